From an optimization exercise on the open Yosys and OpenROAD flow, aimed at small area, a short achievable clock period and few clock cycles; shortcuts taken in it are not production practice. RTL that was checked went through simulation tests only; none was proved equivalent to the original. Order is by start time. A run may have started before the one above it ended, and the first run may already hold edits. The series may have gaps, and a smaller design here may also do less where the tests do not look. Function not checked in runs 2 to 4: the RTL went through the layout flow alone. Power is estimated from default activity; no workload was simulated. No driver is modelled on the clock port, so clocking that relies on it looks cheaper here than on a real chip.

[design.v]
module udp_send_top #(
    parameter logic [15:0] SRC_PORT  = 16'h1234,
    parameter logic [7:0]  IP_TTL    = 8'h40,
    parameter int          BUF_WORDS = 128
) (
    input  logic        clk,
    input  logic        reset,
    input  logic [31:0] local_IP_in,
    input  logic [47:0] local_MAC_in,
    input  logic [31:0] remote_ip_addr_in,
    input  logic [47:0] remote_mac_addr_in,
    input  logic        arp_reply_in,
    output logic        arp_reply_ack_out,
    input  logic        udp_from_app_valid,
    input  logic [31:0] udp_from_app_data,
    input  logic [3:0]  udp_from_app_keep,
    input  logic        udp_from_app_last,
    output logic        udp_to_app_ready,
    input  logic [31:0] dest_ip_addr,
    input  logic [15:0] dest_port,
    input  logic [15:0] data_from_app_length,
    input  logic [7:0]  tcp_ctrl_type,
    output logic [7:0]  axis_tdata_out,
    output logic        axis_tvalid_out,
    output logic        axis_tlast_out,
    input  logic        axis_tready_in
);
    localparam int R   = 128;       
    localparam int QR  = 8;         
    localparam int NRT = R / QR;    
    localparam int QW  = 32;        
    localparam int NWT = R / QW;    
    localparam int EQ  = 4;         
    localparam logic [18:0] CSUM0 = 19'h4500 + 19'd28 + 19'h4000 + 19'({IP_TTL, 8'h11});
    logic        ack_q, arp_valid_q;
    logic [31:0] arp_ip_q;
    logic [47:0] arp_mac_q;
    logic        arp_take, arp_hit;
    assign arp_take = arp_reply_in && !ack_q;
    assign arp_hit  = arp_valid_q && (arp_ip_q == dest_ip_addr);
    always_ff @(posedge clk or posedge reset) begin
        if (reset) begin
            ack_q       <= 1'b0;
            arp_valid_q <= 1'b0;
        end else begin
            ack_q <= arp_take;
            if (arp_take) arp_valid_q <= 1'b1;
        end
    end
    always_ff @(posedge clk) begin
        if (arp_take) begin
            arp_ip_q  <= remote_ip_addr_in;
            arp_mac_q <= remote_mac_addr_in;
        end
    end
    logic [31:0] ring [R];
    logic [NWT-1:0] wsel_q;         
    always_ff @(posedge clk) begin
        for (int p = 0; p < R; p++) begin
            if (p % QW == 0 && wsel_q[p / QW]) ring[p] <= udp_from_app_data;
            else                              ring[p] <= ring[(p + R - 1) % R];
        end
    end
    logic        ready_q;
    logic [6:0]  npos_q, npos_d;
    logic [7:0]  occ_q, occ_d;
    logic [6:0]  wc_q;
    logic [1:0]  nst_q, nst_d;      
    logic        acc, fin, ready_d;
    logic [47:0] n_dmac, n_lmac;
    logic [31:0] n_lip, n_dip;
    logic [15:0] n_dport, n_dlen;
    logic [6:0]  n_nm1;
    logic [9:0]  n_L;
    logic        fetch, load;
    logic [7:0]  skip_amt;
    assign acc = udp_from_app_valid && ready_q;
    assign fin = acc && (udp_from_app_last || wc_q == 7'd127);
    always_comb begin
        npos_d  = acc ? npos_q : npos_q + 7'd1;
        occ_d   = occ_q + {7'd0, acc} - {7'd0, fetch} - skip_amt;
        nst_d   = fin ? 2'd1 : (nst_q == 2'd1) ? 2'd2 : (load ? 2'd0 : nst_q);
        ready_d = (npos_d % 7'(QW) == 7'd0) && (occ_d < 8'(R)) && (nst_d == 2'd0);
    end
    always_ff @(posedge clk or posedge reset) begin
        if (reset) begin
            ready_q <= 1'b0;
            npos_q  <= 7'(R - 1);
            occ_q   <= '0;
            wc_q    <= '0;
            nst_q   <= '0;
            wsel_q  <= '0;
        end else begin
            ready_q <= ready_d;
            npos_q  <= npos_d;
            occ_q   <= occ_d;
            nst_q   <= nst_d;
            if (acc) wc_q <= fin ? 7'd0 : wc_q + 7'd1;
            for (int k = 0; k < NWT; k++) wsel_q[k] <= ready_d && (npos_d / 7'(QW) == 7'(k));
        end
    end
    always_ff @(posedge clk) begin
        if (fin) begin
            n_dmac  <= arp_hit ? arp_mac_q : '1;
            n_lmac  <= local_MAC_in;
            n_lip   <= local_IP_in;
            n_dip   <= dest_ip_addr;
            n_dport <= dest_port;
            n_dlen  <= data_from_app_length;
            n_nm1   <= wc_q;
        end
        if (nst_q == 2'd1) begin
            n_L <= (n_dlen < 16'({n_nm1 + 8'd1, 2'b00})) ? n_dlen[9:0] : 10'({n_nm1 + 8'd1, 2'b00});
        end
    end
    logic        active_q;
    logic [9:0]  bc_q;              
    logic [47:0] c_dmac, c_lmac;
    logic [31:0] c_lip, c_dip;
    logic [15:0] c_dport;
    logic [9:0]  c_L, c_last;
    logic [7:0]  fleft_q, skip_q;   
    logic [6:0]  rpos_q;            
    logic [15:0] id_q;
    logic [18:0] cacc_q;            
    logic [3:0]  cs_q;
    logic [31:0] q [EQ];
    logic [1:0]  qr_q, qw_q;
    logic [2:0]  qc_q;
    logic        tvalid_q, tlast_q;
    logic [7:0]  tdata_q;
    logic        adv, in_hdr, have, is_last, take, pop, done, skip_now;
    logic [1:0]  bsel;
    logic [7:0]  hb, pb, need;
    logic [31:0] rdata, qword;
    logic [15:0] totlen, udplen, cterm;
    always_comb begin
        adv      = !tvalid_q || axis_tready_in;
        in_hdr   = bc_q < 10'd42;
        have     = active_q && (in_hdr || qc_q != 3'd0);
        is_last  = bc_q == c_last;
        take     = adv && have;
        bsel     = {~bc_q[1], bc_q[0]};
        pop      = take && !in_hdr && (bsel == 2'd3 || is_last);
        done     = take && is_last;
        load     = nst_q == 2'd2 && (!active_q || done);
        skip_now = fleft_q == 8'd0 && skip_q != 8'd0;
        skip_amt = skip_now ? skip_q : 8'd0;
        fetch    = active_q && fleft_q != 8'd0 && qc_q != 3'(EQ) && rpos_q % 7'(QR) == 7'd0;
        rdata    = ring[(rpos_q / 7'(QR)) * QR];
        need     = 8'((11'(n_L) + 11'd3) >> 2);
        qword    = q[qr_q];
        pb       = qword[8 * (3 - bsel) +: 8];
        totlen   = 16'(c_L) + 16'd28;
        udplen   = 16'(c_L) + 16'd8;
        case (bc_q[5:0])
            6'd0:  hb = c_dmac[47:40];
            6'd1:  hb = c_dmac[39:32];
            6'd2:  hb = c_dmac[31:24];
            6'd3:  hb = c_dmac[23:16];
            6'd4:  hb = c_dmac[15:8];
            6'd5:  hb = c_dmac[7:0];
            6'd6:  hb = c_lmac[47:40];
            6'd7:  hb = c_lmac[39:32];
            6'd8:  hb = c_lmac[31:24];
            6'd9:  hb = c_lmac[23:16];
            6'd10: hb = c_lmac[15:8];
            6'd11: hb = c_lmac[7:0];
            6'd12: hb = 8'h08;
            6'd13: hb = 8'h00;
            6'd14: hb = 8'h45;
            6'd15: hb = 8'h00;
            6'd16: hb = totlen[15:8];
            6'd17: hb = totlen[7:0];
            6'd18: hb = id_q[15:8];
            6'd19: hb = id_q[7:0];
            6'd20: hb = 8'h40;
            6'd21: hb = 8'h00;
            6'd22: hb = IP_TTL;
            6'd23: hb = 8'h11;
            6'd24: hb = ~cacc_q[15:8];
            6'd25: hb = ~cacc_q[7:0];
            6'd26: hb = c_lip[31:24];
            6'd27: hb = c_lip[23:16];
            6'd28: hb = c_lip[15:8];
            6'd29: hb = c_lip[7:0];
            6'd30: hb = c_dip[31:24];
            6'd31: hb = c_dip[23:16];
            6'd32: hb = c_dip[15:8];
            6'd33: hb = c_dip[7:0];
            6'd34: hb = SRC_PORT[15:8];
            6'd35: hb = SRC_PORT[7:0];
            6'd36: hb = c_dport[15:8];
            6'd37: hb = c_dport[7:0];
            6'd38: hb = udplen[15:8];
            6'd39: hb = udplen[7:0];
            default: hb = 8'h00;
        endcase
        case (cs_q)
            4'd1:    cterm = 16'(c_L);
            4'd2:    cterm = id_q;
            4'd3:    cterm = c_lip[31:16];
            4'd4:    cterm = c_lip[15:0];
            4'd5:    cterm = c_dip[31:16];
            default: cterm = c_dip[15:0];
        endcase
    end
    always_ff @(posedge clk or posedge reset) begin
        if (reset) begin
            active_q <= 1'b0;
            bc_q     <= '0;
            fleft_q  <= '0;
            skip_q   <= '0;
            rpos_q   <= 7'(R - 2);
            id_q     <= '0;
            cs_q     <= '0;
            qr_q     <= '0;
            qw_q     <= '0;
            qc_q     <= '0;
            tvalid_q <= 1'b0;
        end else begin
            if (load) begin
                active_q <= 1'b1;
                bc_q     <= '0;
            end else if (done) begin
                active_q <= 1'b0;
            end else if (take) begin
                bc_q <= bc_q + 10'd1;
            end
            if (done) id_q <= id_q + 16'd1;
            if (load) begin
                fleft_q <= need;
                skip_q  <= 8'({1'b0, n_nm1} + 8'd1) - need;
            end else begin
                if (fetch) fleft_q <= fleft_q - 8'd1;
                if (skip_now) skip_q <= '0;
            end
            rpos_q <= rpos_q + 7'd1 - 7'(fetch) - 7'(skip_amt);
            if (fetch) qw_q <= qw_q + 2'd1;
            if (pop)   qr_q <= qr_q + 2'd1;
            qc_q <= qc_q + 3'(fetch) - 3'(pop);
            if (load) cs_q <= 4'd1;
            else if (cs_q != 4'd0 && cs_q != 4'd9) cs_q <= cs_q + 4'd1;
            if (adv) tvalid_q <= have;
        end
    end
    always_ff @(posedge clk) begin
        if (load) begin
            c_dmac  <= n_dmac;
            c_lmac  <= n_lmac;
            c_lip   <= n_lip;
            c_dip   <= n_dip;
            c_dport <= n_dport;
            c_L     <= n_L;
            c_last  <= n_L + 10'd41;
            cacc_q  <= CSUM0;
        end else if (cs_q >= 4'd1 && cs_q <= 4'd6) begin
            cacc_q <= cacc_q + 19'(cterm);
        end else if (cs_q == 4'd7 || cs_q == 4'd8) begin
            cacc_q <= 19'(cacc_q[15:0]) + 19'(cacc_q[18:16]);
        end
        if (fetch) q[qw_q] <= rdata;
        if (take) begin
            tdata_q <= in_hdr ? hb : pb;
            tlast_q <= is_last;
        end
    end
    logic unused;
    assign unused            = ^{tcp_ctrl_type, udp_from_app_keep};
    assign udp_to_app_ready  = ready_q;
    assign arp_reply_ack_out = ack_q;
    assign axis_tdata_out    = tdata_q;
    assign axis_tvalid_out   = tvalid_q;
    assign axis_tlast_out    = tlast_q;
endmodule
[run.sh]
#!/bin/bash
# synth_recipe.tcl (not shown) runs the flow's synth.tcl, then flattens the netlist and writes it again
# the make line also repeats each setting of config.mk as NAME=value (left out here)
make -C /OpenROAD-flow-scripts/flow DESIGN_CONFIG=/design/flow/config.mk WORK_HOME=/design/flow/orfs CLKGATE_MAP_FILE= SYNTH_SCRIPT=/design/flow/synth_recipe.tcl finish
[constraint.sdc]
create_clock -name core_clock -period 11.0 [get_ports {clk}]
set_input_delay 2.2000 -clock core_clock [delete_from_list [all_inputs] [get_ports {clk}]]
set_output_delay 2.2000 -clock core_clock [all_outputs]
set_load 0.01 [all_outputs]
[config.mk]
export PLATFORM = sky130hd
export DESIGN_NAME = udp_send_top
export DESIGN_NICKNAME = udp_send_top
export VERILOG_FILES = /design/flow/design.v
export SDC_FILE = /design/flow/constraint.sdc
export NUM_CORES = 4
export LEC_CHECK = 0
export CAP_MARGIN = 20
export CORE_MARGIN = 2
export CORE_UTILIZATION = 40
export SLEW_MARGIN = 20
==> metrics.cfg, run 1 <==
[status]
outcome = finished clean

[worst_setup_path]
critPathKind = input port to flip-flop
critical-path-top-delay-family = simple AND/OR/NAND/NOR gates
cpPeakStageDelay_ns = 0.99
cp_common_cell = nand4_1
rrSetupSlack_ns = 6.04
path_buf_inv = 1
critPathCaptureType = flip-flop
path_cells = clkdlybuf4s50_1 > xnor2_1 > nand4_1 > nor4_2 > nand4_1 > or4_4 > or2_2
cp_max_fo = 48
startpoint_type = input port
required_ns = 11.66
cp.arrival_ns = 5.78
cp_slowest_cell = nor4_2

[grt]
use_met3_pct = 3.01
first_global_vias = 54500
gr-usage-met1_pct = 23.3
grt_max_degree = 138
grt_overflow_total = 0
grt_pass1_wl_um = 363000
track_usage_pct = 16.3
grt.busiest_layer = met2
antenna_found_initial = 27
grtUsageMet2_pct = 25.0

[timing]
clock_skew_ns = 0.0852
final_max_slew_viol_count = 0
setup_viol = 0
final.setup.tns_ns = 0
period_share_pct = 46.5
worst_slew_pin_slew_ns = 1.19
finalHoldViolCount = 0
slew_headroom_pct = 20.0
fin_crit_ns = 5.12
rsz0062_at_grt = no
fmax_mhz = 195

[route]
wl_um = 250000
antenna_left = 0
drt_iter0_drc = 4078
drt_first_pass_iters = 6
vias = 53700
route.detailed.wl_per_inst_um = 21.1
via_per_inst = 4.52
drc = 0

[synth]
syn_inst = 6979
seq_area_frac_synth_pct = 87.1
synth_area_per_cell_um2 = 17.0
synth-edff-count = 622
ys.flop_type = dfxtp_1
async_flop_share_pct = 1.93
synth_top_area_cell = dfxtp_1
yosysUniqueCellTypes = 92
synth_area_leaders = dfxtp_1 69%, edfxtp_1 16%, dfrtp_1 1.7%, mux2_2 1.3%, ha_1 1.0%
synth_top_area_share_pct = 69.4
syn_nets = 7358
yosys_register_bits = 4830
ys_warn_count = 2
syn-cell-area_um2 = 119000

[job]
drv_cap = 0

[floorplanning]
dieWidth_um = 549
fp.coreArea_um2 = 295000
dieArea_um2 = 301000
ios = 286
start_util_pct = 40.3
dieHeight_um = 549
row_count = 199

[clocking]
htreeDepth = 5
clk_pin_slew_ns = 0.06
cts_root_buffer = clkbuf_16
clock-sinks = 4830
cts_buffers = 426
cts_tree = done
ctsResizeCount = 0
cts_max_path_buffers = 4
cts_hold_buffers = 0
clkLatencyLatePin_ns = 0.97
post_cts_buffers = 0

[placement]
dpl.hpwl_um = 154000
gp_congestion = 0.899
portBuffers = 273
place_inst = 11100

[pwr]
ir_worst_vdd_mv = 0.187
p_leak_nw = 54.5
p_per_area_nw_per_um2 = 257

[layout]
fin_cells = 11900
final_common_cell = dfxtp_1
nets = 7967
area_delta_synth_final_pct = 19.0
drive_gt1_share_pct = 13.5
mostFrequentLayoutCells = 4115 x dfxtp_1, 622 x edfxtp_1, 440 x clkbuf_16

[min_path]
hp-class = flip-flop to flip-flop

-- report_power, final --
group          total, W  leakage (nW)  switching, W  internal [W]
combinational   0.00291          7.10       0.00212      0.000789
sequential       0.0182          40.2      0.000111        0.0181
clock            0.0152          7.25       0.00638       0.00878
-- sequential cells by signal, indices dropped and copies added (netlist names), 48 cells and up --
| signal | flops |
|---|---|
| q | 128 |
| c_dmac | 48 |
| n_dmac | 48 |
| n_lmac | 48 |
| ring | 4096 |
| arp_mac_q | 48 |
| c_lmac | 48 |
-- worst paths after layout --
path,cells after the start,end,startpoint
worst max-delay path,7,n_dmac[28],dest_ip_addr[16]
worst min-delay path,0,ring[6][0],ring[5][0]
worst max register to register,16,wsel_q[0],fleft_q[2]
worst min register to register,0,ring[6][0],ring[5][0]
max in group asynchronous,3,qr_q[0],reset
min in group asynchronous,2,tvalid_q,reset
-- cells by family (layout without fill, tap and decap cells) --
logic type / after synthesis / in the layout / synth area share (%)
and+or+nand+nor: 779 / 779 / 3.40
other: 0 / 7 / 0
DFF: 4830 / 4830 / 87.1
buffers and inverters: 279 / 1245 / 0.957
muxes: 225 / 225 / 2.48
adders and majority gates: 105 / 105 / 1.16
xor gates and xnor gates: 159 / 159 / 1.17
AOI/OAI and AO/OA: 602 / 602 / 3.68
-- cell type report --
cell class	count	area, µm²
Fill cell	24500	153000
Timing Repair Buffer	352	3340
Multi-Input combinational cell	1870	14400
Clock buffer	620	12700
Inverter	108	415
Tap cell	3919	4900
Antenna cell	7	17.5
Clock inverter	165	2050
Sequential cell	4830	103000
-- routing by layer --
layer,wire (µm),part of all wire [%]
met2,111000,44
met1,119000,47
met5,53,0.021
met4,6970,2.8
met3,13700,5.5
-- Yosys cell counts, types with 10 or more instances --
cell	instances
mux2i_1	47
mux4_2	42
buf_2	35
buf_1	26
nand2b_1	17
nand4_1	51
nor2b_1	18
inv_1	103
nand3_1	144
dfstp_2	13
dfxtp_1	4115
nor3_1	35
nand3b_1	11
xnor2_1	106
o21ai_0	89
or2_2	52
a222oi_1	26
xor2_1	53
o21a_1	13
and2_1	24
dfrtp_1	80
a211oi_1	10
nand2_1	147
a32oi_1	19
ha_1	96
a221oi_1	38
a31oi_1	32
nor2_1	162
clkbuf_1	100
a22oi_1	137
a21oi_1	80
o2111ai_1	17
mux2_2	136
edfxtp_1	622
a21o_1	14
nor4_1	21
a22o_1	30
and3_1	41
-- metrics by stage --
stage	total power, W	instance area, µm²	utilization [%]	hold slack [ns]	worst slack [ns]
floorplan	0.0198	119000	-	0.310	2.09
global placement	0.0214	126000	42.9	0.310	5.04
detailed placement	0.0215	126000	42.9	0.312	4.96
CTS	0.0365	141000	47.9	0.252	5.77
global route	0.0374	141000	47.9	0.264	5.67
finish	0.0362	141000	47.9	0.255	5.88
Testbench counts, summed over its fixed seeds: cycles 37,268.
==> run 2: changes to the inputs <==
--- a/design.v
+++ b/design.v
@@ -118,7 +118,9 @@
     logic [47:0] c_dmac, c_lmac;
     logic [31:0] c_lip, c_dip;
     logic [15:0] c_dport;
-    logic [9:0]  c_L, c_last;
+    logic [9:0]  c_L, a_last;       
+    logic [6:0]  c_nm1;
+    logic        hv_q;              
     logic [7:0]  fleft_q, skip_q;   
     logic [6:0]  rpos_q;            
     logic [15:0] id_q;
@@ -129,7 +131,7 @@
     logic [2:0]  qc_q;
     logic        tvalid_q, tlast_q;
     logic [7:0]  tdata_q;
-    logic        adv, in_hdr, have, is_last, take, pop, done, skip_now;
+    logic        adv, in_hdr, have, is_last, take, pop, done, skip_now, start;
     logic [1:0]  bsel;
     logic [7:0]  hb, pb, need;
     logic [31:0] rdata, qword;
@@ -138,17 +140,18 @@
         adv      = !tvalid_q || axis_tready_in;
         in_hdr   = bc_q < 10'd42;
         have     = active_q && (in_hdr || qc_q != 3'd0);
-        is_last  = bc_q == c_last;
+        is_last  = bc_q == a_last;
         take     = adv && have;
         bsel     = {~bc_q[1], bc_q[0]};
         pop      = take && !in_hdr && (bsel == 2'd3 || is_last);
         done     = take && is_last;
-        load     = nst_q == 2'd2 && (!active_q || done);
+        start    = hv_q && (!active_q || done);
+        load     = nst_q == 2'd2 && !hv_q && (!active_q || !in_hdr || done);
         skip_now = fleft_q == 8'd0 && skip_q != 8'd0;
         skip_amt = skip_now ? skip_q : 8'd0;
         fetch    = active_q && fleft_q != 8'd0 && qc_q != 3'(EQ) && rpos_q % 7'(QR) == 7'd0;
         rdata    = ring[(rpos_q / 7'(QR)) * QR];
-        need     = 8'((11'(n_L) + 11'd3) >> 2);
+        need     = 8'((11'(c_L) + 11'd3) >> 2);
         qword    = q[qr_q];
         pb       = qword[8 * (3 - bsel) +: 8];
         totlen   = 16'(c_L) + 16'd28;
@@ -212,14 +215,15 @@
             fleft_q  <= '0;
             skip_q   <= '0;
             rpos_q   <= 7'(R - 2);
-            id_q     <= '0;
+            id_q     <= '1;
+            hv_q     <= 1'b0;
             cs_q     <= '0;
             qr_q     <= '0;
             qw_q     <= '0;
             qc_q     <= '0;
             tvalid_q <= 1'b0;
         end else begin
-            if (load) begin
+            if (start) begin
                 active_q <= 1'b1;
                 bc_q     <= '0;
             end else if (done) begin
@@ -227,10 +231,12 @@
             end else if (take) begin
                 bc_q <= bc_q + 10'd1;
             end
-            if (done) id_q <= id_q + 16'd1;
-            if (load) begin
+            if (load) hv_q <= 1'b1;
+            else if (start) hv_q <= 1'b0;
+            if (load) id_q <= id_q + 16'd1;
+            if (start) begin
                 fleft_q <= need;
-                skip_q  <= 8'({1'b0, n_nm1} + 8'd1) - need;
+                skip_q  <= 8'({1'b0, c_nm1} + 8'd1) - need;
             end else begin
                 if (fetch) fleft_q <= fleft_q - 8'd1;
                 if (skip_now) skip_q <= '0;
@@ -252,13 +258,14 @@
             c_dip   <= n_dip;
             c_dport <= n_dport;
             c_L     <= n_L;
-            c_last  <= n_L + 10'd41;
+            c_nm1   <= n_nm1;
             cacc_q  <= CSUM0;
         end else if (cs_q >= 4'd1 && cs_q <= 4'd6) begin
             cacc_q <= cacc_q + 19'(cterm);
         end else if (cs_q == 4'd7 || cs_q == 4'd8) begin
             cacc_q <= 19'(cacc_q[15:0]) + 19'(cacc_q[18:16]);
         end
+        if (start) a_last <= c_L + 10'd41;
         if (fetch) q[qw_q] <= rdata;
         if (take) begin
             tdata_q <= in_hdr ? hb : pb;
--- a/config.mk
+++ b/config.mk
@@ -7,5 +7,6 @@
 export LEC_CHECK = 0
 export CAP_MARGIN = 20
 export CORE_MARGIN = 2
-export CORE_UTILIZATION = 40
+export CORE_UTILIZATION = 60
+export CTS_BUF_LIST = sky130_fd_sc_hd__clkbuf_4 sky130_fd_sc_hd__clkbuf_8
 export SLEW_MARGIN = 20
==> run 2 against run 1 <==
Against the previous run:
- flip-flop and latch count increased by 8
- sequential share of layout area increased by 1.2 points
- cell area decreased by 1.4%
- die area decreased by 33%
- via count increased by 0.79%
- power increased by 5.1%
- critical path depth increased by 1
- clock power decreased by 5%
- critical path type is now flip-flop to flip-flop
- largest cell class unchanged
- largest power group unchanged
==> metrics.cfg, run 2 <==
[status]
outcome = finished clean

[clocking]
post_cts_buffers = 0
clkLatencyLatePin_ns = 1.08
htreeDepth = 6
clk_pin_slew_ns = 0.06
cts_buffers = 697
cts_max_path_buffers = 4
clock-sinks = 4838
ctsResizeCount = 0
cts_hold_buffers = 0
cts_root_buffer = clkbuf_8
cts_tree = done

[pwr]
seqPwrFrac_pct = 50.6
ir_worst_vdd_mv = 0.194
p_leak_nw = 54.8
p_clk_share_pct = 38.0
switchingPower_w = 0.00966
combPwrFrac_pct = 11.5
p_per_area_nw_per_um2 = 273
p_int_w = 0.0284
switching_share_pct = 25.4

[timing]
period_share_pct = 44.9
slew_headroom_pct = 28.4
clock_skew_ns = 0.0768
rsz0062_at_grt = no
worst_slew_pin_slew_ns = 1.07
setup_viol = 0
finalHoldViolCount = 0
final_max_slew_viol_count = 0
fin_crit_ns = 4.94
fmax_mhz = 203
fin_hold_ws_ns = 0.282
final.setup.tns_ns = 0

[layout]
final_common_cell = dfxtp_1
fillerInstances = 13000
drive_gt1_share_pct = 19.2
top_regs = ring: 4096 flops, q: 128 flops
largest_reg_flops = 4096
largest-register = ring
mostFrequentLayoutCells = 4115 x dfxtp_1, 863 x clkbuf_8, 629 x edfxtp_1
nets = 8129
area_delta_synth_final_pct = 17.6

[synth]
yosysMostFrequentCell = dfxtp_1
syn_inst = 6863
synth_top_area_share_pct = 69.6
synth-edff-count = 629
yosys_register_bits = 4838
synth_area_per_cell_um2 = 17.2
yosysUniqueCellTypes = 88
syn_nets = 7245
ys_warn_count = 2
synth_area_leaders = dfxtp_1 70%, edfxtp_1 16%, dfrtp_1 1.4%, mux2_2 1.3%, ha_1 1.0%
async_flop_share_pct = 1.94
synth_top_area_cell = dfxtp_1
syn-cell-area_um2 = 118000
yosys-top-cells-count = 4115 x dfxtp_1, 629 x edfxtp_1, 151 x nor2_1, 144 x nand2_1, 141 x mux2_2
ys.flop_type = dfxtp_1
seq_area_frac_synth_pct = 87.6

[grt]
grt_max_degree = 83
antenna_found_initial = 26
track_usage_pct = 24.7
grt_overflow_total = 0
grt_pass1_wl_um = 359000
first_global_vias = 55600

[placement]
dpl.hpwl_um = 154000
portBuffers = 273
gp_congestion = 0.924

[floorplanning]
row_count = 163
start_util_pct = 60.2
dieHeight_um = 448
dieWidth_um = 448
ios = 286
fp.coreArea_um2 = 197000
dieArea_um2 = 201000

[route]
via_per_inst = 4.96
wl_um = 247000
antenna_left = 0
route.detailed.wl_per_inst_um = 22.6
drt_first_pass_iters = 6
drc = 0
vias = 54100
drt_iter0_drc = 3788

[worst_setup_path]
cp.arrival_ns = 5.64
cp_max_fo = 20
startpoint_type = flip-flop
path_buf_inv = 2
cp_common_cell = buf_4
critPathKind = flip-flop to flip-flop
critPathCaptureType = flip-flop
critical-path-top-delay-family = simple AND/OR/NAND/NOR gates
rrSetupSlack_ns = 6.06
path_cells = buf_4 > nand2b_1 > nor2_2 > buf_4 > a221oi_1 > o2111ai_1 > nor2_1 > a21oi_1
cpPeakStageDelay_ns = 0.94
required_ns = 11.70
cp_slowest_cell = nor2_2

[job]
drv_cap = 0

[min_path]
hp-class = flip-flop to flip-flop

-- run 2: cell count changes after synthesis, sizes merged, moves of 8 or more --
cell | previous run | this run
dfstp | 13 | 29
dfrtp | 80 | 65
buf | 71 | 56
xnor2 | 106 | 98
nor2 | 162 | 151
o21ai | 93 | 66
nand3 | 144 | 86
a32oi | 19 | 37
and3 | 41 | 23
nand3b | 11 | 3
-- run 2: path summary, 6_finish.rpt --
kind	from	to	depth (start not counted)
max reg2reg	rpos_q[5]	q[0][15]	8
min	ring[37][0]	ring[38][0]	0
max	rpos_q[5]	q[0][15]	8
min in group asynchronous	reset	occ_q[5]	2
min reg2reg	ring[37][0]	ring[38][0]	0
max in group asynchronous	reset	arp_valid_q	3
-- run 2: per-layer routing --
| metal | vias to the layer above | wire (µm) | part of all wire [%] | global-route usage [%] |
|---|---|---|---|---|
| met3 | 463 | 12700 | 5.1 | 5.31 |
| met1 | 26900 | 113000 | 46 | 34.7 |
| met5 | - | 27 | 0.011 | 0 |
| met4 | 4 | 7560 | 3.1 | 8.95 |
| li1 | 25400 | - | - | - |
| met2 | 1402 | 113000 | 46 | 38.2 |
-- run 2: layout make-up --
type                       count  area [µm²]  area share (%)
tap                         2640        3300            2.37
antenna                       19        47.5          0.0341
multi-input combinational   1762       13800            9.94
sequential                  4838      104000            74.5
inverter                     102         393           0.282
clock buffer                1110       13700            9.86
timing repair buffer         346        3300            2.37
clock inverter               108         953           0.685
-- run 2: kinds of logic (layout without fill, tap and decap cells) --
logic type	count (synthesis)	count (layout)	synth area share, %
xor gates and xnor gates	152	152	1.12
AOI/OAI and AO/OA	613	613	3.82
other	0	19	0
muxes	231	231	2.55
buffers and inverters	263	1666	0.891
and+or+nand+nor	658	658	2.84
DFF	4838	4838	87.6
adders and majority gates	108	108	1.20
-- run 2: stage by stage --
stage	power (W)	utilization (%)	std cells	setup WS, ns	instance area (µm²)
5_1_grt	0.0396	70.8	10900	5.88	139000
3_5_place_dp	0.0240	63.3	9688	5.10	124000
3_3_place_gp	0.0239	63.3	9688	5.17	124000
4_1_cts	0.0384	70.8	10900	6.00	139000
6_report	0.0381	70.8	10900	6.06	139000
2_1_floorplan	0.0219	-	6863	3.13	118000
-- run 2: power groups by stage --
stage,Clock [W],Combinational (W),Sequential [W]
2_1_floorplan,0,0.00253,0.0193
4_1_cts,0.0148,0.00438,0.0193
6_report,0.0145,0.00436,0.0193
3_3_place_gp,0,0.00431,0.0196
3_5_place_dp,0,0.00436,0.0196
5_1_grt,0.0156,0.00465,0.0193
-- run 2: worst register-to-register path, stage by stage (launching register included) --
cell and delay, ns:
dfstp_4 0.90, buf_4 0.56, nand2b_1 0.44, nor2_2 0.94
buf_4 0.51, a221oi_1 0.21, o2111ai_1 0.17, nor2_1 0.06
a21oi_1 0.79
==> run 3: changes to the inputs <==
--- a/config.mk
+++ b/config.mk
@@ -7,6 +7,6 @@
 export LEC_CHECK = 0
 export CAP_MARGIN = 20
 export CORE_MARGIN = 2
-export CORE_UTILIZATION = 60
-export CTS_BUF_LIST = sky130_fd_sc_hd__clkbuf_4 sky130_fd_sc_hd__clkbuf_8
+export CORE_UTILIZATION = 40
+export CTS_BUF_LIST = sky130_fd_sc_hd__clkbuf_8
 export SLEW_MARGIN = 20
==> run 3 against run 2 <==
Against the previous run:
- clock skew rose by 0.017 ns
- still clean on timing, DRC and antenna
- sequential share of layout area fell by 0.15 points
- highest routed layer unchanged
- synthesized cell count did not move
- flip-flop and latch count did not move
- clock power fell by 8%
- area after synthesis did not move
- largest cell class unchanged
- non-clock buffer count did not move
- combinational power rose by 2%
==> metrics.cfg, run 3 <==
[synth]
yosysUniqueCellTypes = 88
yosys_register_bits = 4838
ys.flop_type = dfxtp_1
synth-edff-count = 629
synth_area_leaders = dfxtp_1 70%, edfxtp_1 16%, dfrtp_1 1.4%, mux2_2 1.3%, ha_1 1.0%
synth_area_per_cell_um2 = 17.2
syn_inst = 6863
synth_top_area_share_pct = 69.6
async_flop_share_pct = 1.94
syn_nets = 7245
ys_warn_count = 2
yosys-top-cells-count = 4115 x dfxtp_1, 629 x edfxtp_1, 151 x nor2_1, 144 x nand2_1, 141 x mux2_2
yosysMostFrequentCell = dfxtp_1
seq_area_frac_synth_pct = 87.6
syn-cell-area_um2 = 118000
synth_top_area_cell = dfxtp_1

[route]
vias = 54400
drt_iter0_drc = 4105
drt_first_pass_iters = 6
drc = 0
antenna_left = 0
via_per_inst = 4.46
wl_um = 246000
route.detailed.wl_per_inst_um = 20.2

[layout]
largest-register = ring
area_delta_synth_final_pct = 17.9
drive_gt1_share_pct = 16.1
final_common_cell = dfxtp_1
top_regs = ring: 4096 flops, q: 128 flops
nets = 8117
largest_reg_flops = 4096
mostFrequentLayoutCells = 4115 x dfxtp_1, 826 x clkbuf_8, 629 x edfxtp_1

[worst_setup_path]
cp.arrival_ns = 5.63
ff2ff_path_depth = 8
worstReg2RegEnd = q[1][5]
r2r_start = rpos_q[5]
critPathKind = flip-flop to flip-flop
cpPeakStageDelay_ns = 0.88
rrSetupSlack_ns = 6.04
startpoint_type = flip-flop
cp.depth = 8
cp_max_fo = 23
path_cells = buf_4 > nand2b_1 > nor2_4 > buf_4 > a222oi_1 > o2111ai_1 > nor2_1 > a21oi_1
cp_common_cell = buf_4
critical-path-top-delay-family = simple AND/OR/NAND/NOR gates
path_buf_inv = 2
required_ns = 11.67
cp_slowest_cell = a21oi_1
critPathCaptureType = flip-flop

[floorplanning]
row_count = 199
dieArea_um2 = 300000
start_util_pct = 40.2
dieWidth_um = 548
ios = 286
fp.coreArea_um2 = 294000
dieHeight_um = 548

[clocking]
cts_max_path_buffers = 4
htreeDepth = 6
clock-sinks = 4838
post_cts_buffers = 0
cts_hold_buffers = 0
cts_tree = done
cts_buffers = 685
clkLatencyLatePin_ns = 1.03
cts_root_buffer = clkbuf_8
clk_pin_slew_ns = 0.06
ctsResizeCount = 0

[placement]
gp_congestion = 0.894
dpl.hpwl_um = 150000
portBuffers = 273

[min_path]
holdPathStages = 0
hp-class = flip-flop to flip-flop
hold_path_end = ring[117][27]
hp-start = ring[116][27]

[grt]
grt_pass1_wl_um = 359000
first_global_vias = 55600
antenna_found_initial = 31
track_usage_pct = 16.1
grt_overflow_total = 0
grt_max_degree = 144

[pwr]
p_per_area_nw_per_um2 = 265
p_leak_nw = 54.8
ir_worst_vdd_mv = 0.136
p_total_w = 0.0370

[timing]
worst_slew_pin_slew_ns = 1.27
setup_viol = 0
period_share_pct = 45.1
slew_headroom_pct = 15.0
clock_skew_ns = 0.0943
final_max_slew_viol_count = 0
finalHoldViolCount = 0
final.setup.tns_ns = 0
fin_crit_ns = 4.96
fmax_mhz = 202
rsz0062_at_grt = no

[job]
drv_cap = 0

[status]
outcome = finished clean

==> run 3: cell types whose count changed in the layout (fill, tap and decap cells not counted), sizes merged <==
cell / previous run / this run
clkbuf: 1110 / 826
inv: 109 / 362
clkinv: 72 / 98
diode: 19 / 13
bufinv: 14 / 10
clkinvlp: 15 / 12
==> run 3: worst max-delay path by stage <==
stage | from | to
6_report | rpos_q[5] | q[1][5]
3_3_place_gp | axis_tready_in | c_dip[21]
2_1_floorplan | udp_from_app_valid | wc_q[1]
3_5_place_dp | axis_tready_in | c_dmac[7]
5_1_grt | cs_q[0] | cacc_q[18]
4_1_cts | rpos_q[3] | q[3][10]
==> run 3: cell type report <==
cell class,instances,area (µm²)
Antenna cell,13,32.5
Clock buffer,826,11400
Clock inverter,380,2010
Fill cell,24700,155000
Inverter,102,393
Multi-Input combinational cell,1762,13800
Sequential cell,4838,104000
Tap cell,3919,4900
Timing Repair Buffer,346,3300
==> run 3: where the power goes <==
part / internal, W / switching [W]
registers: 0.0187 / 0.000490
clock network: 0.00705 / 0.00631
logic: 0.00145 / 0.00299
==> run 3: routing by layer <==
metal  share of wire (%)  vias to the layer above  GRT usage [%]
met5               0.036                        -              0
met4                 2.5                       14           5.10
met3                 6.0                      458           3.88
met2                  44                     1578           23.9
met1                  48                    27000           23.1
li1                    -                    25300              -
==> run 3: cell families (layout without fill, tap and decap cells) <==
| family | Yosys count | count (layout) | synth area share [%] |
|---|---|---|---|
| buffers and inverters | 263 | 1654 | 0.891 |
| AND/OR/NAND/NOR | 658 | 658 | 2.84 |
| multiplexers | 231 | 231 | 2.55 |
| other | 0 | 13 | 0 |
| adder cells (fa/ha/maj) | 108 | 108 | 1.20 |
| AO/OA/AOI/OAI | 613 | 613 | 3.82 |
| flip-flops | 4838 | 4838 | 87.6 |
| XOR/XNOR | 152 | 152 | 1.12 |
==> run 3: through the flow <==
step	hold WS [ns]	setup slack [ns]	utilization, %	std cells	instance area (µm²)
2_1_floorplan	0.310	3.13	-	6863	118000
3_3_place_gp	0.310	5.06	42.9	11000	126000
3_5_place_dp	0.312	5.03	42.9	11000	126000
4_1_cts	0.275	6.07	47.4	12200	139000
5_1_grt	0.289	5.61	47.4	12200	139000
6_report	0.283	6.04	47.4	12200	140000
==> run 3: worst reg2reg max path, stage by stage (launching register included) <==
cell and delay, ns:
dfstp_2 0.87, buf_4 0.62, nand2b_1 0.46, nor2_4 0.83, buf_4 0.54, a222oi_1 0.20
o2111ai_1 0.15, nor2_1 0.10, a21oi_1 0.88
==> run 4: changes to the inputs <==
==> design.v (replaced) <==
module udp_send_top #(
    parameter logic [15:0] SRC_PORT  = 16'h1234,
    parameter logic [7:0]  IP_TTL    = 8'h40,
    parameter int          BUF_WORDS = 128
) (
    input  logic        clk,
    input  logic        reset,
    input  logic [31:0] local_IP_in,
    input  logic [47:0] local_MAC_in,
    input  logic [31:0] remote_ip_addr_in,
    input  logic [47:0] remote_mac_addr_in,
    input  logic        arp_reply_in,
    output logic        arp_reply_ack_out,
    input  logic        udp_from_app_valid,
    input  logic [31:0] udp_from_app_data,
    input  logic [3:0]  udp_from_app_keep,
    input  logic        udp_from_app_last,
    output logic        udp_to_app_ready,
    input  logic [31:0] dest_ip_addr,
    input  logic [15:0] dest_port,
    input  logic [15:0] data_from_app_length,
    input  logic [7:0]  tcp_ctrl_type,
    output logic [7:0]  axis_tdata_out,
    output logic        axis_tvalid_out,
    output logic        axis_tlast_out,
    input  logic        axis_tready_in
);
    localparam int R   = 128;       
    localparam int QR  = 8;         
    localparam int QW  = 32;        
    localparam int NWT = R / QW;    
    localparam int EQ  = 4;         
    localparam logic [16:0] CS0   = 17'h4500 + 17'h4000 + 17'({IP_TTL, 8'h11});
    localparam logic [15:0] CSUM0 = CS0[15:0] + 16'(CS0[16]);
    logic        ack_q, arp_valid_q, hit_q;
    logic [31:0] arp_ip_q;
    logic [47:0] arp_mac_q;
    logic        arp_take;
    assign arp_take = arp_reply_in && !ack_q;
    always_ff @(posedge clk or posedge reset) begin
        if (reset) begin
            ack_q       <= 1'b0;
            arp_valid_q <= 1'b0;
        end else begin
            ack_q <= arp_take;
            if (arp_take) arp_valid_q <= 1'b1;
        end
    end
    always_ff @(posedge clk) begin
        if (arp_take) begin
            arp_ip_q  <= remote_ip_addr_in;
            arp_mac_q <= remote_mac_addr_in;
        end
        hit_q <= arp_valid_q && (arp_ip_q == dest_ip_addr);
    end
    logic [31:0] ring [R];
    logic [NWT-1:0] wsel_q;         
    always_ff @(posedge clk) begin
        for (int p = 0; p < R; p++) begin
            if (p % QW == 0 && wsel_q[p / QW]) ring[p] <= udp_from_app_data;
            else                              ring[p] <= ring[(p + R - 1) % R];
        end
    end
    logic        ready_q, wc127_q;
    logic [6:0]  npos_q, npos_d, npos1;
    logic [7:0]  occ_q, occ_d, occ_b, occ_b1;
    logic [6:0]  wc_q;
    logic [1:0]  nst_q, nst_d, nst_nf;   
    logic        acc, fin_part, fin, ready_d, ra, rn;
    logic [NWT-1:0] wsel_a, wsel_n;
    logic [47:0] n_dmac, n_lmac;
    logic [31:0] n_lip, n_dip;
    logic [15:0] n_dport, n_dlen;
    logic [6:0]  n_nm1;
    logic [9:0]  n_L;
    logic        fetch, load, skip_now;
    logic [7:0]  fleft_q, rsub;
    assign acc      = udp_from_app_valid && ready_q;
    assign fin_part = udp_from_app_last || wc127_q;
    assign fin      = acc && fin_part;
    always_comb begin
        rsub    = fetch ? 8'd1 : (skip_now ? fleft_q : 8'd0);
        occ_b   = occ_q - rsub;
        occ_b1  = occ_b + 8'd1;
        npos1   = npos_q + 7'd1;
        nst_nf  = (nst_q == 2'd1) ? 2'd2 : (load ? 2'd0 : nst_q);
        ra      = (npos_q % 7'(QW) == 7'd0) && !occ_b1[7] && nst_nf == 2'd0;
        rn      = (npos1 % 7'(QW) == 7'd0) && !occ_b[7] && nst_nf == 2'd0;
        for (int k = 0; k < NWT; k++) begin
            wsel_a[k] = ra && (npos_q / 7'(QW) == 7'(k));
            wsel_n[k] = rn && (npos1 / 7'(QW) == 7'(k));
        end
        npos_d  = acc ? npos_q : npos1;
        occ_d   = acc ? occ_b1 : occ_b;
        nst_d   = fin ? 2'd1 : nst_nf;
        ready_d = acc ? (!fin_part && ra) : rn;
    end
    always_ff @(posedge clk or posedge reset) begin
        if (reset) begin
            ready_q <= 1'b0;
            npos_q  <= 7'(R - 1);
            occ_q   <= '0;
            wc_q    <= '0;
            wc127_q <= 1'b0;
            nst_q   <= '0;
            wsel_q  <= '0;
        end else begin
            ready_q <= ready_d;
            npos_q  <= npos_d;
            occ_q   <= occ_d;
            nst_q   <= nst_d;
            if (acc) begin
                wc_q    <= fin_part ? 7'd0 : wc_q + 7'd1;
                wc127_q <= !fin_part && wc_q == 7'd126;
            end
            wsel_q  <= acc ? (fin_part ? '0 : wsel_a) : wsel_n;
        end
    end
    always_ff @(posedge clk) begin
        if (ready_q) begin
            n_lmac  <= local_MAC_in;
            n_lip   <= local_IP_in;
            n_dip   <= dest_ip_addr;
            n_dport <= dest_port;
            n_dlen  <= data_from_app_length;
            n_nm1   <= wc_q;
        end
        if (ready_q)                    n_dmac <= arp_mac_q;
        else if (nst_q == 2'd1 && !hit_q) n_dmac <= '1;
        if (nst_q == 2'd1) begin
            n_L <= (n_dlen < 16'({n_nm1 + 8'd1, 2'b00})) ? n_dlen[9:0] : 10'({n_nm1 + 8'd1, 2'b00});
        end
    end
    logic        active_q, hv_q, in_hdr_q, is_last_q, fok_q;
    logic [9:0]  bc_q;              
    logic [47:0] c_dmac, c_lmac;
    logic [31:0] c_lip, c_dip;
    logic [15:0] c_dport;
    logic [9:0]  c_tot, c_udp, c_lastm1, a_lastm1;
    logic [6:0]  c_nm1;
    logic [10:0] brem_q;            
    logic        bpos_q;            
    logic [6:0]  rpos_q;            
    logic [7:0]  id_lo, id_hi;
    logic        idc_q;
    logic [8:0]  cs_lo, cs_hi;      
    logic [3:0]  cs_q;
    logic [31:0] q [EQ];
    logic [1:0]  qr_q, qw_q;
    logic [2:0]  qc_q, qc_d;
    logic        tvalid_q, tlast_q;
    logic [7:0]  tdata_q;
    logic        adv, have, take, pop, done, start, active_d;
    logic [1:0]  bsel;
    logic [7:0]  hb, pb;
    logic [31:0] rdata, qword;
    logic [15:0] cterm;
    always_comb begin
        adv      = !tvalid_q || axis_tready_in;
        have     = active_q && (in_hdr_q || qc_q != 3'd0);
        take     = adv && have;
        bsel     = {~bc_q[1], bc_q[0]};
        pop      = take && !in_hdr_q && (bsel == 2'd3 || is_last_q);
        done     = take && is_last_q;
        start    = hv_q && (!active_q || done);
        load     = nst_q == 2'd2 && !hv_q && (!active_q || !in_hdr_q);
        active_d = start || (active_q && !done);
        skip_now = fleft_q != 8'd0 && !bpos_q && active_q;
        fetch    = fok_q && rpos_q % 7'(QR) == 7'd0;
        qc_d     = qc_q + 3'(fetch) - 3'(pop);
        rdata    = ring[(rpos_q / 7'(QR)) * QR];
        qword    = q[qr_q];
        pb       = qword[8 * (3 - bsel) +: 8];
        case (bc_q[5:0])
            6'd0:  hb = c_dmac[47:40];
            6'd1:  hb = c_dmac[39:32];
            6'd2:  hb = c_dmac[31:24];
            6'd3:  hb = c_dmac[23:16];
            6'd4:  hb = c_dmac[15:8];
            6'd5:  hb = c_dmac[7:0];
            6'd6:  hb = c_lmac[47:40];
            6'd7:  hb = c_lmac[39:32];
            6'd8:  hb = c_lmac[31:24];
            6'd9:  hb = c_lmac[23:16];
            6'd10: hb = c_lmac[15:8];
            6'd11: hb = c_lmac[7:0];
            6'd12: hb = 8'h08;
            6'd13: hb = 8'h00;
            6'd14: hb = 8'h45;
            6'd15: hb = 8'h00;
            6'd16: hb = 8'(c_tot[9:8]);
            6'd17: hb = c_tot[7:0];
            6'd18: hb = id_hi;
            6'd19: hb = id_lo;
            6'd20: hb = 8'h40;
            6'd21: hb = 8'h00;
            6'd22: hb = IP_TTL;
            6'd23: hb = 8'h11;
            6'd24: hb = ~cs_hi[7:0];
            6'd25: hb = ~cs_lo[7:0];
            6'd26: hb = c_lip[31:24];
            6'd27: hb = c_lip[23:16];
            6'd28: hb = c_lip[15:8];
            6'd29: hb = c_lip[7:0];
            6'd30: hb = c_dip[31:24];
            6'd31: hb = c_dip[23:16];
            6'd32: hb = c_dip[15:8];
            6'd33: hb = c_dip[7:0];
            6'd34: hb = SRC_PORT[15:8];
            6'd35: hb = SRC_PORT[7:0];
            6'd36: hb = c_dport[15:8];
            6'd37: hb = c_dport[7:0];
            6'd38: hb = 8'(c_udp[9:8]);
            6'd39: hb = c_udp[7:0];
            default: hb = 8'h00;
        endcase
        case (cs_q)
            4'd1:    cterm = 16'(c_tot);
            4'd2:    cterm = {id_hi, id_lo};
            4'd3:    cterm = c_lip[31:16];
            4'd4:    cterm = c_lip[15:0];
            4'd5:    cterm = c_dip[31:16];
            4'd6:    cterm = c_dip[15:0];
            default: cterm = 16'd0;
        endcase
    end
    always_ff @(posedge clk or posedge reset) begin
        if (reset) begin
            active_q  <= 1'b0;
            hv_q      <= 1'b0;
            in_hdr_q  <= 1'b0;
            is_last_q <= 1'b0;
            fok_q     <= 1'b0;
            bc_q      <= '0;
            fleft_q   <= '0;
            brem_q    <= '0;
            bpos_q    <= 1'b0;
            rpos_q    <= 7'(R - 2);
            id_lo     <= '1;
            id_hi     <= '1;
            idc_q     <= 1'b0;
            cs_q      <= '0;
            qr_q      <= '0;
            qw_q      <= '0;
            qc_q      <= '0;
            tvalid_q  <= 1'b0;
        end else begin
            active_q <= active_d;
            if (start) begin
                bc_q      <= '0;
                in_hdr_q  <= 1'b1;
                is_last_q <= 1'b0;
            end else if (take) begin
                bc_q      <= bc_q + 10'd1;
                in_hdr_q  <= in_hdr_q && bc_q != 10'd41;
                is_last_q <= bc_q == a_lastm1;
            end
            if (load) hv_q <= 1'b1;
            else if (start) hv_q <= 1'b0;
            if (load) begin
                id_lo <= id_lo + 8'd1;
                idc_q <= id_lo == 8'hff;
            end else begin
                idc_q <= 1'b0;
            end
            if (idc_q) id_hi <= id_hi + 8'd1;
            if (start) begin
                fleft_q <= 8'({1'b0, c_nm1} + 8'd1);
                brem_q  <= 11'(c_udp);
                bpos_q  <= c_udp > 10'd8;
            end else if (fetch) begin
                fleft_q <= fleft_q - 8'd1;
                brem_q  <= brem_q - 11'd4;
                bpos_q  <= brem_q > 11'd12;
            end else if (skip_now) begin
                fleft_q <= '0;
            end
            fok_q  <= active_d && (start ? c_udp > 10'd8 : fetch ? brem_q > 11'd12 : bpos_q)
                      && (qc_q + 3'(fetch) < 3'(EQ));
            rpos_q <= rpos_q + 7'd1 - 7'(rsub);
            if (fetch) qw_q <= qw_q + 2'd1;
            if (pop)   qr_q <= qr_q + 2'd1;
            qc_q <= qc_d;
            if (load) cs_q <= 4'd1;
            else if (cs_q != 4'd0 && cs_q != 4'd12) cs_q <= cs_q + 4'd1;
            if (adv) tvalid_q <= have;
        end
    end
    always_ff @(posedge clk) begin
        if (load) begin
            c_dmac   <= n_dmac;
            c_lmac   <= n_lmac;
            c_lip    <= n_lip;
            c_dip    <= n_dip;
            c_dport  <= n_dport;
            c_nm1    <= n_nm1;
            c_tot    <= n_L + 10'd28;
            c_udp    <= n_L + 10'd8;
            c_lastm1 <= n_L + 10'd40;
            cs_lo    <= {1'b0, CSUM0[7:0]};
            cs_hi    <= {1'b0, CSUM0[15:8]};
        end else if (cs_q != 4'd0) begin
            cs_lo <= 9'(cs_lo[7:0]) + 9'(cterm[7:0]) + 9'(cs_hi[8]);
            cs_hi <= 9'(cs_hi[7:0]) + 9'(cterm[15:8]) + 9'(cs_lo[8]);
        end
        if (start) a_lastm1 <= c_lastm1;
        if (fetch) q[qw_q] <= rdata;
        if (take) begin
            tdata_q <= in_hdr_q ? hb : pb;
            tlast_q <= is_last_q;
        end
    end
    logic unused;
    assign unused            = ^{tcp_ctrl_type, udp_from_app_keep, BUF_WORDS};
    assign udp_to_app_ready  = ready_q;
    assign arp_reply_ack_out = ack_q;
    assign axis_tdata_out    = tdata_q;
    assign axis_tvalid_out   = tvalid_q;
    assign axis_tlast_out    = tlast_q;
endmodule
--- a/config.mk
+++ b/config.mk
@@ -8,5 +8,4 @@
 export CAP_MARGIN = 20
 export CORE_MARGIN = 2
 export CORE_UTILIZATION = 40
-export CTS_BUF_LIST = sky130_fd_sc_hd__clkbuf_8
 export SLEW_MARGIN = 20
==> run 4 against run 3 <==
Against the previous run:
- core utilization grew 0.61 points
- sequential power shrank 3%
- critical path depth grew 1
- sequential share of layout area shrank 0.56 points
- clock skew grew 0.0059 ns
- highest routed layer unchanged
==> metrics.cfg, run 4 <==
[status]
outcome = finished clean

[clocking]
clk_pin_slew_ns = 0.06
cts_root_buffer = clkbuf_16
clkLatencyLatePin_ns = 0.94
ctsResizeCount = 0
cts_hold_buffers = 0
cts_max_path_buffers = 4
cts_tree = done
cts_buffers = 426
htreeDepth = 5
post_cts_buffers = 0
clock-sinks = 4860

[timing]
final.setup.tns_ns = 0
rsz0062_at_grt = no
finalHoldViolCount = 0
fmax_mhz = 205
worst_slew_pin_slew_ns = 1.21
slew_headroom_pct = 18.6
setup_viol = 0
period_share_pct = 44.4
fin_crit_ns = 4.89
worst_slack_ns = 6.11
fin_hold_ws_ns = 0.277
final_max_slew_viol_count = 0
clock_skew_ns = 0.100

[synth]
ys_warn_count = 2
async_flop_share_pct = 2.12
yosys_register_bits = 4860
yosys-top-cells-count = 4115 x dfxtp_1, 642 x edfxtp_1, 181 x nand3_1, 162 x a22oi_1, 155 x nand2_1
ys.flop_type = dfxtp_1
synth-edff-count = 642
syn_nets = 7227
synth_area_leaders = dfxtp_1 70%, edfxtp_1 16%, dfrtp_1 1.6%, mux2_2 1.4%, a22oi_1 1.0%
yosysUniqueCellTypes = 78
synth_top_area_share_pct = 69.6
yosysMostFrequentCell = dfxtp_1
syn-cell-area_um2 = 118000
synth_area_per_cell_um2 = 17.2
syn_inst = 6874
seq_area_frac_synth_pct = 88.1
synth_top_area_cell = dfxtp_1

[grt]
grt_max_degree = 90
track_usage_pct = 16.0
grt_pass1_wl_um = 358000
first_global_vias = 53600
grt_overflow_total = 0
antenna_found_initial = 32

[worst_setup_path]
ff2ff_path_depth = 9
required_ns = 11.62
startpoint_type = flip-flop
critPathCaptureType = flip-flop
r2r_start = bc_q[0]
critPathKind = flip-flop to flip-flop
cp_max_fo = 36
cp.arrival_ns = 5.51
critical_path.startpoint = bc_q[0]

[pwr]
combPwrFrac_pct = 9.4
switching_share_pct = 24.3
switchingPower_w = 0.00923
p_per_area_nw_per_um2 = 268
ir_worst_vdd_mv = 0.162
p_clk_share_pct = 41.3
p_leak_nw = 54.2
p_int_w = 0.0287
seqPwrFrac_pct = 49.3

[min_path]
hp-start = ring[85][28]
holdPathStages = 0
hp-class = flip-flop to flip-flop

[placement]
pre_cts_ws_ns = 6.33
dpl.hpwl_um = 151000
gp_congestion = 0.893
placed_area_um2 = 126000
portBuffers = 273

[route]
antenna_left = 0
drc = 0
highest_layer = met5
wl_um = 246000
route.met2.wl_um = 109000
route.detailed.wl_per_inst_um = 20.9
vias = 52800
met3_length_um = 13000
drt_first_pass_iters = 8
via_per_inst = 4.48
drt_iter0_drc = 4105
met1Wirelength_um = 118000

[job]
drv_cap = 0

[layout]
fillerInstances = 24600
drive_gt1_share_pct = 13.5
mostFrequentLayoutCells = 4115 x dfxtp_1, 642 x edfxtp_1, 434 x clkbuf_16
nets = 7830
largest_reg_flops = 4096
final_area_um2 = 141000
top_regs = ring: 4096 flops, q: 128 flops
largest-register = ring
area_delta_synth_final_pct = 19.4
final_common_cell = dfxtp_1

[floorplanning]
dieArea_um2 = 300000
dieHeight_um = 548
dieWidth_um = 548
ios = 286
start_util_pct = 40.2
row_count = 199
fp.coreArea_um2 = 294000

==> run 4: cell count changes in the layout (fill, tap and decap cells not counted), moves of 15 or more <==
cell / change
a221oi_1: -15
a22oi_1: +22
bufinv_16: +44
clkbuf_1: +78
clkbuf_16: +434
clkbuf_8: -736
clkinv_1: -20
ha_1: -28
inv_1: -259
mux2i_1: -30
nand2b_1: +46
nand3_1: +95
nor2_1: -25
or2_2: -42
==> run 4: routing by layer <==
metal,up-vias,track usage (%)
met2,1374,24.5
li1,24800,-
met5,-,0
met1,26300,23.1
met4,10,4.92
met3,412,3.16
==> run 4: power groups by stage <==
stage | combinational (W) | sequential [W] | clock (W)
after global placement | 0.00351 | 0.0191 | 0
final | 0.00357 | 0.0187 | 0.0157
after global routing | 0.00377 | 0.0187 | 0.0167
after floorplan | 0.00189 | 0.0190 | 0
after detailed placement | 0.00357 | 0.0191 | 0
after CTS | 0.00358 | 0.0187 | 0.0160
==> run 4: area by class of cell <==
class / count / area, µm² / area share [%]
diodes: 12 / 30.0 / 0.0212
flip-flops and latches: 4860 / 104000 / 73.7
repair buffers: 353 / 3360 / 2.38
clock buffers: 603 / 12400 / 8.77
well taps: 3919 / 4900 / 3.47
clock inverters: 193 / 2860 / 2.02
multi-input cells: 1759 / 13300 / 9.38
inverters: 77 / 299 / 0.211
==> run 4: worst paths after layout <==
check / endpoint / slack [ns]
max in group asynchronous: arp_valid_q / 8.16
max reg2reg: tdata_q[2] / 6.11
max: tdata_q[2] / 6.11
min: ring[86][28] / 0.28
min reg2reg: ring[86][28] / 0.28
min in group asynchronous: occ_q[1] / 1.72
==> run 4: cells by family after synthesis <==
group	after synthesis	synth area share, %
and+or+nand+nor	761	3.30
DFF	4860	88.1
muxes	202	2.28
adders and majority gates	79	0.873
buffers and inverters	255	0.861
AOI/OAI and AO/OA	571	3.52
xor gates and xnor gates	146	1.08
==> run 4: worst max-delay path, stage by stage (launching register included) <==
cell and delay, ns:
dfrtp_1 0.90, inv_1 0.22, ha_1 0.27, buf_4 0.29, and3b_1 0.47, and2_0 0.50
a22o_1 0.32, or4_1 0.47, nor4_1 0.93, o22ai_1 0.19
==> run 4: through the flow <==
step	util (%)	std cells	total power [W]
after floorplan	-	6874	0.0209
after global placement	42.8	11000	0.0226
after detailed placement	42.8	11000	0.0227
after CTS	48.0	11800	0.0382
after global routing	48.0	11800	0.0392
final	48.0	11800	0.0379
==> run 5: changes to the inputs <==
--- a/design.v
+++ b/design.v
@@ -74,6 +74,7 @@
     logic [6:0]  n_nm1;
     logic [9:0]  n_L;
     logic        fetch, load, skip_now;
+    assign load = load_q;              
     logic [7:0]  fleft_q, rsub;
     assign acc      = udp_from_app_valid && ready_q;
     assign fin_part = udp_from_app_last || wc127_q;
@@ -117,7 +118,7 @@
         end
     end
     always_ff @(posedge clk) begin
-        if (ready_q) begin
+        if (nst_q == 2'd0) begin
             n_lmac  <= local_MAC_in;
             n_lip   <= local_IP_in;
             n_dip   <= dest_ip_addr;
@@ -125,13 +126,14 @@
             n_dlen  <= data_from_app_length;
             n_nm1   <= wc_q;
         end
-        if (ready_q)                    n_dmac <= arp_mac_q;
+        if (nst_q == 2'd0)              n_dmac <= arp_mac_q;
         else if (nst_q == 2'd1 && !hit_q) n_dmac <= '1;
         if (nst_q == 2'd1) begin
             n_L <= (n_dlen < 16'({n_nm1 + 8'd1, 2'b00})) ? n_dlen[9:0] : 10'({n_nm1 + 8'd1, 2'b00});
         end
     end
-    logic        active_q, hv_q, in_hdr_q, is_last_q, fok_q;
+    logic        active_q, hv_q, in_hdr_q, is_last_q, fok_q, load_q;
+    logic        hv_d, in_hdr_d;
     logic [9:0]  bc_q;              
     logic [47:0] c_dmac, c_lmac;
     logic [31:0] c_lip, c_dip;
@@ -140,7 +142,8 @@
     logic [6:0]  c_nm1;
     logic [10:0] brem_q;            
     logic        bpos_q;            
-    logic [6:0]  rpos_q;            
+    logic [6:0]  rpos_q, rpos_d;    
+    logic [R/QR-1:0] rsel_q;        
     logic [7:0]  id_lo, id_hi;
     logic        idc_q;
     logic [8:0]  cs_lo, cs_hi;      
@@ -163,12 +166,15 @@
         pop      = take && !in_hdr_q && (bsel == 2'd3 || is_last_q);
         done     = take && is_last_q;
         start    = hv_q && (!active_q || done);
-        load     = nst_q == 2'd2 && !hv_q && (!active_q || !in_hdr_q);
         active_d = start || (active_q && !done);
+        hv_d     = load || (hv_q && !start);
+        in_hdr_d = start || (in_hdr_q && !(take && bc_q == 10'd41));
         skip_now = fleft_q != 8'd0 && !bpos_q && active_q;
         fetch    = fok_q && rpos_q % 7'(QR) == 7'd0;
         qc_d     = qc_q + 3'(fetch) - 3'(pop);
-        rdata    = ring[(rpos_q / 7'(QR)) * QR];
+        rdata    = '0;
+        for (int j = 0; j < R / QR; j++) rdata |= rsel_q[j] ? ring[j * QR] : 32'd0;
+        rpos_d   = rpos_q + 7'd1 - 7'(rsub);
         qword    = q[qr_q];
         pb       = qword[8 * (3 - bsel) +: 8];
         case (bc_q[5:0])
@@ -231,11 +237,13 @@
             in_hdr_q  <= 1'b0;
             is_last_q <= 1'b0;
             fok_q     <= 1'b0;
+            load_q    <= 1'b0;
             bc_q      <= '0;
             fleft_q   <= '0;
             brem_q    <= '0;
             bpos_q    <= 1'b0;
             rpos_q    <= 7'(R - 2);
+            rsel_q    <= (R/QR)'(1) << ((R - 2) / QR);
             id_lo     <= '1;
             id_hi     <= '1;
             idc_q     <= 1'b0;
@@ -248,15 +256,14 @@
             active_q <= active_d;
             if (start) begin
                 bc_q      <= '0;
-                in_hdr_q  <= 1'b1;
                 is_last_q <= 1'b0;
             end else if (take) begin
                 bc_q      <= bc_q + 10'd1;
-                in_hdr_q  <= in_hdr_q && bc_q != 10'd41;
                 is_last_q <= bc_q == a_lastm1;
             end
-            if (load) hv_q <= 1'b1;
-            else if (start) hv_q <= 1'b0;
+            hv_q     <= hv_d;
+            in_hdr_q <= in_hdr_d;
+            load_q   <= nst_d == 2'd2 && !hv_d && (!active_d || !in_hdr_d);
             if (load) begin
                 id_lo <= id_lo + 8'd1;
                 idc_q <= id_lo == 8'hff;
@@ -277,7 +284,8 @@
             end
             fok_q  <= active_d && (start ? c_udp > 10'd8 : fetch ? brem_q > 11'd12 : bpos_q)
                       && (qc_q + 3'(fetch) < 3'(EQ));
-            rpos_q <= rpos_q + 7'd1 - 7'(rsub);
+            rpos_q <= rpos_d;
+            for (int j = 0; j < R / QR; j++) rsel_q[j] <= rpos_d / 7'(QR) == 7'(j);
             if (fetch) qw_q <= qw_q + 2'd1;
             if (pop)   qr_q <= qr_q + 2'd1;
             qc_q <= qc_d;
--- a/config.mk
+++ b/config.mk
@@ -8,4 +8,5 @@
 export CAP_MARGIN = 20
 export CORE_MARGIN = 2
 export CORE_UTILIZATION = 40
+export CTS_BUF_LIST = sky130_fd_sc_hd__clkbuf_8
 export SLEW_MARGIN = 20
==> run 5 against run 4 <==
Against the previous run:
- critical path depth decreased by 8
- highest routed layer unchanged
- still clean
- non-clock buffer count is 14 lower
- critical endpoint is now axis_tlast_out
- maximum frequency rose by 13%
- global-route usage is 0.54 points lower
- core utilization decreased by 0.48 points
- critical path type is now flip-flop to primary output
==> metrics.cfg, run 5 <==
[route]
via_per_inst = 4.43
wl_um = 237000
highest_layer = met5
drc = 0
antenna_left = 0
met1Wirelength_um = 112000
drt_iter0_drc = 3564
vias = 53500
route.met2.wl_um = 106000
met3_length_um = 12300
drt_first_pass_iters = 6
route.detailed.wl_per_inst_um = 19.6

[timing]
final.setup.tns_ns = 0
finalHoldViolCount = 0
worst_slew_pin_slew_ns = 1.17
slew_headroom_pct = 21.4
setup_viol = 0
fin_crit_ns = 4.34
clock_skew_ns = 0.0759
period_share_pct = 39.5
rsz0062_at_grt = no
fmax_mhz = 230
final_max_slew_viol_count = 0

[status]
outcome = finished clean

[layout]
final_core_utilization_pct = 47.6
drive_gt1_share_pct = 15.8
largest_reg_flops = 4096
area_delta_synth_final_pct = 18.3
mostFrequentLayoutCells = 4115 x dfxtp_1, 851 x clkbuf_8, 642 x edfxtp_1
fillerInstances = 24600
largest-register = ring
top_regs = ring: 4096 flops, q: 128 flops
final_common_cell = dfxtp_1
nets = 7947

[synth]
yosysUniqueCellTypes = 79
synth_top_area_share_pct = 69.7
synth_top_area_cell = dfxtp_1
yosys-top-cells-count = 4115 x dfxtp_1, 642 x edfxtp_1, 141 x a22o_1, 136 x mux2_2
seq_area_frac_synth_pct = 88.5
syn-cell-area_um2 = 118000
synth_area_per_cell_um2 = 17.6
yosysMostFrequentCell = dfxtp_1
async_flop_share_pct = 2.46
syn_nets = 7084
syn_inst = 6731
synth-edff-count = 642
ys_warn_count = 2
yosys_register_bits = 4877
synth_area_leaders = dfxtp_1 70%, edfxtp_1 16%, dfrtp_1 1.9%, mux2_2 1.3%, a22o_1 1.0%
ys.flop_type = dfxtp_1

[clocking]
clk_pin_slew_ns = 0.06
clock-sinks = 4877
cts_max_path_buffers = 4
clkLatencyLatePin_ns = 1.18
cts_buffers = 695
cts_hold_buffers = 0
ctsResizeCount = 0
cts_root_buffer = clkbuf_8
cts_tree = done
htreeDepth = 6
post_cts_buffers = 0

[worst_setup_path]
rrSetupSlack_ns = 6.80
startpoint_type = flip-flop
ff2ff_path_depth = 9
cpPeakStageDelay_ns = 0.59
cp.arrival_ns = 2.14
cp_slowest_cell = clkdlybuf4s50_1
path_buf_inv = 1
path_cells = clkdlybuf4s50_1
cp_max_fo = 1
worstReg2RegEnd = tdata_q[2]
critical-path-top-delay-family = buffers and inverters
required_ns = 8.80
critPathCaptureType = primary output
r2r_start = bc_q[0]
critPathKind = flip-flop to primary output

[placement]
dpl.hpwl_um = 140000
gp_congestion = 0.920
portBuffers = 273

[grt]
grt_pass1_wl_um = 350000
track_usage_pct = 15.5
antenna_found_initial = 28
grt_max_degree = 87
grt_overflow_total = 0
first_global_vias = 55300

[min_path]
hp-class = flip-flop to flip-flop
holdPathStages = 0
hp-start = ring[93][19]
hold_path_end = ring[94][19]

[floorplanning]
dieHeight_um = 548
row_count = 199
dieArea_um2 = 300000
fp.coreArea_um2 = 294000
dieWidth_um = 548
ios = 286
start_util_pct = 40.2

[pwr]
combPwrFrac_pct = 5.4
p_per_area_nw_per_um2 = 243
switching_share_pct = 23.3
switchingPower_w = 0.00791
p_leak_nw = 55.5
p_int_w = 0.0261
p_clk_share_pct = 40.5
seqPwrFrac_pct = 54.1
ir_worst_vdd_mv = 0.125

[job]
drv_cap = 0

run 5: changes by cell type after synthesis, moves of 21 or more:
| cell | before | now |
|---|---|---|
| a21oi_1 | 82 | 48 |
| a222oi_1 | 30 | 9 |
| nor2_1 | 125 | 101 |
| nand2b_1 | 63 | 6 |
| or3_1 | 7 | 55 |
| nand3_1 | 181 | 110 |
| a22oi_1 | 162 | 52 |
| a22o_1 | 34 | 141 |
| nand4_1 | 53 | 89 |
| a221oi_1 | 25 | 130 |
| nand2_1 | 155 | 128 |
| a32oi_1 | 35 | 12 |
run 5: cell type report:
cell class | count | area [µm²] | share of cell area, %
Timing Repair Buffer | 339 | 3230 | 2.31
Tap cell | 3919 | 4900 | 3.51
Sequential cell | 4877 | 105000 | 74.9
Clock buffer | 851 | 11700 | 8.37
Inverter | 71 | 272 | 0.194
Multi-Input combinational cell | 1610 | 12700 | 9.09
Antenna cell | 10 | 25.0 | 0.0179
Clock inverter | 385 | 2270 | 1.63
run 5: per-stage QoR:
step	std cells	instance area (µm²)	power (W)	hold WS, ns	worst slack, ns
after detailed placement	10800	126000	0.0206	0.312	6.10
final	12100	140000	0.0340	0.272	6.66
after global placement	10800	126000	0.0206	0.310	6.12
after CTS	12100	140000	0.0343	0.266	6.49
after floorplan	6731	118000	0.0196	0.310	3.35
after global routing	12100	140000	0.0352	0.267	6.50
run 5: cells by family after synthesis:
logic type,after synthesis,synth area share (%)
buffers and inverters,244,0.795
AO/OA/AOI/OAI,564,3.73
multiplexers,193,2.20
AND/OR/NAND/NOR,624,2.75
XOR/XNOR,150,1.13
adder cells (fa/ha/maj),79,0.874
flip-flops,4877,88.5
run 5: power groups by stage:
stage,Sequential (W),Combinational [W],Clock [W]
finish,0.0184,0.00183,0.0138
global route,0.0184,0.00193,0.0149
CTS,0.0184,0.00184,0.0141
detailed placement,0.0188,0.00183,0
global placement,0.0188,0.00181,0
floorplan,0.0186,0.000985,0
run 5: how the worst max path moves through the flow:
stage                       end           start  cells after the start
6_report         axis_tlast_out         tlast_q                      1
5_1_grt              rsel_q[11]      fleft_q[3]                     16
4_1_cts        udp_to_app_ready         ready_q                      1
3_5_place_dp        a_lastm1[4]  axis_tready_in                      8
2_1_floorplan          n_dip[0]        nst_q[0]                      3
3_3_place_gp        a_lastm1[4]  axis_tready_in                      8
run 5: metal layers:
layer | vias up | track usage [%]
met5 | - | 0
met4 | 16 | 5.43
met3 | 446 | 3.43
met2 | 1460 | 23.7
met1 | 26500 | 21.7
li1 | 25000 | -
Testbench counts for the RTL of run 5, summed over its fixed seeds: cycles 36,367.
==> run 6: changes to the inputs <==
==> flow/run.sh (new file) <==
#!/bin/bash
# Own layout flow: the standard ORFS flow (standard.sh), with ORFS's timing
# repair asked to leave extra setup slack (SETUP_SLACK_MARGIN), so that gates on
# long paths get sized up and the achieved clock period is shorter. The clock
# period and I/O constraints are the standard flow's own (constraint.sdc is not touched).
set -euo pipefail
export SETUP_SLACK_MARGIN=7
bash standard.sh > standard_flow.log 2>&1
==> standard.sh (new file) <==
#!/bin/bash
# synth_recipe.tcl (not shown) runs the flow's synth.tcl, then flattens the netlist and writes it again
# the make line also repeats each setting of config.mk as NAME=value (left out here)
make -C /OpenROAD-flow-scripts/flow DESIGN_CONFIG=/design/flow/config.mk WORK_HOME=/design/flow/orfs CLKGATE_MAP_FILE= SYNTH_SCRIPT=/design/flow/synth_recipe.tcl "${@:-finish}"
removed: run.sh
==> run 6 against run 5 <==
Against the previous run:
- hold slack got worse by 0.0066 ns
- first-iteration DRC count decreased by 1.4%
- sequential power about the same
- still clean on timing, DRC and antenna
- core utilization decreased by 0.089 points
- cell count decreased by 0.33%
- synthesized cell count unchanged
- wire length decreased by 0.70%
- area after synthesis unchanged
- highest routed layer unchanged
- sequential share of layout area increased by 0.14 points
- largest cell class unchanged
==> metrics.cfg, run 6 <==
[worst_setup_path]
required_ns = 8.80
critical-path-top-delay-family = flip-flops
path_cells = buf_2
path_buf_inv = 1
startpoint_type = flip-flop
cp.arrival_ns = 1.80
cp_max_fo = 1
cp_slowest_cell = edfxtp_1
critPathCaptureType = primary output
critPathKind = flip-flop to primary output
cpPeakStageDelay_ns = 0.49

[min_path]
hp-class = flip-flop to flip-flop

[synth]
synth-edff-count = 642
yosysUniqueCellTypes = 79
syn_inst = 6731
syn-cell-area_um2 = 118000
yosys-top-cells-count = 4115 x dfxtp_1, 642 x edfxtp_1, 141 x a22o_1, 136 x mux2_2
synth_top_area_share_pct = 69.7
ys.flop_type = dfxtp_1
ys_warn_count = 2
synth_top_area_cell = dfxtp_1
async_flop_share_pct = 2.46
synth_area_leaders = dfxtp_1 70%, edfxtp_1 16%, dfrtp_1 1.9%, mux2_2 1.3%, a22o_1 1.0%
yosys_register_bits = 4877
seq_area_frac_synth_pct = 88.5
syn_nets = 7084
synth_area_per_cell_um2 = 17.6
yosysMostFrequentCell = dfxtp_1

[layout]
largest-register = ring
top_regs = ring: 4096 flops, q: 128 flops
drive_gt1_share_pct = 16.0
largest_reg_flops = 4096
final_common_cell = dfxtp_1
area_delta_synth_final_pct = 18.0
fillerInstances = 24700
mostFrequentLayoutCells = 4115 x dfxtp_1, 821 x clkbuf_8, 642 x edfxtp_1
nets = 7939

[timing]
final_max_slew_viol_count = 0
worst_slew_pin_slew_ns = 1.17
period_share_pct = 36.4
clock_skew_ns = 0.0935
rsz0062_at_grt = yes
fin_crit_ns = 4.00
slew_headroom_pct = 21.9
finalHoldViolCount = 0
fmax_mhz = 250
setup_viol = 0
final.setup.tns_ns = 0

[pwr]
p_leak_nw = 55.3
p_per_area_nw_per_um2 = 242
p_total_w = 0.0338
ir_worst_vdd_mv = 0.147

[route]
vias = 53000
drt_iter0_drc = 3514
antenna_left = 0
drt_first_pass_iters = 6
drc = 0
route.detailed.wl_per_inst_um = 19.6
via_per_inst = 4.41
wl_um = 235000

[clocking]
clk_pin_slew_ns = 0.06
cts_root_buffer = clkbuf_8
clkLatencyLatePin_ns = 1.16
cts_hold_buffers = 0
htreeDepth = 6
clock-sinks = 4877
cts_max_path_buffers = 4
cts_buffers = 688
cts_tree = done

[placement]
gp_congestion = 0.912
dpl.hpwl_um = 139000
portBuffers = 273

[floorplanning]
row_count = 199
ios = 286
dieHeight_um = 548
dieArea_um2 = 300000
start_util_pct = 40.2
dieWidth_um = 548
fp.coreArea_um2 = 294000

[job]
drv_cap = 0

[status]
outcome = finished clean

[grt]
grt_pass1_wl_um = 347000
track_usage_pct = 15.4
grt_max_degree = 83
grt_overflow_total = 0
first_global_vias = 54900
antenna_found_initial = 28

==> run 6: cell counts after synthesis <==
Identical to the previous run, type by type.
==> run 6: path summary, 6_finish.rpt <==
path / from / to / slack (ns) / cells past startpoint
max in group asynchronous: reset / rsel_q[12] / 7.81 / 4
min in group asynchronous: reset / tvalid_q / 1.66 / 3
max: tdata_q[3] / axis_tdata_out[3] / 7.00 / 1
min: ring[78][30] / ring[79][30] / 0.27 / 0
min reg2reg: ring[78][30] / ring[79][30] / 0.27 / 0
max reg2reg: bc_q[1] / tdata_q[6] / 7.16 / 8
==> run 6: logic make-up (layout without fill, tap and decap cells) <==
kind of cell / after synthesis / count (layout) / share of synthesized area (%)
flops: 4877 / 4877 / 88.5
fa+ha+maj: 79 / 79 / 0.874
mux: 193 / 193 / 2.20
other cells: 0 / 8 / 0
compound gates: 564 / 564 / 3.73
xor+xnor: 150 / 150 / 1.13
buf+inv: 244 / 1608 / 0.795
simple gates: 624 / 624 / 2.75
==> run 6: power breakdown <==
group / switching [W] / internal (W)
sequential: 0.000191 / 0.0182
combinational: 0.00127 / 0.000566
clock: 0.00650 / 0.00711
==> run 6: through the flow <==
stage	cell area (µm²)	hold slack [ns]	utilization (%)	setup slack, ns	instances
finish	140000	0.266	47.5	7.00	12000
CTS	140000	0.260	47.4	6.84	12000
floorplan	118000	0.310	-	7.09	6731
global placement	126000	0.310	42.8	6.04	10800
global route	140000	0.237	47.5	6.90	12000
detailed placement	126000	0.312	42.8	6.00	10800
==> run 6: layout make-up <==
type	instances	area [µm²]	share of cell area [%]
Sequential cell	4877	105000	75.0
Multi-Input combinational cell	1610	12800	9.13
Clock buffer	821	11300	8.09
Tap cell	3919	4900	3.51
Timing Repair Buffer	338	3190	2.29
Clock inverter	378	2420	1.74
Inverter	71	270	0.194
Antenna cell	8	20.0	0.0143
==> run 6: timing repair <==
item,4_1_cts,5_1_grt
gates cloned,0,0
pin swaps,0,1
endpoints found under the setup margin,14,45
setup buffers,1,2
resized for setup,60,12
==> run 6: routing by layer <==
| layer | track usage (%) | share of wire, % | up-vias |
|---|---|---|---|
| met2 | 23.8 | 45 | 1436 |
| met3 | 3.64 | 5.6 | 465 |
| met5 | 0 | 0.020 | - |
| li1 | - | - | 25000 |
| met4 | 5.65 | 2.9 | 8 |
| met1 | 21.0 | 46 | 26200 |
==> run 7: changes to the inputs <==
--- a/design.v
+++ b/design.v
@@ -294,6 +294,15 @@
             if (adv) tvalid_q <= have;
         end
     end
+    always_ff @(posedge clk or posedge reset) begin
+        if (reset) begin
+            tdata_q <= '0;
+            tlast_q <= 1'b0;
+        end else if (take) begin
+            tdata_q <= in_hdr_q ? hb : pb;
+            tlast_q <= is_last_q;
+        end
+    end
     always_ff @(posedge clk) begin
         if (load) begin
             c_dmac   <= n_dmac;
@@ -313,10 +322,6 @@
         end
         if (start) a_lastm1 <= c_lastm1;
         if (fetch) q[qw_q] <= rdata;
-        if (take) begin
-            tdata_q <= in_hdr_q ? hb : pb;
-            tlast_q <= is_last_q;
-        end
     end
     logic unused;
     assign unused            = ^{tcp_ctrl_type, udp_from_app_keep, BUF_WORDS};
--- a/flow/run.sh
+++ b/flow/run.sh
@@ -4,5 +4,5 @@
 # long paths get sized up and the achieved clock period is shorter. The clock
 # period and I/O constraints are the standard flow's own (constraint.sdc is not touched).
 set -euo pipefail
-export SETUP_SLACK_MARGIN=7
+export SETUP_SLACK_MARGIN=7.6
 bash standard.sh > standard_flow.log 2>&1
--- a/config.mk
+++ b/config.mk
@@ -8,5 +8,4 @@
 export CAP_MARGIN = 20
 export CORE_MARGIN = 2
 export CORE_UTILIZATION = 40
-export CTS_BUF_LIST = sky130_fd_sc_hd__clkbuf_8
 export SLEW_MARGIN = 20
==> run 7 against run 6 <==
Against the previous run:
- highest routed layer unchanged
- maximum frequency is 7.6% higher
- clock power is 13% higher
- synthesized cell count is 0.33% lower
- count of clock-buffer cells in the layout is 221 lower
- sequential share of layout area is 0.96 points lower
- die area hardly changed
- global-route usage hardly changed
- first-iteration DRC count is 11% higher
==> metrics.cfg, run 7 <==
[worst_setup_path]
path_cells = buf_6
startpoint_type = flip-flop
cpPeakStageDelay_ns = 0.49
critPathKind = flip-flop to primary output
critical-path-top-delay-family = flip-flops
cp.depth = 1
ff2ff_path_depth = 10
cp_max_fo = 2
path_buf_inv = 1
cp_slowest_cell = dfrtp_2
cp.arrival_ns = 1.51
critPathCaptureType = primary output
required_ns = 8.80

[route]
drt_first_pass_iters = 6
drc = 0
wl_um = 237000
route.detailed.wl_per_inst_um = 20.4
drt_iter0_drc = 3901
antenna_left = 0
vias = 52000
via_per_inst = 4.48

[layout]
drive_gt1_share_pct = 14.9
mostFrequentLayoutCells = 4115 x dfxtp_1, 633 x edfxtp_1, 435 x clkbuf_16
final_common_cell = dfxtp_1
area_delta_synth_final_pct = 19.5
nets = 7692
largest-register = ring
fin_cells = 11600
top_regs = ring: 4096 flops, q: 128 flops
largest_reg_flops = 4096

[synth]
synth_area_per_cell_um2 = 17.6
syn_inst = 6709
yosys_register_bits = 4877
seq_area_frac_synth_pct = 88.5
synth_top_area_cell = dfxtp_1
yosysUniqueCellTypes = 83
ys_warn_count = 2
syn_nets = 7062
async_flop_share_pct = 2.65
syn-cell-area_um2 = 118000
synth_area_leaders = dfxtp_1 70%, edfxtp_1 16%, dfrtp_1 2.1%, mux2_2 1.3%, a22o_1 0.98%
ys.flop_type = dfxtp_1
synth_top_area_share_pct = 69.7
yosysMostFrequentCell = dfxtp_1
yosys-top-cells-count = 4115 x dfxtp_1, 633 x edfxtp_1, 134 x mux2_2, 133 x a22o_1, 131 x a221oi_1
synth-edff-count = 633

[placement]
place_inst = 10800
gp_congestion = 0.915
portBuffers = 273
dpl.hpwl_um = 142000

[pwr]
ir_worst_vdd_mv = 0.166
p_per_area_nw_per_um2 = 271
p_leak_nw = 54.5

[timing]
final.setup.tns_ns = 0
fin_crit_ns = 3.71
rsz0062_at_grt = yes
clock_skew_ns = 0.0889
worst_slew_pin_slew_ns = 1.01
setup_viol = 0
finalHoldViolCount = 0
fmax_mhz = 269
period_share_pct = 33.8
final_max_slew_viol_count = 0
slew_headroom_pct = 32.5

[floorplanning]
row_count = 199
dieWidth_um = 548
dieHeight_um = 548
fp.coreArea_um2 = 294000
ios = 286
dieArea_um2 = 300000
start_util_pct = 40.2

[min_path]
hp-class = flip-flop to flip-flop
holdPathStages = 0

[grt]
grt_overflow_total = 0
first_global_vias = 52700
grt_max_degree = 86
grt_pass1_wl_um = 346000
antenna_found_initial = 23
track_usage_pct = 15.4

[clocking]
cts_max_path_buffers = 4
clock-sinks = 4877
cts_tree = done
cts_hold_buffers = 0
cts_buffers = 424
htreeDepth = 5
clkLatencyLatePin_ns = 0.92
cts_root_buffer = clkbuf_16
clk_pin_slew_ns = 0.06

[job]
drv_cap = 0

[status]
outcome = finished clean

run 7: area by class of cell:
class,instances,area [µm²]
diodes,5,12.5
clock buffers,600,12400
clock inverters,176,2410
fillers,24100,153000
inverters,66,270
multi-input cells,1599,13100
flip-flops and latches,4877,105000
well taps,3919,4900
repair buffers,371,3540
run 7: power by group:
part / internal [W] / switching (W)
registers: 0.0191 / 0.000521
clock network: 0.00895 / 0.00635
logic: 0.00130 / 0.00218
total: 0.0293 / 0.00905
run 7: path summary, 6_finish.rpt:
kind | end | from | slack, ns
setup / recovery | axis_tdata_out[3] | tdata_q[3] | 7.29
hold / removal | ring[87][31] | ring[86][31] | 0.27
setup reg to reg | tdata_q[4] | bc_q[0] | 7.65
hold reg to reg | ring[87][31] | ring[86][31] | 0.27
max in group asynchronous | rsel_q[2] | reset | 7.97
min in group asynchronous | cs_q[2] | reset | 1.90
run 7: logic make-up (layout without fill, tap and decap cells):
family | after synthesis | count (layout) | synth area share [%]
flops | 4877 | 4877 | 88.5
compound gates | 593 | 593 | 3.89
simple gates | 591 | 592 | 2.67
buf+inv | 234 | 1213 | 0.809
mux | 188 | 188 | 2.16
xor+xnor | 147 | 147 | 1.11
fa+ha+maj | 79 | 79 | 0.874
other cells | 0 | 5 | 0
run 7: through the flow:
stage | hold WS (ns) | total power [W] | cell area (µm²) | setup slack [ns] | utilization [%]
finish | 0.270 | 0.0384 | 141000 | 7.29 | 48.1
global route | 0.267 | 0.0397 | 141000 | 7.22 | 48.1
CTS | 0.250 | 0.0385 | 141000 | 7.20 | 48.0
detailed placement | 0.312 | 0.0231 | 126000 | 5.84 | 42.8
global placement | 0.310 | 0.0230 | 126000 | 5.86 | 42.8
floorplan | 0.310 | 0.0218 | 118000 | 7.09 | -
run 7: repair_timing:
| item | 4_1_cts | 5_1_grt |
|---|---|---|
| setup buffers | 16 | 15 |
| gates resized for setup | 144 | 50 |
| pin swaps | 16 | 28 |
| setup endpoints to repair | 307 | 102 |
| cloned | 0 | 1 |
run 7: routing by layer:
layer | track usage [%] | routed length [µm] | part of all wire, % | vias up
li1 | - | - | - | 24300
met3 | 3.52 | 14300 | 6.0 | 410
met5 | 0 | 124 | 0.052 | -
met1 | 22.3 | 113000 | 48 | 25900
met2 | 23.3 | 104000 | 44 | 1359
met4 | 3.97 | 5090 | 2.1 | 18
run 7: worst register-to-register path: cells and delay by family, from the launching register on:
kind / cells / cell delay (ns)
buffers and inverters: 3 / 0.57
AOI/OAI and AO/OA: 2 / 0.45
adders and majority gates: 1 / 0.21
and+or+nand+nor: 4 / 1.38
DFF: 1 / 0.60
Testbench counts for the RTL of run 7, summed over its fixed seeds: cycles 36,367.
==> run 8: changes to the inputs <==
==> flow/run.sh (replaced) <==
#!/bin/bash
# Own layout flow: the standard ORFS flow (standard.sh) with two changes in
# how the layout is made; the clock period and I/O constraints are the standard flow's own
# (constraint.sdc is not touched):
#  - ORFS's timing repair is asked to leave extra setup slack
#    (SETUP_SLACK_MARGIN), so gates on long paths get sized up and the
#    achieved clock period is shorter;
#  - clock tree synthesis runs without dummy loads (-dont_use_dummy_load).
set -euo pipefail
export SETUP_SLACK_MARGIN=7.6
export CTS_ARGS="-sink_clustering_enable -repair_clock_nets -dont_use_dummy_load"
bash standard.sh > standard_flow.log 2>&1
==> run 8 against run 7 <==
Against the previous run:
- still clean on timing, DRC and antenna
- maximum frequency rose by 0.46%
- synthesized cell count unchanged
- power shrank 7.7%
- largest cell class unchanged
==> metrics.cfg, run 8 <==
[status]
outcome = finished clean

[floorplanning]
ios = 286
start_util_pct = 40.2
dieWidth_um = 548
dieArea_um2 = 300000
fp.coreArea_um2 = 294000
dieHeight_um = 548
row_count = 199

[worst_setup_path]
critPathKind = flip-flop to primary output
cp.arrival_ns = 1.50
cp_max_fo = 2
critical-path-top-delay-family = flip-flops
startpoint_type = flip-flop
required_ns = 8.80
cpPeakStageDelay_ns = 0.48
cp_slowest_cell = dfrtp_2
path_buf_inv = 1
critPathCaptureType = primary output
path_cells = buf_6

[route]
wl_um = 235000
drt_iter0_drc = 3929
vias = 51700
drt_first_pass_iters = 7
antenna_left = 0
drc = 0
via_per_inst = 4.59
route.detailed.wl_per_inst_um = 20.8

[synth]
yosysMostFrequentCell = dfxtp_1
syn_inst = 6709
synth-edff-count = 633
yosys-top-cells-count = 4115 x dfxtp_1, 633 x edfxtp_1, 134 x mux2_2, 133 x a22o_1, 131 x a221oi_1
async_flop_share_pct = 2.65
syn-cell-area_um2 = 118000
syn_nets = 7062
yosysUniqueCellTypes = 83
yosys_register_bits = 4877
synth_area_leaders = dfxtp_1 70%, edfxtp_1 16%, dfrtp_1 2.1%, mux2_2 1.3%, a22o_1 0.98%
ys_warn_count = 2
synth_top_area_cell = dfxtp_1
seq_area_frac_synth_pct = 88.5
ys.flop_type = dfxtp_1
synth_top_area_share_pct = 69.7
synth_area_per_cell_um2 = 17.6

[timing]
clock_skew_ns = 0.119
period_share_pct = 33.6
rsz0062_at_grt = yes
fin_crit_ns = 3.70
finalHoldViolCount = 0
final_max_slew_viol_count = 0
final.setup.tns_ns = 0
setup_viol = 0
fmax_mhz = 270
slew_headroom_pct = 30.1
worst_slew_pin_slew_ns = 1.05
fin_hold_ws_ns = 0.234

[layout]
top_regs = ring: 4096 flops, q: 128 flops
mostFrequentLayoutCells = 4115 x dfxtp_1, 633 x edfxtp_1, 424 x clkbuf_16
largest_reg_flops = 4096
area_delta_synth_final_pct = 16.0
final_common_cell = dfxtp_1
regArea_um2 = 105000
largest-register = ring
fillerInstances = 24500
nets = 7696
multi_input_area_um2 = 13100
drive_gt1_share_pct = 12.0

[pwr]
ir_worst_vdd_mv = 0.162
p_leak_nw = 52.4
p_total_w = 0.0354
seqPwrFrac_pct = 55.3
p_clk_share_pct = 34.8
p_int_w = 0.0271
p_per_area_nw_per_um2 = 258
switchingPower_w = 0.00829
combPwrFrac_pct = 9.8
switching_share_pct = 23.4

[clocking]
cts_max_path_buffers = 4
cts_hold_buffers = 0
cts_root_buffer = clkbuf_16
cts_buffers = 424
htreeDepth = 5
clk_pin_slew_ns = 0.06
cts_tree = done
clkLatencyLatePin_ns = 0.91
clock-sinks = 4877

[placement]
dpl.hpwl_um = 142000
gp_congestion = 0.915
portBuffers = 273

[grt]
antenna_found_initial = 22
first_global_vias = 52400
grt_overflow_total = 0
grt_max_degree = 86
track_usage_pct = 15.3
grt_pass1_wl_um = 343000

[job]
drv_cap = 0

[min_path]
hp-class = flip-flop to flip-flop

run 8: cell types whose count changed in the layout (fill, tap and decap cells not counted), moves of 3 or more:
cell and delta:
clkbuf_8 -87, clkbuf_1 -77, clkinv_2 -77, bufinv_16 -45, clkinvlp_4 -13, clkbuf_16 -11
clkinv_4 -8, inv_6 -8, clkinv_16 -7, clkinv_8 -5, inv_16 -5, clkinv_1 -4
diode_2 +3, inv_4 -3
run 8: cell type report:
cell class,instances,area share (%)
multi-input cells,1600,9.55
clock buffers,424,7.73
repair buffers,374,2.61
flip-flops and latches,4877,76.3
inverters,66,0.197
diodes,8,0.0146
well taps,3919,3.57
run 8: per-layer routing:
layer | GRT usage (%) | part of all wire, % | up-vias
met4 | 4.37 | 2.5 | 18
met5 | 0 | 0.050 | -
met3 | 3.36 | 6.3 | 463
li1 | - | - | 24000
met2 | 23.1 | 44 | 1379
met1 | 22.1 | 47 | 25800
run 8: kinds of logic after synthesis:
group | Yosys count | synth area share, %
AO/OA/AOI/OAI | 593 | 3.89
buffers and inverters | 234 | 0.809
XOR/XNOR | 147 | 1.11
flip-flops | 4877 | 88.5
AND/OR/NAND/NOR | 591 | 2.67
multiplexers | 188 | 2.16
adder cells (fa/ha/maj) | 79 | 0.874
run 8: per-stage QoR:
| stage | instances | setup WS, ns | instance area (µm²) | util [%] |
|---|---|---|---|---|
| floorplan | 6709 | 7.09 | 118000 | - |
| global placement | 10800 | 5.86 | 126000 | 42.8 |
| detailed placement | 10800 | 5.84 | 126000 | 42.8 |
| CTS | 11200 | 7.21 | 137000 | 46.5 |
| global route | 11300 | 7.25 | 137000 | 46.7 |
| finish | 11300 | 7.30 | 137000 | 46.7 |
run 8: repair_timing:
action,CTS,global route
cloned,0,2
pin swaps,15,33
endpoints found under the setup margin,309,106
gates resized for setup,143,52
setup buffers,18,16
run 8: worst paths after layout:
kind	cells past startpoint	start	slack [ns]	endpoint
max	1	tdata_q[4]	7.30	axis_tdata_out[4]
min	0	ring[86][31]	0.23	ring[87][31]
max reg2reg	10	bc_q[0]	7.31	tdata_q[5]
min reg2reg	0	ring[86][31]	0.23	ring[87][31]
max in group asynchronous	4	reset	7.91	rsel_q[2]
min in group asynchronous	3	reset	1.93	cs_q[2]
run 8: power groups by stage:
stage               Combinational, W  Clock, W  Sequential [W]
floorplan                    0.00204         0          0.0197
global placement             0.00309         0          0.0199
global route                 0.00373    0.0133          0.0197
detailed placement           0.00315         0          0.0200
finish                       0.00349    0.0123          0.0196
CTS                          0.00331    0.0126          0.0196
==> run 9: changes to the inputs <==
--- a/design.v
+++ b/design.v
@@ -70,7 +70,7 @@
     logic [NWT-1:0] wsel_a, wsel_n;
     logic [47:0] n_dmac, n_lmac;
     logic [31:0] n_lip, n_dip;
-    logic [15:0] n_dport, n_dlen;
+    logic [15:0] n_dport;
     logic [6:0]  n_nm1;
     logic [9:0]  n_L;
     logic        fetch, load, skip_now;
@@ -123,14 +123,12 @@
             n_lip   <= local_IP_in;
             n_dip   <= dest_ip_addr;
             n_dport <= dest_port;
-            n_dlen  <= data_from_app_length;
+            n_L     <= (data_from_app_length < 16'({wc_q + 8'd1, 2'b00}))
+                       ? data_from_app_length[9:0] : 10'({wc_q + 8'd1, 2'b00});
             n_nm1   <= wc_q;
         end
         if (nst_q == 2'd0)              n_dmac <= arp_mac_q;
         else if (nst_q == 2'd1 && !hit_q) n_dmac <= '1;
-        if (nst_q == 2'd1) begin
-            n_L <= (n_dlen < 16'({n_nm1 + 8'd1, 2'b00})) ? n_dlen[9:0] : 10'({n_nm1 + 8'd1, 2'b00});
-        end
     end
     logic        active_q, hv_q, in_hdr_q, is_last_q, fok_q, load_q;
     logic        hv_d, in_hdr_d;
==> flow/run.sh (replaced) <==
#!/bin/bash
# Own layout flow: the standard ORFS flow (standard.sh) with these changes
# in how the layout is made; the clock period and I/O constraints are the standard flow's
# own (constraint.sdc is not touched):
#  - ORFS's timing repair is asked to leave extra setup slack
#    (SETUP_SLACK_MARGIN), so gates on long paths get sized up and the
#    achieved clock period is shorter;
#  - clock tree synthesis runs without dummy loads (-dont_use_dummy_load);
#  - every input and output port still gets a buffer, but the small buf_1
#    (timing repair sizes up the ones on critical paths).
set -euo pipefail
export SETUP_SLACK_MARGIN=7.6
export CTS_ARGS="-sink_clustering_enable -repair_clock_nets -dont_use_dummy_load -sink_clustering_size 30 -sink_clustering_max_diameter 100"
export BUFFER_PORTS_ARGS="-buffer_cell sky130_fd_sc_hd__buf_1"
bash standard.sh > standard_flow.log 2>&1
==> run 9 against run 8 <==
Against the previous run:
- count of clock-buffer cells in the layout shrank 232
- register-to-register slack gained 0.24 ns
- maximum frequency grew 0.70%
- largest power group unchanged
- synthesized cell count shrank 0.52%
- cell area shrank 5.9%
- flip-flop and latch count shrank 16
- critical endpoint is now arp_reply_ack_out
- still clean
==> metrics.cfg, run 9 <==
[layout]
top_regs = ring: 4096 flops, q: 128 flops
final_common_cell = dfxtp_1
largest_reg_flops = 4096
fillerInstances = 25400
regArea_um2 = 104000
area_delta_synth_final_pct = 9.83
mostFrequentLayoutCells = 4115 x dfxtp_1, 617 x edfxtp_1, 261 x buf_1
drive_gt1_share_pct = 8.96
multi_input_area_um2 = 13000
nets = 7442
largest-register = ring

[clocking]
cts_root_buffer = clkbuf_16
cts_buffers = 192
cts_hold_buffers = 0
clkLatencyLatePin_ns = 0.88
clock-sinks = 4861
clk_pin_slew_ns = 0.10
htreeDepth = 4
cts_max_path_buffers = 4
cts_tree = done

[worst_setup_path]
r2r_start = bc_q[1]
crit_path_end = arp_reply_ack_out
cp_max_fo = 2
cp_slowest_cell = dfrtp_2
path_buf_inv = 1
critPathKind = flip-flop to primary output
rrSetupSlack_ns = 7.55
startpoint_type = flip-flop
ff2ff_path_depth = 9
path_cells = buf_6
critPathCaptureType = primary output
cp.depth = 1
critical-path-top-delay-family = flip-flops
critical_path.startpoint = ack_q
required_ns = 8.80
worstReg2RegEnd = tdata_q[1]
cp.arrival_ns = 1.47
cpPeakStageDelay_ns = 0.46

[synth]
synth_comb_area_leader = compound AO/OA/AOI/OAI gates
seq_area_frac_synth_pct = 88.6
yosys_register_bits = 4861
synth_mux_area_share_pct = 2.17
synth_compound_area_share_pct = 3.86
syn-cell-area_um2 = 118000
ys.flop_type = dfxtp_1
syn_inst = 6674
synth_top_area_share_pct = 70.1
yosys-top-cells-count = 4115 x dfxtp_1, 617 x edfxtp_1, 141 x a22o_1, 136 x mux2_2, 131 x a221oi_1
yosys.area_share.simple_pct = 2.67
synth-edff-count = 617
syn_nets = 7026
yosysUniqueCellTypes = 81
synth_area_per_cell_um2 = 17.6
synth_xor_area_share_pct = 1.08
synth_top_area_cell = dfxtp_1
ys_warn_count = 2
synth_area_leaders = dfxtp_1 70%, edfxtp_1 16%, dfrtp_1 2.1%, mux2_2 1.3%, a22o_1 1.1%
synth_fa_ha_area_share_pct = 0.869
async_flop_share_pct = 2.65
yosysMostFrequentCell = dfxtp_1

[floorplanning]
dieArea_um2 = 298000
dieHeight_um = 546
ios = 286
start_util_pct = 40.1
row_count = 199
dieWidth_um = 546
fp.coreArea_um2 = 293000

[timing]
clock_skew_ns = 0.0979
fin_crit_ns = 3.67
final_max_slew_viol_count = 0
period_share_pct = 33.4
fmax_mhz = 272
slew_headroom_pct = 30.8
final.setup.tns_ns = 0
setup_viol = 0
worst_slack_ns = 7.33
finalHoldViolCount = 0
rsz0062_at_grt = yes
worst_slew_pin_slew_ns = 1.04

[pwr]
ir_worst_vdd_mv = 0.176
p_leak_nw = 48.5
p_total_w = 0.0311
p_per_area_nw_per_um2 = 241

[status]
outcome = finished clean

[placement]
dpl.hpwl_um = 138000
gp_congestion = 0.911
portBuffers = 273
pre_cts_ws_ns = 5.92

[route]
drt_iter0_drc = 4001
route.met2.wl_um = 98300
route.detailed.wl_per_inst_um = 20.5
antenna_left = 0
drc = 0
vias = 49300
drt_first_pass_iters = 8
met1Wirelength_um = 110000
wl_um = 225000
met3_length_um = 11100
highest_layer = met5
via_per_inst = 4.48

[job]
drv_cap = 0

[grt]
grt_pass1_wl_um = 327000
grt_max_degree = 83
grt_overflow_total = 0
track_usage_pct = 14.7
antenna_found_initial = 36
first_global_vias = 49200

[min_path]
holdPathStages = 0
hp-class = flip-flop to flip-flop

-- run 9: changes by cell type in the layout (fill, tap and decap cells not counted), sizes merged, moves of 11 or more --
cell,previous run,this run
buf,112,378
clkdlybuf4s50,261,0
clkbuf,425,192
xor2,73,51
nand3,71,91
xnor2,74,93
edfxtp,633,617
nor2,94,105
-- run 9: per-stage QoR --
stage	cell area (µm²)	utilization, %	cells	hold slack, ns
2_1_floorplan	118000	-	6674	0.310
3_3_place_gp	123000	42.1	10800	0.310
3_5_place_dp	123000	42.1	10800	0.312
4_1_cts	129000	43.9	11000	0.286
5_1_grt	129000	44.1	11000	0.295
6_report	129000	44.1	11000	0.281
-- run 9: area by class of cell --
| class | count | share of cell area [%] |
|---|---|---|
| well taps | 3919 | 3.80 |
| inverters | 66 | 0.203 |
| diodes | 7 | 0.0136 |
| repair buffers | 378 | 1.50 |
| clock buffers | 192 | 3.72 |
| multi-input cells | 1591 | 10.0 |
| flip-flops and latches | 4861 | 80.7 |
-- run 9: worst min-delay path by stage --
stage	startpoint	end	slack (ns)
after global placement	ring[9][29]	ring[10][29]	0.31
after floorplan	ring[99][0]	ring[100][0]	0.31
after CTS	ring[12][6]	ring[13][6]	0.29
after global routing	ring[65][30]	ring[66][30]	0.29
after detailed placement	ring[103][8]	ring[104][8]	0.31
final	ring[114][7]	ring[115][7]	0.28
-- run 9: logic make-up (layout without fill, tap and decap cells) --
family | Yosys count | in the layout
buffers and inverters | 222 | 636
AOI/OAI and AO/OA | 580 | 580
xor gates and xnor gates | 144 | 144
DFF | 4861 | 4861
adders and majority gates | 78 | 78
muxes | 188 | 188
and+or+nand+nor | 601 | 601
other | 0 | 7
-- run 9: power by group --
group / internal (W) / switching, W / leakage (nW)
clock: 0.00315 / 0.00487 / 2.37
sequential: 0.0191 / 0.000524 / 40.3
combinational: 0.00127 / 0.00219 / 5.82
-- run 9: timing repair --
item                       in CTS  in global routing
setup buffers                  28                 19
setup endpoints to repair     170                157
pin swaps                      12                 21
gates resized for setup        90                 43
-- run 9: layer usage --
layer	up-vias	track usage, %
li1	23400	-
met1	24500	21.7
met2	1056	22.4
met3	350	2.28
met4	10	4.10
met5	-	0
Testbench counts for the RTL of run 9, summed over its fixed seeds: cycles 36,367.
==> run 10: changes to the inputs <==
--- a/design.v
+++ b/design.v
@@ -136,7 +136,7 @@
     logic [47:0] c_dmac, c_lmac;
     logic [31:0] c_lip, c_dip;
     logic [15:0] c_dport;
-    logic [9:0]  c_tot, c_udp, c_lastm1, a_lastm1;
+    logic [9:0]  c_L, c_tot, c_udp, a_lastm1;
     logic [6:0]  c_nm1;
     logic [10:0] brem_q;            
     logic        bpos_q;            
@@ -157,6 +157,8 @@
     logic [31:0] rdata, qword;
     logic [15:0] cterm;
     always_comb begin
+        c_tot    = c_L + 10'd28;
+        c_udp    = c_L + 10'd8;
         adv      = !tvalid_q || axis_tready_in;
         have     = active_q && (in_hdr_q || qc_q != 3'd0);
         take     = adv && have;
@@ -309,16 +311,14 @@
             c_dip    <= n_dip;
             c_dport  <= n_dport;
             c_nm1    <= n_nm1;
-            c_tot    <= n_L + 10'd28;
-            c_udp    <= n_L + 10'd8;
-            c_lastm1 <= n_L + 10'd40;
+            c_L      <= n_L;
             cs_lo    <= {1'b0, CSUM0[7:0]};
             cs_hi    <= {1'b0, CSUM0[15:8]};
         end else if (cs_q != 4'd0) begin
             cs_lo <= 9'(cs_lo[7:0]) + 9'(cterm[7:0]) + 9'(cs_hi[8]);
             cs_hi <= 9'(cs_hi[7:0]) + 9'(cterm[15:8]) + 9'(cs_lo[8]);
         end
-        if (start) a_lastm1 <= c_lastm1;
+        if (start) a_lastm1 <= c_L + 10'd40;
         if (fetch) q[qw_q] <= rdata;
     end
     logic unused;
==> run 10 against run 9 <==
Against the previous run:
- still clean
- maximum frequency rose by 0.10%
- via count grew 1.0%
- cell count is 0.25% higher
- cell area up 0.33%
- critical path depth stayed put
- combinational power up 8.7%
- flip-flop and latch count fell by 13
- power increased by 0.19%
- clock skew decreased by 0.013 ns
- register-to-register slack worse by 0.13 ns
- non-clock buffer count up 43
- critical path type unchanged
==> metrics.cfg, run 10 <==
[worst_setup_path]
rrSetupSlack_ns = 7.42
path_cells = buf_6
cpPeakStageDelay_ns = 0.46
critPathCaptureType = primary output
critical-path-top-delay-family = flip-flops
crit_path_end = arp_reply_ack_out
worstReg2RegEnd = rsel_q[8]
path_buf_inv = 1
startpoint_type = flip-flop
critPathKind = flip-flop to primary output
cp_slowest_cell = dfrtp_2
cp.arrival_ns = 1.47
critical_path.startpoint = ack_q
r2r_start = fleft_q[0]
ff2ff_path_depth = 20
cp.depth = 1
required_ns = 8.80
cp_max_fo = 2

[timing]
final.setup.tns_ns = 0
period_share_pct = 33.4
slew_headroom_pct = 32.0
fin_hold_ws_ns = 0.253
worst_slew_pin_slew_ns = 1.02
rsz0062_at_grt = yes
fin_crit_ns = 3.67
finalHoldViolCount = 0
setup_viol = 0
final_max_slew_viol_count = 0
clock_skew_ns = 0.0849
fmax_mhz = 273

[placement]
gp_congestion = 0.907
dpl.hpwl_um = 141000
placed_area_um2 = 123000
portBuffers = 273

[synth]
synth_area_per_cell_um2 = 17.5
synth-edff-count = 604
async_flop_share_pct = 2.66
syn-cell-area_um2 = 117000
synth_top_area_share_pct = 70.2
yosysUniqueCellTypes = 86
syn_nets = 7042
yosys-top-cells-count = 4115 x dfxtp_1, 604 x edfxtp_1, 137 x a22o_1, 136 x mux2_2, 132 x a221oi_1
yosys_register_bits = 4848
synth_area_leaders = dfxtp_1 70%, edfxtp_1 15%, dfrtp_1 2.1%, mux2_2 1.3%, a22o_1 1.0%
ys_warn_count = 2
syn_inst = 6689
yosysMostFrequentCell = dfxtp_1
synth_top_area_cell = dfxtp_1
seq_area_frac_synth_pct = 88.4
ys.flop_type = dfxtp_1

[clocking]
clk_pin_slew_ns = 0.10
cts_max_path_buffers = 4
clock-sinks = 4848
cts_root_buffer = clkbuf_16
htreeDepth = 4
cts_tree = done
clkLatencyLatePin_ns = 0.89
cts_buffers = 191
cts_hold_buffers = 0

[layout]
largest-register = ring
mostFrequentLayoutCells = 4115 x dfxtp_1, 604 x edfxtp_1, 261 x buf_1
largest_reg_flops = 4096
nets = 7489
drive_gt1_share_pct = 10.3
final_area_um2 = 130000
final_common_cell = dfxtp_1
area_delta_synth_final_pct = 10.4
top_regs = ring: 4096 flops, q: 128 flops
fillerInstances = 25300

[grt]
first_global_vias = 49900
grt_overflow_total = 0
grt_max_degree = 77
track_usage_pct = 14.9
grt_pass1_wl_um = 332000
antenna_found_initial = 36

[floorplanning]
fp.coreArea_um2 = 291000
dieArea_um2 = 298000
row_count = 198
start_util_pct = 40.3
ios = 286
dieWidth_um = 546
dieHeight_um = 546

[route]
drt_first_pass_iters = 6
wl_um = 229000
route.detailed.wl_per_inst_um = 20.7
drt_iter0_drc = 4228
antenna_left = 0
drc = 0
vias = 49800
via_per_inst = 4.51

[pwr]
ir_worst_vdd_mv = 0.160
p_per_area_nw_per_um2 = 240
p_leak_nw = 48.9

[min_path]
hp-class = flip-flop to flip-flop
hp-start = ring[38][20]

[job]
drv_cap = 0

[status]
outcome = finished clean

## run 10: cell count changes in the layout (fill, tap and decap cells not counted), sizes merged, moves of 7 or more
cell    change
xnor2      -27
nor3b       +7
o21ai      +10
a32o        -8
a22oi      -29
nand3      +17
a32oi       +9
nor2       -19
edfxtp     -13
xor2       +26
buf        +42
## run 10: kinds of logic (layout without fill, tap and decap cells)
| logic type | Yosys count | after routing | share of synthesized area (%) |
|---|---|---|---|
| xor+xnor | 143 | 143 | 1.08 |
| buf+inv | 232 | 677 | 0.781 |
| mux | 190 | 190 | 2.19 |
| simple gates | 622 | 622 | 2.81 |
| fa+ha+maj | 79 | 79 | 0.881 |
| compound gates | 575 | 575 | 3.81 |
| flops | 4848 | 4848 | 88.4 |
| other cells | 0 | 8 | 0 |
## run 10: layer usage
layer  vias up  share of wire, %  global-route usage (%)
met1     24900                48                    21.6
met5         -             0.029                       0
met4        10               2.6                    3.79
met2      1055                44                    23.0
met3       371               5.4                    2.89
li1      23500                 -                       -
## run 10: cell type report
class / count / area, µm² / share of cell area [%]
Timing Repair inverter: 1 / 7.51 / 0.00580
Inverter: 64 / 269 / 0.208
Multi-Input combinational cell: 1609 / 13400 / 10.4
Clock buffer: 191 / 4780 / 3.69
Tap cell: 3900 / 4880 / 3.77
Timing Repair Buffer: 421 / 2340 / 1.80
Antenna cell: 8 / 20.0 / 0.0155
Sequential cell: 4848 / 104000 / 80.2
## run 10: metrics by stage
stage	setup WS, ns	instances	util, %	total power, W
5_1_grt	7.23	11000	44.5	0.0323
4_1_cts	7.23	11000	44.2	0.0308
2_1_floorplan	7.05	6689	-	0.0215
3_5_place_dp	6.24	10800	42.3	0.0228
3_3_place_gp	6.35	10800	42.3	0.0227
6_report	7.33	11000	44.5	0.0311
## run 10: worst min-delay path by stage
stage	end	cells after the start
2_1_floorplan	ring[100][0]	0
3_3_place_gp	ring[8][14]	0
3_5_place_dp	ring[107][1]	0
4_1_cts	ring[39][20]	0
5_1_grt	ring[108][28]	0
6_report	ring[39][20]	0
## run 10: what timing repair did
item                       in CTS  in global routing
setup buffers                  43                 37
gates cloned                    0                  2
pin swaps                      26                 61
resized for setup             115                111
setup endpoints to repair      95                115
## run 10: power breakdown
group / internal (W) / leakage, nW / switching, W
Sequential: 0.0189 / 40.3 / 0.000492
Combinational: 0.00144 / 6.20 / 0.00232
Clock: 0.00313 / 2.35 / 0.00485
Testbench counts for the RTL of run 10, summed over its fixed seeds: cycles 36,367.
==> run 11: changes to the inputs <==
--- a/flow/run.sh
+++ b/flow/run.sh
@@ -10,6 +10,6 @@
 #    (timing repair sizes up the ones on critical paths).
 set -euo pipefail
 export SETUP_SLACK_MARGIN=7.6
-export CTS_ARGS="-sink_clustering_enable -repair_clock_nets -dont_use_dummy_load -sink_clustering_size 30 -sink_clustering_max_diameter 100"
+export CTS_ARGS="-sink_clustering_enable -repair_clock_nets -dont_use_dummy_load -sink_clustering_size 35 -sink_clustering_max_diameter 100"
 export BUFFER_PORTS_ARGS="-buffer_cell sky130_fd_sc_hd__buf_1"
 bash standard.sh > standard_flow.log 2>&1
==> run 11 against run 10 <==
Against the previous run:
- combinational power shrank 5.3%
- clock skew grew 0.0035 ns
- cell area shrank 0.57%
- critical path type unchanged
- highest routed layer unchanged
- sequential power is essentially flat
==> metrics.cfg, run 11 <==
[placement]
dpl.hpwl_um = 141000
placed_area_um2 = 123000
gp_congestion = 0.907
portBuffers = 273
pre_cts_ws_ns = 6.24

[route]
drc = 0
route.detailed.wl_per_inst_um = 20.7
drt_iter0_drc = 4029
antenna_left = 0
drt_first_pass_iters = 6
vias = 49700
wl_um = 228000
via_per_inst = 4.51

[synth]
yosys-top-cells-count = 4115 x dfxtp_1, 604 x edfxtp_1, 137 x a22o_1, 136 x mux2_2, 132 x a221oi_1
synth-edff-count = 604
synth_area_per_cell_um2 = 17.5
async_flop_share_pct = 2.66
synth_fa_ha_area_share_pct = 0.881
yosys.area_share.simple_pct = 2.81
yosys_register_bits = 4848
yosysUniqueCellTypes = 86
yosysMostFrequentCell = dfxtp_1
synth_mux_area_share_pct = 2.19
synth_area_leaders = dfxtp_1 70%, edfxtp_1 15%, dfrtp_1 2.1%, mux2_2 1.3%, a22o_1 1.0%
syn_inst = 6689
synth_top_area_share_pct = 70.2
synth_top_area_cell = dfxtp_1
synth_comb_area_leader = compound AO/OA/AOI/OAI gates
syn-cell-area_um2 = 117000
seq_area_frac_synth_pct = 88.4
ys.flop_type = dfxtp_1
syn_nets = 7042
synth_xor_area_share_pct = 1.08
synth_compound_area_share_pct = 3.81
ys_warn_count = 2

[timing]
clock_skew_ns = 0.0884
setup_viol = 0
worst_slew_pin_slew_ns = 1.04
worst_slack_ns = 7.33
fin_crit_ns = 3.67
rsz0062_at_grt = yes
final_max_slew_viol_count = 0
fmax_mhz = 272
final.setup.tns_ns = 0
period_share_pct = 33.4
finalHoldViolCount = 0
slew_headroom_pct = 30.9

[pwr]
p_clk_share_pct = 24.9
p_int_w = 0.0230
switchingPower_w = 0.00750
p_total_w = 0.0305
seqPwrFrac_pct = 63.4
p_leak_nw = 48.5
combPwrFrac_pct = 11.7
ir_worst_vdd_mv = 0.146
p_per_area_nw_per_um2 = 237
switching_share_pct = 24.5

[floorplanning]
dieHeight_um = 546
ios = 286
dieArea_um2 = 298000
start_util_pct = 40.3
dieWidth_um = 546
fp.coreArea_um2 = 291000
row_count = 198

[grt]
grt_max_degree = 77
track_usage_pct = 14.9
grt_pass1_wl_um = 332000
grt_overflow_total = 0
antenna_found_initial = 29
first_global_vias = 49700

[worst_setup_path]
r2r_start = fleft_q[0]
worstReg2RegEnd = rsel_q[9]
cp_slowest_cell = dfrtp_2
startpoint_type = flip-flop
critical-path-top-delay-family = flip-flops
cp.arrival_ns = 1.47
cpPeakStageDelay_ns = 0.46
rrSetupSlack_ns = 7.56
critPathCaptureType = primary output
path_cells = buf_6
path_buf_inv = 1
cp_max_fo = 2
critPathKind = flip-flop to primary output
ff2ff_path_depth = 19
required_ns = 8.80

[clocking]
clkLatencyLatePin_ns = 0.88
cts_buffers = 170
cts_tree = done
clock-sinks = 4848
cts_max_path_buffers = 4
cts_root_buffer = clkbuf_16
clk_pin_slew_ns = 0.12
htreeDepth = 4

[job]
drv_cap = 0

[layout]
drive_gt1_share_pct = 9.62
final_area_um2 = 129000
final_common_cell = dfxtp_1
area_delta_synth_final_pct = 9.76
top_regs = ring: 4096 flops, q: 128 flops
largest_reg_flops = 4096
mostFrequentLayoutCells = 4115 x dfxtp_1, 604 x edfxtp_1, 261 x buf_1
nets = 7456
largest-register = ring

[min_path]
hold_path_end = ring[15][31]
hp-start = ring[14][31]
hp-class = flip-flop to flip-flop
holdPathStages = 0

[status]
outcome = finished clean

## run 11: cell counts after synthesis
No cell type changed its count.
## run 11: layout make-up
cell class	instances	area [µm²]
tap	3900	4880
inverter	64	264
fill	25400	163000
timing repair inverter	1	7.51
multi-input combinational	1609	13300
sequential	4848	104000
antenna	7	17.5
timing repair buffer	409	2220
clock buffer	170	4250
## run 11: worst max path at each step
stage | startpoint | endpoint | cells past startpoint
2_1_floorplan | load_q | wsel_q[3] | 6
3_3_place_gp | axis_tready_in | fok_q | 8
3_5_place_dp | axis_tready_in | fok_q | 8
4_1_cts | ack_q | arp_reply_ack_out | 1
5_1_grt | ack_q | arp_reply_ack_out | 1
6_report | ack_q | arp_reply_ack_out | 1
## run 11: timing repair
item	CTS	global route
pin swaps	29	49
setup buffers	46	22
gates resized for setup	114	81
endpoints found under the setup margin	95	102
hold endpoints to repair	0	0
hold buffers	0	0
cloned	1	1
## run 11: cells by family (layout without fill, tap and decap cells)
| group | after synthesis | after routing |
|---|---|---|
| buffers and inverters | 232 | 644 |
| AOI/OAI and AO/OA | 575 | 575 |
| other | 0 | 7 |
| and+or+nand+nor | 622 | 622 |
| muxes | 190 | 190 |
| adders and majority gates | 79 | 79 |
| DFF | 4848 | 4848 |
| xor gates and xnor gates | 143 | 143 |
## run 11: power groups by stage
stage / Combinational, W / Sequential (W) / Clock [W]
5_1_grt: 0.00383 / 0.0195 / 0.00839
3_3_place_gp: 0.00293 / 0.0198 / 0
4_1_cts: 0.00326 / 0.0194 / 0.00780
6_report: 0.00356 / 0.0194 / 0.00760
2_1_floorplan: 0.00197 / 0.0195 / 0
3_5_place_dp: 0.00298 / 0.0198 / 0
## run 11: routing by layer
metal	global-route usage (%)	vias to the layer above	share of wire, %
li1	-	23500	-
met1	21.7	24900	48
met2	23.0	960	44
met3	2.74	342	4.9
met4	3.56	8	2.4
met5	0	-	0.023
## run 11: stage by stage
step | cells | utilization [%] | hold WS [ns]
final | 11000 | 44.2 | 0.252
after global routing | 11000 | 44.2 | 0.252
after CTS | 11000 | 44.0 | 0.253
after detailed placement | 10800 | 42.3 | 0.312
after global placement | 10800 | 42.3 | 0.310
after floorplan | 6689 | - | 0.310

==> static timing again, ports no longer ideal <==
How much do the figures lean on ideal ports? The routed layouts below were timed once more, with nothing changed but the port constraints. Step 1, drivers: a clkbuf_16 drives clk and a buf_2 each remaining input, both assumed. Step 2 adds t to the input delays and takes it off the output delays; t is the mean of the earliest and latest rising clock arrival at the registers after step 1. Input paths then give back, and output paths get back, about the clock's delay inside the block. Slacks: no drivers / after step 1 / after step 2; pairs: no drivers / after step 1.
run | t (ns) | setup slack, ns | hold WS [ns]
run 1 | 1.014 | 5.883 / 5.950 / 4.936 | 0.255 / 0.255 / 0.255
run 2 | 1.124 | 6.064 / 6.064 / 5.059 | 0.282 / 0.282 / 0.282
run 3 | 1.073 | 6.043 / 6.043 / 5.088 | 0.283 / 0.283 / 0.283
run 4 | 0.994 | 6.114 / 6.114 / 6.114 | 0.277 / 0.277 / 0.277
run 5 | 1.218 | 6.659 / 6.569 / 6.084 | 0.272 / 0.272 / 0.272
run 6 | 1.220 | 7.001 / 6.905 / 6.080 | 0.266 / 0.266 / 0.266
run 7 | 0.974 | 7.285 / 7.194 / 6.718 | 0.270 / 0.270 / 0.270
run 8 | 0.944 | 7.302 / 7.210 / 6.732 | 0.234 / 0.234 / 0.234
run 9 | 0.934 | 7.328 / 7.238 / 6.832 | 0.281 / 0.281 / 0.281
run 10 | 0.935 | 7.331 / 7.243 / 6.575 | 0.253 / 0.253 / 0.253
run 11 | 0.923 | 7.328 / 7.237 / 6.607 | 0.252 / 0.252 / 0.252
After both steps setup and hold are still met in every run listed. The setup slack of run 2, which loses most, moves by 0.000 ns with the drivers and by -1.005 ns with both steps.
